This design comes from an exercise in tuning for a short achievable clock period and few clock cycles per item on the open sky130 flow, not from production work.
At most, simulation tests tie the RTL to the original design; equivalence was not proved.
The runs stand in the order in which they began. Some may have run side by side, so a run need not build on the results above it, and the first need not be the original design.
Some runs may be left out. An edit can pass the tests and still lose a function that they never use.
No functional check of the RTL was part of runs 2, 3 and 5.
Power figures rest on the tool's default switching activity, not on a simulated workload.

`flow/config.mk`:
```
export PLATFORM = sky130hd
export DESIGN_NAME = dcache_ctrl
export DESIGN_NICKNAME = dcache_ctrl
export VERILOG_FILES = /design/flow/design.v
export SDC_FILE = /design/flow/constraint.sdc
export NUM_CORES = 4
export LEC_CHECK = 0
export CAP_MARGIN = 20
export CORE_MARGIN = 2
export CORE_UTILIZATION = 40
export SLEW_MARGIN = 20
```
`flow/constraint.sdc`:
```
create_clock -name core_clock -period 8.0 [get_ports {clk}]
set_input_delay 1.6000 -clock core_clock [delete_from_list [all_inputs] [get_ports {clk}]]
set_output_delay 1.6000 -clock core_clock [all_outputs]
set_load 0.01 [all_outputs]
```
`flow/design.v`:
```
package pipe_pkg;
    typedef enum logic [1:0] {
        IDLE  = 2'd0,
        FILL  = 2'd1,
        WRITE = 2'd2
    } dc_state_t;
    localparam logic [1:0] MEM_LOAD  = 2'b01;
    localparam logic [1:0] MEM_STORE = 2'b10;
    function automatic integer off_bits(input integer words);
        off_bits = $clog2(words);
    endfunction
    function automatic integer idx_bits(input integer lines);
        idx_bits = $clog2(lines);
    endfunction
    function automatic integer tag_bits(input integer lines, input integer words);
        tag_bits = 30 - $clog2(lines) - $clog2(words);
    endfunction
endpackage
module dcache_array #(
    parameter int LINES = 16,
    parameter int WORDS = 4
) (
    input  logic                                clk,
    input  logic                                rst,
    input  logic [pipe_pkg::idx_bits(LINES)-1:0]          rd_index,
    input  logic [pipe_pkg::off_bits(WORDS)-1:0]          rd_offset,
    output logic [31:0]                         rd_data,
    output logic [pipe_pkg::tag_bits(LINES, WORDS)-1:0]   rd_tag,
    output logic                                rd_valid,
    input  logic [pipe_pkg::idx_bits(LINES)-1:0]          wr_index,
    input  logic [pipe_pkg::off_bits(WORDS)-1:0]          wr_offset,
    input  logic [31:0]                         wr_data,
    input  logic                                wr_en,
    input  logic [pipe_pkg::tag_bits(LINES, WORDS)-1:0]   wr_tag,
    input  logic                                tag_en,
    input  logic                                inv_en
);
    localparam int TB = pipe_pkg::tag_bits(LINES, WORDS);
    logic [31:0]      data_mem [0:LINES*WORDS-1];
    logic [TB-1:0]    tag_mem  [0:LINES-1];
    logic [LINES-1:0] valid;
    assign rd_data  = data_mem[{rd_index, rd_offset}];
    assign rd_tag   = tag_mem[rd_index];
    assign rd_valid = valid[rd_index];
    always_ff @(posedge clk) begin
        if (wr_en) begin
            data_mem[{wr_index, wr_offset}] <= wr_data;
        end
        if (tag_en) begin
            tag_mem[wr_index] <= wr_tag;
        end
    end
    always_ff @(posedge clk) begin
        if (rst) begin
            valid <= '0;
        end else if (tag_en) begin
            valid[wr_index] <= 1'b1;
        end else if (inv_en) begin
            valid[wr_index] <= 1'b0;
        end
    end
endmodule
module dcache_ctrl #(
    parameter int LINES = 16,
    parameter int WORDS = 4
) (
    input  logic        clk,
    input  logic        rst,
    input  logic        req_valid,
    input  logic        req_we,
    input  logic [31:0] req_addr,
    input  logic [31:0] req_wdata,
    output logic [31:0] rdata,
    output logic        busy,
    output logic        mem_req,
    output logic        mem_we,
    output logic [31:0] mem_addr,
    output logic [31:0] mem_wdata,
    input  logic        mem_ack,
    input  logic [31:0] mem_rdata
);
    localparam int OB = pipe_pkg::off_bits(WORDS);
    localparam int IB = pipe_pkg::idx_bits(LINES);
    localparam int TB = pipe_pkg::tag_bits(LINES, WORDS);
    localparam logic [OB-1:0] LAST = OB'(WORDS - 1);
    pipe_pkg::dc_state_t     state;
    logic [OB-1:0] cnt;
    logic          done;
    logic [31:0]   done_addr;
    logic [31:0]   done_wdata;
    logic [OB-1:0] offset;
    logic [IB-1:0] index;
    logic [TB-1:0] tag;
    logic [31:0]   arr_data;
    logic [TB-1:0] arr_tag;
    logic          arr_valid;
    logic          hit;
    logic          same_req;
    logic          load_miss;
    logic          store_go;
    assign offset = req_addr[OB+1:2];
    assign index  = req_addr[OB+IB+1:OB+2];
    assign tag    = req_addr[31:OB+IB+2];
    assign hit = arr_valid & (arr_tag == tag);
    assign same_req  = req_valid & req_we & (req_addr == done_addr) & (req_wdata == done_wdata);
    assign load_miss = req_valid & ~req_we & ~hit;
    assign store_go  = req_valid & req_we & ~(done & same_req);
    assign busy  = (state != pipe_pkg::IDLE) | load_miss | store_go;
    assign rdata = (state == pipe_pkg::IDLE && req_valid && !req_we && hit) ? arr_data : 32'h0;
    assign mem_addr  = (state == pipe_pkg::FILL) ? {tag, index, cnt, 2'b00} : {req_addr[31:2], 2'b00};
    assign mem_wdata = req_wdata;
    dcache_array #(
        .LINES(LINES),
        .WORDS(WORDS)
    ) u_array (
        .clk      (clk),
        .rst      (rst),
        .rd_index (index),
        .rd_offset(offset),
        .rd_data  (arr_data),
        .rd_tag   (arr_tag),
        .rd_valid (arr_valid),
        .wr_index (index),
        .wr_offset((state == pipe_pkg::FILL) ? cnt : offset),
        .wr_data  ((state == pipe_pkg::FILL) ? mem_rdata : req_wdata),
        .wr_en    (mem_ack & ((state == pipe_pkg::FILL) | ((state == pipe_pkg::WRITE) & hit))),
        .wr_tag   (tag),
        .tag_en   ((state == pipe_pkg::FILL) & mem_ack & (cnt == LAST)),
        .inv_en   ((state == pipe_pkg::IDLE) & load_miss)
    );
    always_ff @(posedge clk) begin
        if (rst) begin
            state      <= pipe_pkg::IDLE;
            cnt        <= '0;
            done       <= 1'b0;
            done_addr  <= '0;
            done_wdata <= '0;
            mem_req    <= 1'b0;
            mem_we     <= 1'b0;
        end else begin
            case (state)
                pipe_pkg::IDLE: begin
                    if (done && !same_req) begin
                        done <= 1'b0;
                    end
                    if (load_miss) begin
                        state   <= pipe_pkg::FILL;
                        cnt     <= '0;
                        mem_req <= 1'b1;
                        mem_we  <= 1'b0;
                    end else if (store_go) begin
                        state   <= pipe_pkg::WRITE;
                        mem_req <= 1'b1;
                        mem_we  <= 1'b1;
                    end
                end
                pipe_pkg::FILL: begin
                    if (mem_ack) begin
                        cnt <= cnt + 1'b1;
                        if (cnt == LAST) begin
                            state   <= pipe_pkg::IDLE;
                            mem_req <= 1'b0;
                        end
                    end
                end
                pipe_pkg::WRITE: begin
                    if (mem_ack) begin
                        state      <= pipe_pkg::IDLE;
                        mem_req    <= 1'b0;
                        mem_we     <= 1'b0;
                        done       <= 1'b1;
                        done_addr  <= req_addr;
                        done_wdata <= req_wdata;
                    end
                end
                default: begin
                    state   <= pipe_pkg::IDLE;
                    mem_req <= 1'b0;
                    mem_we  <= 1'b0;
                end
            endcase
        end
    end
endmodule
```
`flow/run.sh`:
```
#!/bin/bash
# synth_recipe.tcl (not shown) runs the flow's synth.tcl, then flattens the netlist and writes it again
# the make line also repeats each setting of config.mk as NAME=value (left out here)
make -C /OpenROAD-flow-scripts/flow DESIGN_CONFIG=/design/flow/config.mk WORK_HOME=/design/flow/orfs CLKGATE_MAP_FILE= SYNTH_SCRIPT=/design/flow/synth_recipe.tcl finish
```
==> impl_metrics.toml, run 1 <==
[status]
run_status = "timing/DRC/antenna clean"

[global_routing]
grt_overflow = 0
grt_first_pass_wirelength_mm = 374
antenna_found_initial = 12
grt_pass1_vias = 48700
grt_use_total_pct = 21.1
grt_max_degree = 82

[cts]
cts_sinks = 2519
postCtsSetupBuffers = 0
cts_max_level = 5
cts_buffers = 276
cts_hold_buf = 0
clk_pin_slew_ns = 0.06
clock_latency_ns = 0.96
cts_tree = "done"
clock_path_buffers = 4
cts_resized = 0
cts.root.buffer_cell = "clkbuf_16"

[logic_synthesis]
synth_area_um2 = 98700
synth_common_cells = "edfxtp_1, mux4_2, nand2_1"
yosysMostFrequentCell = "edfxtp_1"
synth_edf_count = 2432
ys_ff_latch = 2519
syn_avg_cell_area_um2 = 22.3
synth_flop_cell = "edfxtp_1"
yosysTopAreaCell = "edfxtp_1"
syn_inst = 4429
ys_warn_count = 2
synth-seq-area-share_pct = 75.8
synth_top_area_share_pct = 74.0
yosys-top-cells-area = "edfxtp_1, mux4_2, dfxtp_1, mux2i_1, nand2_1"
synthDistinctLibCells = 72
synthArstFlopShare_pct = 0

[finish]
fillers = 20100
drive_gt1_share_pct = 29.6
nets = 4924
seq_area_um2 = 74800
area_growth_pct = 16.1
multi_input_area_um2 = 22700

[placed_design]
gp_congestion = 0.819
place_hpwl_mm = 148
pre_cts_ws_ns = 0.490
io_buffers = 197

[power]
peakVddDrop_uv = 243
leakage_nw = 35.4
powerDensity_nw_per_um2 = 248
p_total_mw = 28.4

[sta]
hold_ws_ns = 0.456
rsz0062_at_grt = "false"
clock-skew-final_ns = 0.0882
period_share_pct = 94.1
min_period_ns = 7.53
setup_slack_ns = 0.473
fin_setup_tns_ns = 0
max_freq_mhz = 133
slew_headroom_pct = 26.2
finalHoldViolations = 0
maxSlewViolCount = 0
setup_viol = 0
max_slew.worst_pin.slew_ns = 1.10

[worst_setup_path]
crit_top_cell = "buf_4"
critical_path.startpoint_type = "input pin"
worst-setup-path-type = "input pin to primary output"
required_ns = 6.40
crit_arrival_ns = 5.93
worstPathMaxFanout = 48
cp_cell_sequence = "buf_6 > buf_4 > buf_4 > mux2i_1 > nor3_1 > a2111oi_2 > o2111ai_1 > a2111oi_2 > o2111ai_1 > nor4_2 > buf_4 > nand4_1 > buf_12 > nor2b_1 > clkdlybuf4s50_1"
worst_path_max_delay_cell = "clkdlybuf4s50_1"
end_kind = "primary output"
worst_path_largest_cell_delay_ns = 0.55

[drt]
wire_per_inst_um = 32.4
dr.pass1.iters = 6
vias = 48100
ant_nets = 0
via_per_inst = 5.84
drt-initial-drc-count = 6043
drc = 0
finalWirelength_mm = 266

[die]
die_h_um = 501
ios = 200
die_w_um = 501
core_area_um2 = 246000
start_util_pct = 40.2
num_rows = 182
dieArea_um2 = 251000

[hold_path]
hold_path.class = "flop to flop"

[flow_run]
drv_cap = 0
==> worst paths after layout <==
| check | start | end | slack, ns | cells past startpoint |
|---|---|---|---|---|
| worst max-delay path | req_addr[5] | rdata[5] | 0.47 | 15 |
| worst min-delay path | done_wdata[7] | done_wdata[7] | 0.46 | 2 |
| worst max register to register | u_array.tag_mem[3][2] | u_array.data_mem[48][19] | 3.43 | 12 |
| worst min register to register | done_wdata[7] | done_wdata[7] | 0.46 | 2 |
==> placed cells by master, fill, tap and decap left out, types with 11 or more instances in the layout <==
master           netlist  final
nor3_1                75     17
o22ai_1               14     14
mux2i_1               70     70
nor2_1                37     21
clkbuf_1             180     62
bufinv_16              0     19
clkinv_2               0     37
a21oi_1               80     80
xnor2_1               45     45
clkinv_1               0     46
clkbuf_16              0    285
mux2_2                38     35
buf_4                 74    162
dfxtp_1               87     87
mux4_2               751    751
nand2_1              182    181
a22oi_1               11     11
buf_12                 0     67
nor3_2                 6     58
a31oi_1               12     12
clkdlybuf4s50_1        0    190
nand4_1               12     12
xor2_1                32     32
nor2_2                 0     16
inv_1                 28     27
nor2b_1               40     39
edfxtp_1            2432   2432
a311oi_1              16     16
==> through the flow <==
step           utilization (%)  area (µm²)  cells
4_1_cts                   46.6      115000   8223
2_1_floorplan                -       98700   4430
3_5_place_dp              43.2      106000   7759
5_1_grt                   46.6      115000   8229
3_3_place_gp              43.2      106000   7759
6_report                  46.6      115000   8231
==> report_power, final <==
part           leakage (nW)  internal (mW)  switching [mW]  total, mW
Sequential             22.6           14.6          0.0121       14.6
Clock                  4.13           7.12            4.99       12.1
Combinational          8.75          0.620            1.01       1.63
Total                  35.4           22.3            6.01       28.4
==> layer usage <==
layer | track usage, % | up-vias | wire [µm] | part of all wire [%]
li1 | - | 19400 | - | -
met1 | 28.6 | 26300 | 108000 | 40
met2 | 35.0 | 1942 | 134000 | 50
met3 | 3.29 | 420 | 16900 | 6.3
met4 | 6.76 | 6 | 7870 | 3.0
met5 | 0 | - | 41 | 0.015
==> worst max-delay path, delay by kind of cell <==
family,cells,cell delay [ns]
compound gates,4,1.12
buf+inv,6,2.08
mux,1,0.26
simple gates,4,0.67
==> cell families after synthesis <==
family          synth area share [%]
flops                           75.8
mux                             18.3
simple gates                    2.01
buf+inv                         1.70
compound gates                  1.46
xor+xnor                       0.683
fa+ha+maj                     0.0634
other cells                  0.00380
==> sequential cells by signal, indices dropped and copies added, names as in the netlist, named ones only <==
name,cells
done_addr,32
cnt,2
mem_we,1
state,2
done,1
mem_req,1
done_wdata,32
u_array.data_mem,2048
u_array.tag_mem,384
==> cell type report <==
type                    instances  area share, %
clock buffers                 350           6.46
diodes                          7         0.0153
well taps                    3220           3.52
inverters                      30          0.107
clock inverters               114          0.898
flip-flops and latches       2519           65.3
repair buffers                423           3.94
multi-input cells            1568           19.8
Testbench counts, summed over its fixed seeds: cycles 64,233, items 12,000.
==> run 2, diff against run 1 <==
==> flow/design.v (replaced) <==
package pipe_pkg;
    typedef enum logic [1:0] {
        IDLE  = 2'd0,
        FILL  = 2'd1,
        WRITE = 2'd2
    } dc_state_t;
    localparam logic [1:0] MEM_LOAD  = 2'b01;
    localparam logic [1:0] MEM_STORE = 2'b10;
    function automatic integer off_bits(input integer words);
        off_bits = $clog2(words);
    endfunction
    function automatic integer idx_bits(input integer lines);
        idx_bits = $clog2(lines);
    endfunction
    function automatic integer tag_bits(input integer lines, input integer words);
        tag_bits = 30 - $clog2(lines) - $clog2(words);
    endfunction
endpackage
module dcache_array #(
    parameter int LINES = 16,
    parameter int WORDS = 4
) (
    input  logic                                clk,
    input  logic                                rst,
    input  logic [29:0]                         rd_addr,
    output logic                                rd_match,
    output logic                                rd_present,
    output logic                                rd_fip,
    output logic [31:0]                         rd_data,
    input  logic                                st_en,
    input  logic [31:0]                         st_data,
    input  logic                                fl_en,
    input  logic [29:0]                         fl_addr,
    input  logic [31:0]                         fl_data,
    input  logic                                fl_last,
    input  logic                                al_en
);
    localparam int OB = pipe_pkg::off_bits(WORDS);
    localparam int IB = pipe_pkg::idx_bits(LINES);
    localparam int TB = pipe_pkg::tag_bits(LINES, WORDS);
    localparam int NW = LINES * WORDS;
    logic [31:0]      data_mem [0:NW-1];
    logic [TB-1:0]    tag_mem  [0:LINES-1];
    logic [LINES-1:0] valid;
    logic [NW-1:0]    wv;
    logic [LINES-1:0] fip;
    logic [IB+OB-1:0] rw;
    logic [IB-1:0]    ri;
    logic [TB-1:0]    rt;
    logic [IB+OB-1:0] fw;
    logic [LINES-1:0] lmatch;
    logic [NW-1:0]    wsel;
    assign rw = rd_addr[IB+OB-1:0];
    assign ri = rd_addr[IB+OB-1:OB];
    assign rt = rd_addr[29:IB+OB];
    assign fw = fl_addr[IB+OB-1:0];
    always_comb begin
        for (int l = 0; l < LINES; l++) begin
            lmatch[l] = valid[l] & (tag_mem[l] == rt);
        end
        for (int w = 0; w < NW; w++) begin
            wsel[w] = (rw == (IB+OB)'(w));
        end
        rd_data = '0;
        for (int w = 0; w < NW; w++) begin
            rd_data = rd_data | ({32{wsel[w]}} & data_mem[w]);
        end
    end
    assign rd_match   = lmatch[ri];
    assign rd_present = wv[rw];
    assign rd_fip     = fip[ri] & ~(fl_en & fl_last & (fw[IB+OB-1:OB] == ri));
    always_ff @(posedge clk) begin
        for (int w = 0; w < NW; w++) begin
            if (st_en && rd_match && wsel[w]) begin
                data_mem[w] <= st_data;
            end else if (fl_en && fw == (IB+OB)'(w) && !wv[w]) begin
                data_mem[w] <= fl_data;
            end
        end
        if (al_en) begin
            tag_mem[ri] <= rt;
        end
    end
    always_ff @(posedge clk) begin
        if (rst) begin
            valid <= '0;
            fip   <= '0;
            wv    <= '0;
        end else begin
            for (int w = 0; w < NW; w++) begin
                if (al_en && ri == (IB)'(w / WORDS)) begin
                    wv[w] <= 1'b0;
                end else if ((st_en && rd_match && wsel[w]) || (fl_en && fw == (IB+OB)'(w))) begin
                    wv[w] <= 1'b1;
                end
            end
            if (al_en) begin
                valid[ri] <= 1'b1;
            end
            for (int l = 0; l < LINES; l++) begin
                if (al_en && ri == IB'(l)) begin
                    fip[l] <= 1'b1;
                end else if (fl_en && fl_last && fw[IB+OB-1:OB] == IB'(l)) begin
                    fip[l] <= 1'b0;
                end
            end
        end
    end
endmodule
module dcache_ctrl #(
    parameter int LINES = 16,
    parameter int WORDS = 4
) (
    input  logic        clk,
    input  logic        rst,
    input  logic        req_valid,
    input  logic        req_we,
    input  logic [31:0] req_addr,
    input  logic [31:0] req_wdata,
    output logic [31:0] rdata,
    output logic        busy,
    output logic        mem_req,
    output logic        mem_we,
    output logic [31:0] mem_addr,
    output logic [31:0] mem_wdata,
    input  logic        mem_ack,
    input  logic [31:0] mem_rdata
);
    localparam int OB = pipe_pkg::off_bits(WORDS);
    localparam int QD = 2;                     
    localparam int QB = $clog2(QD);
    localparam logic [OB-1:0] LAST = OB'(WORDS - 1);
    logic        busy_r;
    logic [31:0] rdata_r;
    logic        arr_match;
    logic        arr_present;
    logic        arr_fip;
    logic [31:0] arr_data;
    logic        undecided;
    logic        fwd;
    logic        load_dec;
    logic        load_miss;
    logic        store_dec;
    logic        enq;
    logic        q_space;
    logic        mreq;
    logic        mwe;
    logic [29:0] maddr;
    logic [31:0] mwdata;
    logic        beat;
    logic        beat_fill;
    logic        cont_fill;
    logic        adv;
    logic          q_fill [0:QD-1];
    logic [29:0]   q_addr [0:QD-1];
    logic [31:0]   q_data [0:QD-1];
    logic [QB-1:0] q_rp;
    logic [QB-1:0] q_wp;
    logic [QB:0]   q_cnt;
    logic          q_empty;
    logic          take_q;
    logic          take_in;
    logic          push;
    assign undecided = req_valid & busy_r;
    assign beat      = mreq & mem_ack;
    assign beat_fill = beat & ~mwe;
    assign cont_fill = beat_fill & (maddr[OB-1:0] != LAST);
    assign fwd       = beat_fill & (maddr == req_addr[31:2]);
    assign q_empty = (q_cnt == '0);
    assign q_space = (q_cnt != (QB+1)'(QD));
    assign load_dec  = undecided & ~req_we & arr_match & (arr_present | fwd);
    assign load_miss = undecided & ~req_we & ~arr_match & ~arr_fip & q_space;
    assign store_dec = undecided & req_we & q_space;
    assign enq       = load_miss | store_dec;
    dcache_array #(
        .LINES(LINES),
        .WORDS(WORDS)
    ) u_array (
        .clk       (clk),
        .rst       (rst),
        .rd_addr   (req_addr[31:2]),
        .rd_match  (arr_match),
        .rd_present(arr_present),
        .rd_fip    (arr_fip),
        .rd_data   (arr_data),
        .st_en     (store_dec),
        .st_data   (req_wdata),
        .fl_en     (beat_fill),
        .fl_addr   (maddr),
        .fl_data   (mem_rdata),
        .fl_last   (~cont_fill),
        .al_en     (load_miss)
    );
    always_ff @(posedge clk) begin
        if (rst) begin
            busy_r <= 1'b1;
        end else begin
            busy_r <= ~(load_dec | store_dec);
        end
        rdata_r <= arr_present ? arr_data : mem_rdata;
    end
    assign busy  = busy_r;
    assign rdata = rdata_r;
    assign adv     = ~mreq | (beat & ~cont_fill);
    assign take_q  = adv & ~q_empty;
    assign take_in = adv & q_empty & enq;
    assign push    = enq & ~take_in;
    always_ff @(posedge clk) begin
        if (rst) begin
            mreq  <= 1'b0;
            q_rp  <= '0;
            q_wp  <= '0;
            q_cnt <= '0;
        end else begin
            if (cont_fill) begin
                maddr[OB-1:0] <= maddr[OB-1:0] + 1'b1;
            end else if (take_q) begin
                mreq   <= 1'b1;
                mwe    <= ~q_fill[q_rp];
                maddr  <= q_addr[q_rp];
                mwdata <= q_data[q_rp];
            end else if (take_in) begin
                mreq   <= 1'b1;
                mwe    <= req_we;
                maddr  <= req_we ? req_addr[31:2] : {req_addr[31:OB+2], OB'(0)};
                mwdata <= req_wdata;
            end else if (adv) begin
                mreq   <= 1'b0;
            end
            if (push) begin
                q_fill[q_wp] <= ~req_we;
                q_addr[q_wp] <= req_we ? req_addr[31:2] : {req_addr[31:OB+2], OB'(0)};
                q_data[q_wp] <= req_wdata;
                q_wp         <= q_wp + 1'b1;
            end
            if (take_q) begin
                q_rp <= q_rp + 1'b1;
            end
            q_cnt <= q_cnt + (QB+1)'(push) - (QB+1)'(take_q);
        end
    end
    assign mem_req   = mreq;
    assign mem_we    = mwe;
    assign mem_addr  = {maddr, 2'b00};
    assign mem_wdata = mwdata;
endmodule
--- a/flow/config.mk
+++ b/flow/config.mk
@@ -5,7 +5,10 @@
 export SDC_FILE = /design/flow/constraint.sdc
 export NUM_CORES = 4
 export LEC_CHECK = 0
+export ABC_CLOCK_PERIOD_IN_PS = 3000
 export CAP_MARGIN = 20
 export CORE_MARGIN = 2
 export CORE_UTILIZATION = 40
+export SETUP_SLACK_MARGIN = 3
 export SLEW_MARGIN = 20
+export TNS_END_PERCENT = 5
==> run 2 against run 1 <==
Compared with the run above: power increased by 19%; setup slack improved by 2.1 ns; clock-buffer cell count increased by 44; register-to-register slack improved by 0.26 ns; cell area increased by 36%; first-iteration DRC count increased to 3.5 times the previous value; critical path type is now input pin to flop; largest power group unchanged.
==> impl_metrics.toml, run 2 <==
[cts]
clk_pin_slew_ns = 0.06
cts_hold_buf = 0
cts_sinks = 2756
clock_path_buffers = 4
clock_latency_ns = 0.97
cts_buffers = 312
cts_tree = "done"
cts_max_level = 5
cts.root.buffer_cell = "clkbuf_16"

[logic_synthesis]
yosysMostFrequentCell = "edfxtp_1"
synth_top_area_share_pct = 58.3
synth_flop_cell = "edfxtp_1"
synth-seq-area-share_pct = 60.3
synthDistinctLibCells = 68
synthArstFlopShare_pct = 0
yosysTopAreaCell = "edfxtp_1"
yosys-top-cells-area = "edfxtp_1, mux2_4, mux2_2, a22o_1, a221oi_1"
ys_warn_count = 3
synth_common_cells = "edfxtp_1, mux2_4, mux2_2"
syn_inst = 8515
synth_edf_count = 2621
synth_area_um2 = 135000
syn_avg_cell_area_um2 = 15.9
ys_ff_latch = 2756

[global_routing]
grt_use_total_pct = 36.0
grt_overflow = 0
antenna_found_initial = 59
grt_max_degree = 96
grt_pass1_vias = 86700
grt_first_pass_wirelength_mm = 823

[finish]
final_area_um2 = 156000
regMostFlops = "u_array.data_mem"
mostFrequentLayoutCell = "edfxtp_1"
nets = 8743
drive_gt1_share_pct = 39.1
area_growth_pct = 15.3
top_regs = "u_array.data_mem (2048), u_array.tag_mem (384)"
fillers = 28800
largest_reg_flops = 2048
final_cell_mix = "edfxtp_1, mux2_4, mux2_2, buf_4, a22o_1"

[power]
peakVddDrop_uv = 159
pwr-share-clk_pct = 42.8
seq_power_share_pct = 48.2
power_frac_comb_pct = 8.9
powerDensity_nw_per_um2 = 216
switching_power_mw = 8.27
intPower_mw = 25.4
p_sw_share_pct = 24.6
leakage_nw = 55.0
p_total_mw = 33.7

[drt]
wire_per_inst_um = 47.3
via_per_inst = 7.14
drc = 0
ant_nets = 0
dr.pass1.iters = 9
vias = 96100
drt-initial-drc-count = 21000
finalWirelength_mm = 636

[sta]
max_freq_mhz = 185
clock-skew-final_ns = 0.0790
min_period_ns = 5.42
rsz0062_at_grt = "true"
max_slew.worst_pin.slew_ns = 1.30
finalHoldViolations = 0
maxSlewViolCount = 0
setup_viol = 0
slew_headroom_pct = 13.3
period_share_pct = 67.7
fin_setup_tns_ns = 0

[placed_design]
gp_congestion = 0.916
place_hpwl_mm = 349
io_buffers = 195
place_area_um2 = 144000

[die]
start_util_pct = 40.1
die_h_um = 585
ios = 200
die_w_um = 585
dieArea_um2 = 342000
core_area_um2 = 336000
num_rows = 213

[worst_setup_path]
critical_path.startpoint_type = "input pin"
end_kind = "flop"
required_ns = 8.53
reg2reg_depth = 10
crit_arrival_ns = 5.95
worst-setup-path-type = "input pin to flop"
worstPathMaxFanout = 32

[status]
run_status = "timing/DRC/antenna clean"

[hold_path]
whs_path_depth = 2
hold_path.class = "flop to flop"

[flow_run]
drv_cap = 0
==> run 2: kinds of logic after synthesis <==
kind of cell | after synthesis | synth area share [%]
flip-flops | 2756 | 60.3
multiplexers | 2150 | 21.1
AO/OA/AOI/OAI | 1426 | 8.98
buffers and inverters | 1041 | 4.00
AND/OR/NAND/NOR | 712 | 2.75
XOR/XNOR | 418 | 2.71
adder cells (fa/ha/maj) | 11 | 0.102
other | 1 | 0.00278
==> run 2: final timing paths <==
path,from,slack (ns),end
max reg2reg,u_array.tag_mem[2][16],3.69,u_array.data_mem[39][4]
min,u_array.fip[11],0.47,u_array.fip[11]
max,req_addr[5],2.58,u_array.data_mem[24][4]
min reg2reg,u_array.fip[11],0.47,u_array.fip[11]
==> run 2: worst max-delay path, stage by stage <==
cell and delay, ns:
clkdlybuf4s50_1 0.62, buf_4 0.31, ha_2 0.39, nand2_2 0.27, nor2_4 0.98, buf_4 0.63
o211ai_4 0.40, o21ai_4 0.17, buf_12 0.45
==> run 2: power by group through the flow <==
stage | combinational [mW] | sequential, mW | clock [mW]
after CTS | 2.97 | 16.3 | 14.4
after global routing | 3.15 | 16.3 | 14.9
after global placement | 2.88 | 16.5 | 0
final | 3.01 | 16.2 | 14.4
after detailed placement | 2.94 | 16.6 | 0
after floorplan | 1.83 | 16.5 | 0
==> run 2: layout make-up <==
| class | instances | area [µm²] | share of cell area, % |
|---|---|---|---|
| antenna | 47 | 118 | 0.0756 |
| clock buffer | 394 | 8290 | 5.33 |
| clock inverter | 172 | 1630 | 1.05 |
| inverter | 26 | 114 | 0.0732 |
| multi-input combinational | 4720 | 50200 | 32.3 |
| sequential | 2756 | 81400 | 52.3 |
| tap | 4515 | 5650 | 3.63 |
| timing repair buffer | 815 | 8200 | 5.27 |
==> run 2: stage by stage <==
step | setup slack (ns) | hold slack (ns) | utilization [%] | std cells
global route | 2.77 | 0.478 | 46.2 | 13400
finish | 2.58 | 0.466 | 46.3 | 13400
CTS | 2.69 | 0.462 | 46.1 | 13400
global placement | 0.865 | 0.447 | 42.8 | 12700
floorplan | 2.01 | 0.433 | - | 8516
detailed placement | 0.863 | 0.453 | 42.9 | 12700
==> run 2: timing repair <==
item                                     CTS  global route
resized for setup                         67            35
gates cloned                               2             0
endpoints found under the setup margin  4648          2166
setup buffers                             73             3
pin swaps                                 31             0
==> run 2: routing by layer <==
| metal | vias to the layer above | track usage, % | share of wire, % |
|---|---|---|---|
| met2 | 10400 | 49.5 | 40 |
| met4 | 38 | 24.0 | 8.2 |
| met3 | 2879 | 16.5 | 17 |
| met1 | 48600 | 45.0 | 34 |
| met5 | - | 0.420 | 0.084 |
| li1 | 34100 | - | - |
==> run 3, diff against run 2 <==
--- a/flow/design.v
+++ b/flow/design.v
@@ -27,13 +27,14 @@
     output logic                                rd_present,
     output logic                                rd_fip,
     output logic [31:0]                         rd_data,
+    input  logic [29:0]                         wr_addr,
     input  logic                                st_en,
     input  logic [31:0]                         st_data,
+    input  logic                                al_en,
     input  logic                                fl_en,
     input  logic [29:0]                         fl_addr,
     input  logic [31:0]                         fl_data,
-    input  logic                                fl_last,
-    input  logic                                al_en
+    input  logic                                fl_last
 );
     localparam int OB = pipe_pkg::off_bits(WORDS);
     localparam int IB = pipe_pkg::idx_bits(LINES);
@@ -47,38 +48,46 @@
     logic [IB+OB-1:0] rw;
     logic [IB-1:0]    ri;
     logic [TB-1:0]    rt;
+    logic [IB+OB-1:0] ww;
+    logic [IB-1:0]    wi;
     logic [IB+OB-1:0] fw;
+    logic [IB-1:0]    fi;
     logic [LINES-1:0] lmatch;
-    logic [NW-1:0]    wsel;
+    logic [NW-1:0]    rsel;
     assign rw = rd_addr[IB+OB-1:0];
     assign ri = rd_addr[IB+OB-1:OB];
     assign rt = rd_addr[29:IB+OB];
+    assign ww = wr_addr[IB+OB-1:0];
+    assign wi = wr_addr[IB+OB-1:OB];
     assign fw = fl_addr[IB+OB-1:0];
+    assign fi = fl_addr[IB+OB-1:OB];
     always_comb begin
         for (int l = 0; l < LINES; l++) begin
             lmatch[l] = valid[l] & (tag_mem[l] == rt);
         end
         for (int w = 0; w < NW; w++) begin
-            wsel[w] = (rw == (IB+OB)'(w));
+            rsel[w] = (rw == (IB+OB)'(w));
         end
         rd_data = '0;
         for (int w = 0; w < NW; w++) begin
-            rd_data = rd_data | ({32{wsel[w]}} & data_mem[w]);
+            rd_data = rd_data | ({32{rsel[w]}} & data_mem[w]);
         end
     end
     assign rd_match   = lmatch[ri];
     assign rd_present = wv[rw];
-    assign rd_fip     = fip[ri] & ~(fl_en & fl_last & (fw[IB+OB-1:OB] == ri));
+    assign rd_fip     = fip[ri] & ~(fl_en & fl_last & (fi == ri));
     always_ff @(posedge clk) begin
         for (int w = 0; w < NW; w++) begin
-            if (st_en && rd_match && wsel[w]) begin
+            if (st_en && ww == (IB+OB)'(w)) begin
                 data_mem[w] <= st_data;
             end else if (fl_en && fw == (IB+OB)'(w) && !wv[w]) begin
                 data_mem[w] <= fl_data;
             end
         end
-        if (al_en) begin
-            tag_mem[ri] <= rt;
+        for (int l = 0; l < LINES; l++) begin
+            if (al_en && wi == IB'(l)) begin
+                tag_mem[l] <= wr_addr[29:IB+OB];
+            end
         end
     end
     always_ff @(posedge clk) begin
@@ -88,19 +97,17 @@
             wv    <= '0;
         end else begin
             for (int w = 0; w < NW; w++) begin
-                if (al_en && ri == (IB)'(w / WORDS)) begin
+                if ((st_en && ww == (IB+OB)'(w)) || (fl_en && fw == (IB+OB)'(w))) begin
+                    wv[w] <= 1'b1;
+                end else if (al_en && wi == IB'(w / WORDS)) begin
                     wv[w] <= 1'b0;
-                end else if ((st_en && rd_match && wsel[w]) || (fl_en && fw == (IB+OB)'(w))) begin
-                    wv[w] <= 1'b1;
                 end
             end
-            if (al_en) begin
-                valid[ri] <= 1'b1;
-            end
             for (int l = 0; l < LINES; l++) begin
-                if (al_en && ri == IB'(l)) begin
-                    fip[l] <= 1'b1;
-                end else if (fl_en && fl_last && fw[IB+OB-1:OB] == IB'(l)) begin
+                if (al_en && wi == IB'(l)) begin
+                    valid[l] <= 1'b1;
+                    fip[l]   <= 1'b1;
+                end else if (fl_en && fl_last && fi == IB'(l)) begin
                     fip[l] <= 1'b0;
                 end
             end
@@ -127,11 +134,12 @@
     input  logic [31:0] mem_rdata
 );
     localparam int OB = pipe_pkg::off_bits(WORDS);
-    localparam int QD = 2;                     
+    localparam int QD = 4;                     
     localparam int QB = $clog2(QD);
     localparam logic [OB-1:0] LAST = OB'(WORDS - 1);
     logic        busy_r;
     logic [31:0] rdata_r;
+    logic        wait_fill;                    
     logic        arr_match;
     logic        arr_present;
     logic        arr_fip;
@@ -141,8 +149,13 @@
     logic        load_dec;
     logic        load_miss;
     logic        store_dec;
-    logic        enq;
     logic        q_space;
+    logic        rq_we;
+    logic [29:0] rq_addr;
+    logic [31:0] rq_wdata;
+    logic        st_d;                         
+    logic        al_d;                         
+    logic        op_d;                         
     logic        mreq;
     logic        mwe;
     logic [29:0] maddr;
@@ -159,8 +172,9 @@
     logic [QB:0]   q_cnt;
     logic          q_empty;
     logic          take_q;
-    logic          take_in;
+    logic          take_d;
     logic          push;
+    logic [29:0]   op_addr;
     assign undecided = req_valid & busy_r;
     assign beat      = mreq & mem_ack;
     assign beat_fill = beat & ~mwe;
@@ -168,10 +182,9 @@
     assign fwd       = beat_fill & (maddr == req_addr[31:2]);
     assign q_empty = (q_cnt == '0);
     assign q_space = (q_cnt != (QB+1)'(QD));
-    assign load_dec  = undecided & ~req_we & arr_match & (arr_present | fwd);
-    assign load_miss = undecided & ~req_we & ~arr_match & ~arr_fip & q_space;
+    assign load_dec  = undecided & ~req_we & (wait_fill ? fwd : (arr_match & (arr_present | fwd)));
+    assign load_miss = undecided & ~req_we & ~wait_fill & ~arr_match & ~arr_fip & q_space;
     assign store_dec = undecided & req_we & q_space;
-    assign enq       = load_miss | store_dec;
     dcache_array #(
         .LINES(LINES),
         .WORDS(WORDS)
@@ -183,28 +196,41 @@
         .rd_present(arr_present),
         .rd_fip    (arr_fip),
         .rd_data   (arr_data),
-        .st_en     (store_dec),
-        .st_data   (req_wdata),
+        .wr_addr   (rq_addr),
+        .st_en     (st_d),
+        .st_data   (rq_wdata),
+        .al_en     (al_d),
         .fl_en     (beat_fill),
         .fl_addr   (maddr),
         .fl_data   (mem_rdata),
-        .fl_last   (~cont_fill),
-        .al_en     (load_miss)
+        .fl_last   (~cont_fill)
     );
     always_ff @(posedge clk) begin
         if (rst) begin
-            busy_r <= 1'b1;
+            busy_r    <= 1'b1;
+            wait_fill <= 1'b0;
+            st_d      <= 1'b0;
+            al_d      <= 1'b0;
+            op_d      <= 1'b0;
         end else begin
-            busy_r <= ~(load_dec | store_dec);
-        end
-        rdata_r <= arr_present ? arr_data : mem_rdata;
+            busy_r    <= ~(load_dec | store_dec);
+            wait_fill <= (wait_fill | load_miss) & ~load_dec;
+            st_d      <= store_dec & arr_match;
+            al_d      <= load_miss;
+            op_d      <= store_dec | load_miss;
+        end
+        rdata_r  <= (wait_fill | ~arr_present) ? mem_rdata : arr_data;
+        rq_we    <= req_we;
+        rq_addr  <= req_addr[31:2];
+        rq_wdata <= req_wdata;
     end
     assign busy  = busy_r;
     assign rdata = rdata_r;
+    assign op_addr = rq_we ? rq_addr : {rq_addr[29:OB], OB'(0)};
     assign adv     = ~mreq | (beat & ~cont_fill);
     assign take_q  = adv & ~q_empty;
-    assign take_in = adv & q_empty & enq;
-    assign push    = enq & ~take_in;
+    assign take_d  = adv & q_empty & op_d;
+    assign push    = op_d & ~take_d;
     always_ff @(posedge clk) begin
         if (rst) begin
             mreq  <= 1'b0;
@@ -219,18 +245,18 @@
                 mwe    <= ~q_fill[q_rp];
                 maddr  <= q_addr[q_rp];
                 mwdata <= q_data[q_rp];
-            end else if (take_in) begin
+            end else if (take_d) begin
                 mreq   <= 1'b1;
-                mwe    <= req_we;
-                maddr  <= req_we ? req_addr[31:2] : {req_addr[31:OB+2], OB'(0)};
-                mwdata <= req_wdata;
+                mwe    <= rq_we;
+                maddr  <= op_addr;
+                mwdata <= rq_wdata;
             end else if (adv) begin
                 mreq   <= 1'b0;
             end
             if (push) begin
-                q_fill[q_wp] <= ~req_we;
-                q_addr[q_wp] <= req_we ? req_addr[31:2] : {req_addr[31:OB+2], OB'(0)};
-                q_data[q_wp] <= req_wdata;
+                q_fill[q_wp] <= ~rq_we;
+                q_addr[q_wp] <= op_addr;
+                q_data[q_wp] <= rq_wdata;
                 q_wp         <= q_wp + 1'b1;
             end
             if (take_q) begin
--- a/flow/config.mk
+++ b/flow/config.mk
@@ -5,10 +5,10 @@
 export SDC_FILE = /design/flow/constraint.sdc
 export NUM_CORES = 4
 export LEC_CHECK = 0
-export ABC_CLOCK_PERIOD_IN_PS = 3000
+export ABC_CLOCK_PERIOD_IN_PS = 2500
 export CAP_MARGIN = 20
 export CORE_MARGIN = 2
 export CORE_UTILIZATION = 40
-export SETUP_SLACK_MARGIN = 3
+export SETUP_SLACK_MARGIN = 5
 export SLEW_MARGIN = 20
 export TNS_END_PERCENT = 5
==> run 3 against run 2 <==
Compared with the run above: still clean; synthesized cell count grew 5.5%; core utilization is 2.1 points higher; register-to-register slack improved by 0.73 ns; setup slack better by 1.8 ns; critical path type is now flop to flop; highest routed layer unchanged.
==> impl_metrics.toml, run 3 <==
[worst_setup_path]
required_ns = 8.72
crit_arrival_ns = 4.30
reg2reg_depth = 6
end_kind = "flop"
r2r-start = "rq_addr[2]"
worstPathMaxFanout = 18
worst-setup-path-type = "flop to flop"
critical_path.startpoint_type = "flop"
r2r_setup_slack_ns = 4.42
timing.rr.end = "u_array.data_mem[39][4]"

[sta]
max_freq_mhz = 279
min_period_ns = 3.58
rsz0062_at_grt = "true"
clock-skew-final_ns = 0.0895
hold_ws_ns = 0.439
finalHoldViolations = 0
setup_viol = 0
slew_headroom_pct = 9.49
period_share_pct = 44.8
maxSlewViolCount = 0
fin_setup_tns_ns = 0
max_slew.worst_pin.slew_ns = 1.36

[hold_path]
holdPathEnd = "q_data[2][12]"
hold_path.startpoint = "rq_wdata[12]"
hold_path.class = "flop to flop"
whs_path_depth = 0

[finish]
top_regs = "u_array.data_mem (2048), u_array.tag_mem (384), q_data (128)"
final_cell_mix = "edfxtp_1, mux2_2, a22oi_1, buf_4, nand2_1"
regMostFlops = "u_array.data_mem"
area_growth_pct = 20.5
drive_gt1_share_pct = 41.0
nets = 9509
multi_input_area_um2 = 47000
largest_reg_flops = 2048
mostFrequentLayoutCell = "edfxtp_1"
final_area_um2 = 162000
fillers = 28500
seq_area_um2 = 86700

[power]
intPower_mw = 27.8
pwr-share-clk_pct = 42.8
peakVddDrop_uv = 207
switching_power_mw = 8.95
leakage_nw = 54.9
powerDensity_nw_per_um2 = 227
power_frac_comb_pct = 9.3
seq_power_share_pct = 47.9
p_sw_share_pct = 24.3

[status]
run_status = "timing/DRC/antenna clean"

[cts]
clock_latency_ns = 1.02
cts_max_level = 5
clk_pin_slew_ns = 0.06
cts_buffers = 327
cts_hold_buf = 0
clock_path_buffers = 4
cts_sinks = 2953
cts.root.buffer_cell = "clkbuf_16"
cts_tree = "done"

[drt]
dr.pass1.iters = 17
drt-initial-drc-count = 23700
vias = 102000
wire_per_inst_um = 46.9
via_per_inst = 7.15
finalWirelength_mm = 670
ant_nets = 0
drc = 0

[placed_design]
gp_congestion = 0.938
place_hpwl_mm = 359
place_area_um2 = 144000
io_buffers = 195

[global_routing]
grt_pass1_vias = 92400
grt_first_pass_wirelength_mm = 865
grt_overflow = 0
antenna_found_initial = 93
grt_use_total_pct = 38.1
grt_max_degree = 101

[logic_synthesis]
synth_flop_cell = "edfxtp_1"
syn_avg_cell_area_um2 = 15.0
yosysTopAreaCell = "edfxtp_1"
synth_top_area_share_pct = 61.2
synthDistinctLibCells = 65
ys_ff_latch = 2953
synthArstFlopShare_pct = 0
ys_warn_count = 4
synth-seq-area-share_pct = 64.2
synth_edf_count = 2747
syn_inst = 8986
yosys-top-cells-area = "edfxtp_1, mux2_2, a22oi_1, dfxtp_1, clkbuf_1"
yosysMostFrequentCell = "edfxtp_1"
synth_common_cells = "edfxtp_1, mux2_2, a22oi_1"
synth_area_um2 = 135000

[flow_run]
drv_cap = 0

[die]
dieArea_um2 = 342000
start_util_pct = 40.1
ios = 200
num_rows = 213
die_w_um = 585
die_h_um = 585
core_area_um2 = 336000
## run 3: worst max-delay path, cell delays in order, from the launching register on
cell and delay (ns):
dfxtp_2 0.52, nor2b_1 0.45, nand3_2 0.54, nor2_4 0.23, buf_4 0.55, buf_6 0.47, mux2_2 0.39
## run 3: metal layers
layer | vias to the layer above | track usage, % | wire length [µm]
met4 | 73 | 26.8 | 59300
met3 | 3381 | 18.8 | 117000
met1 | 51300 | 46.4 | 224000
met2 | 11500 | 51.8 | 267000
met5 | - | 3.26 | 1740
li1 | 35900 | - | -
## run 3: final cells by class
type	count	share of cell area, %
repair buffers	1034	7.27
diodes	93	0.143
clock buffers	442	5.53
repair inverters	1	0.00462
clock inverters	157	1.14
multi-input cells	5039	29.0
flip-flops and latches	2953	53.4
well taps	4515	3.48
inverters	41	0.0971
## run 3: worst max path at each step
stage	startpoint	to	slack, ns
after floorplan	mem_ack	q_cnt[2]	4.13
after global placement	req_addr[7]	rdata_r[6]	2.28
after detailed placement	req_addr[6]	rdata_r[7]	2.26
after CTS	rq_addr[5]	u_array.data_mem[45][15]	4.32
after global routing	mwdata[19]	mem_wdata[19]	4.50
final	rq_addr[2]	u_array.data_mem[39][4]	4.42
## run 3: kinds of logic after synthesis
family,after synthesis,share of synthesized area (%)
muxes,2206,19.1
xor gates and xnor gates,419,2.72
other,1,0.00278
buffers and inverters,1005,3.02
adders and majority gates,11,0.108
and+or+nand+nor,1136,4.09
DFF,2953,64.2
AOI/OAI and AO/OA,1255,6.67
## run 3: power groups by stage
stage	registers [mW]	clock network (mW)	logic (mW)
after floorplan	17.8	0	1.86
after global placement	18.0	0	2.91
after detailed placement	18.0	0	2.99
after CTS	17.6	15.6	3.32
after global routing	17.6	16.2	3.54
final	17.6	15.8	3.42
## run 3: through the flow
stage / std cells / setup slack [ns] / total power [mW] / utilization [%]
5_1_grt: 14200 / 4.50 / 37.4 / 48.3
6_report: 14300 / 4.42 / 36.8 / 48.3
3_5_place_dp: 13100 / 2.26 / 20.9 / 42.8
3_3_place_gp: 13100 / 2.28 / 20.9 / 42.7
2_1_floorplan: 8987 / 4.13 / 19.6 / -
4_1_cts: 14100 / 4.32 / 36.6 / 48.1
## run 3: what timing repair did
item / CTS / global route
setup endpoints to repair: 4337 / 3664
setup buffers: 365 / 33
cloned: 34 / 0
gates resized for setup: 561 / 130
pin swaps: 178 / 9
==> run 4, diff against run 3 <==
--- a/flow/design.v
+++ b/flow/design.v
@@ -80,7 +80,7 @@
         for (int w = 0; w < NW; w++) begin
             if (st_en && ww == (IB+OB)'(w)) begin
                 data_mem[w] <= st_data;
-            end else if (fl_en && fw == (IB+OB)'(w) && !wv[w]) begin
+            end else if (fl_en && fw == (IB+OB)'(w) && (!wv[w] || (al_en && wi == fi))) begin
                 data_mem[w] <= fl_data;
             end
         end
@@ -173,6 +173,8 @@
     logic          q_empty;
     logic          take_q;
     logic          take_d;
+    logic          take_in;
+    logic          in_d;                       
     logic          push;
     logic [29:0]   op_addr;
     assign undecided = req_valid & busy_r;
@@ -229,15 +231,18 @@
     assign op_addr = rq_we ? rq_addr : {rq_addr[29:OB], OB'(0)};
     assign adv     = ~mreq | (beat & ~cont_fill);
     assign take_q  = adv & ~q_empty;
-    assign take_d  = adv & q_empty & op_d;
-    assign push    = op_d & ~take_d;
+    assign take_d  = adv & q_empty & op_d & ~in_d;
+    assign take_in = adv & q_empty & ~(op_d & ~in_d) & (store_dec | load_miss);
+    assign push    = op_d & ~in_d & ~take_d;
     always_ff @(posedge clk) begin
         if (rst) begin
             mreq  <= 1'b0;
             q_rp  <= '0;
             q_wp  <= '0;
             q_cnt <= '0;
+            in_d  <= 1'b0;
         end else begin
+            in_d  <= take_in;
             if (cont_fill) begin
                 maddr[OB-1:0] <= maddr[OB-1:0] + 1'b1;
             end else if (take_q) begin
@@ -250,6 +255,11 @@
                 mwe    <= rq_we;
                 maddr  <= op_addr;
                 mwdata <= rq_wdata;
+            end else if (take_in) begin
+                mreq   <= 1'b1;
+                mwe    <= req_we;
+                maddr  <= req_we ? req_addr[31:2] : {req_addr[31:OB+2], OB'(0)};
+                mwdata <= req_wdata;
             end else if (adv) begin
                 mreq   <= 1'b0;
             end
==> run 4 against run 3 <==
Compared with the run above: wire length shrank 7.3%; largest cell class unchanged; cell area shrank 0.91%; hold slack got worse by 0.0081 ns; cell count is 1.2% lower; first-iteration DRC count down 19%; die area rose by 0.44%; still clean on timing, DRC and antenna; area after synthesis rose by 0.44%; clock-buffer cell count grew 11; highest routed layer unchanged; critical endpoint is now u_array.data_mem[49][20]; maximum frequency down 5.2%; largest power group unchanged; sequential power about the same; setup slack got worse by 0.20 ns; register-to-register slack worse by 0.20 ns.
==> impl_metrics.toml, run 4 <==
[status]
run_status = "timing/DRC/antenna clean"

[worst_setup_path]
timing.rr.end = "u_array.data_mem[49][20]"
r2r-start = "rq_addr[0]"
required_ns = 8.66
crit_arrival_ns = 4.43
r2r_setup_slack_ns = 4.22
critical_path.startpoint_type = "flop"
worst-setup-path-type = "flop to flop"
end_kind = "flop"
reg2reg_depth = 6
worstPathMaxFanout = 33

[global_routing]
met2_usage_pct = 51.1
grt_max_degree = 93
grt_overflow = 0
grt_most_used_layer = "met2"
grt_util_met1_pct = 44.0
grt_use_total_pct = 35.1
grt_first_pass_wirelength_mm = 815
antenna_found_initial = 46
met3_usage_pct = 13.8
grt_pass1_vias = 90300

[logic_synthesis]
yosys.area_share.simple_pct = 3.70
synth-seq-area-share_pct = 64.0
synthDistinctLibCells = 61
syn_inst = 8929
synth_area_um2 = 135000
muxShareOfSynthArea_pct = 18.9
synth_top_area_share_pct = 60.9
synth_comb_area_leader = "multiplexers"
synth_xor_area_share_pct = 2.73
synthAdderAreaFrac_pct = 0.107
syn_avg_cell_area_um2 = 15.2
yosysTopAreaCell = "edfxtp_1"
synthArstFlopShare_pct = 0
synth_common_cells = "edfxtp_1, mux2_2, clkbuf_1"
ys_ff_latch = 2954
synth_compound_area_share_pct = 7.37
synth_flop_cell = "edfxtp_1"
synth_edf_count = 2747
yosys-top-cells-area = "edfxtp_1, mux2_2, dfxtp_1, a22oi_1, clkbuf_1"
ys_warn_count = 4
yosysMostFrequentCell = "edfxtp_1"

[drt]
vias = 97500
drt-initial-drc-count = 19200
via_per_inst = 6.91
wire_per_inst_um = 44.0
dr.pass1.iters = 9
drc = 0
finalWirelength_mm = 621
ant_nets = 0

[cts]
cts_tree = "done"
clock_path_buffers = 4
cts_buffers = 327
cts_hold_buf = 0
cts.root.buffer_cell = "clkbuf_16"
clock_latency_ns = 1.04
cts_max_level = 5
clk_pin_slew_ns = 0.06
cts_sinks = 2954

[placed_design]
place_hpwl_mm = 338
gp_congestion = 0.914
io_buffers = 195

[sta]
hold_ws_ns = 0.431
maxSlewViolCount = 0
slew_headroom_pct = 11.4
fin_setup_tns_ns = 0
period_share_pct = 47.2
rsz0062_at_grt = "true"
finalHoldViolations = 0
min_period_ns = 3.78
clock-skew-final_ns = 0.105
max_freq_mhz = 265
setup_viol = 0
max_slew.worst_pin.slew_ns = 1.33

[power]
peakVddDrop_uv = 204
powerDensity_nw_per_um2 = 223
leakage_nw = 53.4
p_total_mw = 35.8

[die]
dieArea_um2 = 343000
num_rows = 213
die_h_um = 586
core_area_um2 = 337000
start_util_pct = 40.2
ios = 200
die_w_um = 586

[finish]
fillers = 28800
area_growth_pct = 18.8
top_regs = "u_array.data_mem (2048), u_array.tag_mem (384), q_data (128)"
final_cell_mix = "edfxtp_1, mux2_2, buf_4, a22oi_1, clkbuf_16"
nets = 9412
mostFrequentLayoutCell = "edfxtp_1"
multi_input_area_um2 = 47500
regMostFlops = "u_array.data_mem"
drive_gt1_share_pct = 41.4
fin_util_pct = 47.8
seq_area_um2 = 86700
largest_reg_flops = 2048

[hold_path]
hold_path.class = "flop to flop"
holdPathEnd = "u_array.tag_mem[11][11]"
hold_path.startpoint = "rq_addr[17]"
whs_path_depth = 0

[flow_run]
drv_cap = 0
## run 4: power by group
| group | total [mW] | leakage, nW | switching [mW] | internal, mW |
|---|---|---|---|---|
| registers | 17.5 | 26.4 | 0.233 | 17.2 |
| logic | 3.70 | 22.1 | 2.16 | 1.54 |
| clock network | 14.7 | 4.92 | 6.52 | 8.17 |
## run 4: worst max path at each step
stage / start / slack, ns / end
after global routing: req_addr[30] / 4.32 / mwdata[0]
final: rq_addr[0] / 4.22 / u_array.data_mem[49][20]
after CTS: maddr[16] / 4.37 / mem_addr[18]
after global placement: req_addr[6] / 1.34 / rdata_r[20]
after floorplan: req_addr[4] / 3.28 / maddr[10]
after detailed placement: req_addr[6] / 1.33 / rdata_r[20]
## run 4: logic make-up after synthesis
logic type,after synthesis
compound gates,1271
xor+xnor,422
fa+ha+maj,11
buf+inv,1039
flops,2954
mux,2199
other cells,1
simple gates,1032
## run 4: final cells by class
class	instances	share of cell area, %
multi-input combinational	4945	29.5
clock buffer	453	5.56
inverter	35	0.0816
clock inverter	143	0.701
tap	4515	3.51
antenna	19	0.0295
sequential	2954	53.9
timing repair buffer	1037	6.77
## run 4: layer usage
| metal | up-vias | part of all wire (%) | routed length [µm] |
|---|---|---|---|
| li1 | 35900 | - | - |
| met1 | 49700 | 34 | 214000 |
| met2 | 9281 | 42 | 260000 |
| met3 | 2439 | 16 | 98400 |
| met4 | 50 | 7.7 | 47700 |
| met5 | - | 0.083 | 513 |
## run 4: critical path, stage by stage, from the launching register on
cell and delay (ns):
dfxtp_1 0.68, nand2b_1 0.30, nor2_1 0.78, nand2_2 0.08, buf_4 0.44, nand2_2 0.67, buf_4 0.48
## run 4: through the flow
| step | cell area, µm² | worst slack, ns | instances |
|---|---|---|---|
| floorplan | 136000 | 3.28 | 8930 |
| global placement | 143000 | 1.34 | 13100 |
| detailed placement | 143000 | 1.33 | 13100 |
| CTS | 160000 | 4.37 | 14000 |
| global route | 161000 | 4.32 | 14100 |
| finish | 161000 | 4.22 | 14100 |
## run 4: timing repair
item,4_1_cts,5_1_grt
pin swaps,233,20
resized for setup,757,81
setup buffers,334,49
endpoints found under the setup margin,3506,3205
hold endpoints to repair,0,0
cloned,29,0
Testbench counts for the RTL of run 4, summed over its fixed seeds: cycles 53,649, items 12,000.
==> run 5, diff against run 4 <==
--- a/flow/design.v
+++ b/flow/design.v
@@ -28,6 +28,8 @@
     output logic                                rd_fip,
     output logic [31:0]                         rd_data,
     input  logic [29:0]                         wr_addr,
+    input  logic [LINES*WORDS-1:0]              wr_wsel,
+    input  logic [LINES-1:0]                    wr_lsel,
     input  logic                                st_en,
     input  logic [31:0]                         st_data,
     input  logic                                al_en,
@@ -78,14 +80,14 @@
     assign rd_fip     = fip[ri] & ~(fl_en & fl_last & (fi == ri));
     always_ff @(posedge clk) begin
         for (int w = 0; w < NW; w++) begin
-            if (st_en && ww == (IB+OB)'(w)) begin
+            if (st_en && wr_wsel[w]) begin
                 data_mem[w] <= st_data;
             end else if (fl_en && fw == (IB+OB)'(w) && (!wv[w] || (al_en && wi == fi))) begin
                 data_mem[w] <= fl_data;
             end
         end
         for (int l = 0; l < LINES; l++) begin
-            if (al_en && wi == IB'(l)) begin
+            if (al_en && wr_lsel[l]) begin
                 tag_mem[l] <= wr_addr[29:IB+OB];
             end
         end
@@ -97,14 +99,14 @@
             wv    <= '0;
         end else begin
             for (int w = 0; w < NW; w++) begin
-                if ((st_en && ww == (IB+OB)'(w)) || (fl_en && fw == (IB+OB)'(w))) begin
+                if ((st_en && wr_wsel[w]) || (fl_en && fw == (IB+OB)'(w))) begin
                     wv[w] <= 1'b1;
-                end else if (al_en && wi == IB'(w / WORDS)) begin
+                end else if (al_en && wr_lsel[w / WORDS]) begin
                     wv[w] <= 1'b0;
                 end
             end
             for (int l = 0; l < LINES; l++) begin
-                if (al_en && wi == IB'(l)) begin
+                if (al_en && wr_lsel[l]) begin
                     valid[l] <= 1'b1;
                     fip[l]   <= 1'b1;
                 end else if (fl_en && fl_last && fi == IB'(l)) begin
@@ -134,6 +136,7 @@
     input  logic [31:0] mem_rdata
 );
     localparam int OB = pipe_pkg::off_bits(WORDS);
+    localparam int IB = pipe_pkg::idx_bits(LINES);
     localparam int QD = 4;                     
     localparam int QB = $clog2(QD);
     localparam logic [OB-1:0] LAST = OB'(WORDS - 1);
@@ -153,6 +156,8 @@
     logic        rq_we;
     logic [29:0] rq_addr;
     logic [31:0] rq_wdata;
+    logic [LINES*WORDS-1:0] rq_wsel;           
+    logic [LINES-1:0]       rq_lsel;           
     logic        st_d;                         
     logic        al_d;                         
     logic        op_d;                         
@@ -199,6 +204,8 @@
         .rd_fip    (arr_fip),
         .rd_data   (arr_data),
         .wr_addr   (rq_addr),
+        .wr_wsel   (rq_wsel),
+        .wr_lsel   (rq_lsel),
         .st_en     (st_d),
         .st_data   (rq_wdata),
         .al_en     (al_d),
@@ -225,6 +232,12 @@
         rq_we    <= req_we;
         rq_addr  <= req_addr[31:2];
         rq_wdata <= req_wdata;
+        for (int w = 0; w < LINES * WORDS; w++) begin
+            rq_wsel[w] <= (req_addr[OB+IB+1:2] == (OB+IB)'(w));
+        end
+        for (int l = 0; l < LINES; l++) begin
+            rq_lsel[l] <= (req_addr[OB+IB+1:OB+2] == IB'(l));
+        end
     end
     assign busy  = busy_r;
     assign rdata = rdata_r;
==> flow/flow/run.sh (new file) <==
#!/bin/bash
# Own layout flow: the standard layout (standard.sh, standard synthesis unchanged), except
# that the port buffers placed at every input and output are buf_4 cells instead of the
# default delay-type buffer, so the resizer can size them like any other buffer.
set -euo pipefail
cd "$(dirname "${BASH_SOURCE[0]}")/.."
bash standard.sh "BUFFER_PORTS_ARGS=-buffer_cell sky130_fd_sc_hd__buf_4" finish > standard_flow.log 2>&1
==> flow/standard.sh (new file) <==
#!/bin/bash
# synth_recipe.tcl (not shown) runs the flow's synth.tcl, then flattens the netlist and writes it again
# the make line also repeats each setting of config.mk as NAME=value (left out here)
make -C /OpenROAD-flow-scripts/flow DESIGN_CONFIG=/design/flow/config.mk WORK_HOME=/design/flow/orfs CLKGATE_MAP_FILE= SYNTH_SCRIPT=/design/flow/synth_recipe.tcl "${@:-finish}"
--- a/flow/config.mk
+++ b/flow/config.mk
@@ -11,4 +11,3 @@
 export CORE_UTILIZATION = 40
 export SETUP_SLACK_MARGIN = 5
 export SLEW_MARGIN = 20
-export TNS_END_PERCENT = 5
removed: flow/run.sh
==> run 5 against run 4 <==
Compared with the run above: critical path type is now input pin to flop; clock skew decreased by 0.023 ns; largest cell class unchanged; non-clock buffer count decreased by 42; via count increased by 8.2%; sequential cell count increased by 80; sequential share of layout area decreased by 1.3 points; first-iteration DRC count increased by 26%; hold slack improved by 0.0055 ns; clock-buffer cell count increased by 8; maximum frequency increased by 5.1%; die area increased by 1.3%; register-to-register slack improved by 0.39 ns.
==> impl_metrics.toml, run 5 <==
[drt]
ant_nets = 0
via_per_inst = 7.38
drc = 0
wire_per_inst_um = 50.2
dr.pass1.iters = 13
finalWirelength_mm = 717
vias = 105000
drt-initial-drc-count = 24200

[finish]
fin_util_pct = 49.1
final_area_um2 = 168000
largest_reg_flops = 2048
area_growth_pct = 22.6
regMostFlops = "u_array.data_mem"
drive_gt1_share_pct = 44.8
multi_input_area_um2 = 50500
nets = 9472
stdcell_count = 14300
top_regs = "u_array.data_mem (2048), u_array.tag_mem (384), q_data (128)"
fillers = 28500
mostFrequentLayoutCell = "edfxtp_1"
final_cell_mix = "edfxtp_1, mux2_2, buf_4, clkbuf_16, a22o_1"
seq_area_um2 = 88400

[sta]
fin_setup_tns_ns = 0
finalHoldViolations = 0
setup_viol = 0
rsz0062_at_grt = "true"
max_slew.worst_pin.slew_ns = 1.37
hold_ws_ns = 0.436
period_share_pct = 44.9
slew_headroom_pct = 8.81
clock-skew-final_ns = 0.0813
maxSlewViolCount = 0
min_period_ns = 3.59
setup_slack_ns = 4.41
max_freq_mhz = 278

[power]
switching_power_mw = 9.29
leakage_nw = 56.6
p_sw_share_pct = 24.8
intPower_mw = 28.2
seq_power_share_pct = 47.7
power_frac_comb_pct = 10.3
pwr-share-clk_pct = 41.9
powerDensity_nw_per_um2 = 223
peakVddDrop_uv = 211
p_total_mw = 37.5

[global_routing]
grt_max_degree = 129
grt_pass1_vias = 92400
grt_use_total_pct = 38.7
grt_overflow = 0
grt_first_pass_wirelength_mm = 891
antenna_found_initial = 76

[die]
die_h_um = 590
core_area_um2 = 342000
start_util_pct = 40.1
num_rows = 215
die_w_um = 590
dieArea_um2 = 348000
ios = 200

[placed_design]
gp_congestion = 0.883
place_area_um2 = 145000
place_hpwl_mm = 329
dp_cells = 13000
io_buffers = 195
pre_cts_ws_ns = 2.34

[logic_synthesis]
yosysTopAreaCell = "edfxtp_1"
yosysMostFrequentCell = "edfxtp_1"
synth_top_area_share_pct = 60.1
synth_compound_area_share_pct = 7.40
synth_common_cells = "edfxtp_1, mux2_2, clkbuf_1"
synth_comb_area_leader = "multiplexers"
synth_edf_count = 2747
syn_inst = 8992
ys_ff_latch = 3034
syn_avg_cell_area_um2 = 15.3
yosys-top-cells-area = "edfxtp_1, mux2_2, dfxtp_1, a221oi_1, a22o_1"
synth-seq-area-share_pct = 64.3
synthArstFlopShare_pct = 0
yosys.area_share.simple_pct = 3.63
synth_area_um2 = 137000
synthDistinctLibCells = 61
ys_warn_count = 4
synth_flop_cell = "edfxtp_1"
synth_xor_area_share_pct = 2.70
synthAdderAreaFrac_pct = 0.106
muxShareOfSynthArea_pct = 18.6

[cts]
cts.root.buffer_cell = "clkbuf_16"
cts_tree = "done"
cts_sinks = 3034
clock_latency_ns = 1.01
clock_path_buffers = 4
cts_buffers = 335
cts_max_level = 5
clk_pin_slew_ns = 0.06
cts_hold_buf = 0

[hold_path]
hold_path.startpoint = "rq_addr[23]"
hold_path.class = "flop to flop"

[worst_setup_path]
cp_cell_sequence = "buf_16 > buf_4 > xor2_1 > nor4_1 > nand4_1 > a22oi_2 > a221oi_4 > o311ai_4 > a2111oi_4 > buf_6 > buf_6 > buf_16"
crit_arrival_ns = 4.33
path_buf_inv = 5
required_ns = 8.73
setup.worst_path.start = "req_addr[11]"
worstPathMaxFanout = 8
r2r-start = "maddr[2]"
cp_top_family = "compound AO/OA/AOI/OAI gates"
end_kind = "flop"
worst_path_largest_cell_delay_ns = 0.38
critical_path.startpoint_type = "input pin"
worst_path_max_delay_cell = "o311ai_4"
worst-setup-path-type = "input pin to flop"

[flow_run]
drv_cap = 0

[status]
run_status = "timing/DRC/antenna clean"
run 5: power groups by stage:
stage                     logic (mW)  registers, mW  clock network, mW
after floorplan                 1.99           18.1                  0
after global placement          2.92           18.3                  0
after detailed placement        2.99           18.3                  0
after CTS                       3.60           17.9               15.6
after global routing            4.02           17.9               16.2
final                           3.88           17.9               15.7
run 5: final timing paths:
| path | to | slack, ns | cells past startpoint |
|---|---|---|---|
| setup / recovery | maddr[5] | 4.41 | 12 |
| hold / removal | u_array.tag_mem[10][17] | 0.44 | 0 |
| setup reg to reg | u_array.data_mem[53][8] | 4.61 | 8 |
| hold reg to reg | u_array.tag_mem[10][17] | 0.44 | 0 |
run 5: logic make-up (layout without fill, tap and decap cells):
family / Yosys count / count (layout)
DFF: 3034 / 3034
muxes: 2193 / 2193
AOI/OAI and AO/OA: 1256 / 1256
buffers and inverters: 1042 / 1642
and+or+nand+nor: 1032 / 1070
xor gates and xnor gates: 423 / 423
adders and majority gates: 11 / 11
other: 1 / 100
run 5: layout make-up:
cell class,count,area share (%)
clock inverter,147,0.822
clock buffer,461,5.57
timing repair buffer,995,7.42
inverter,39,0.0871
sequential,3034,52.6
antenna,98,0.146
multi-input combinational,4955,30.0
tap,4557,3.39
run 5: repair_timing:
action,in CTS,in global routing
setup buffers,376,114
endpoints found under the setup margin,3567,1003
gates cloned,54,32
pin swaps,176,100
gates resized for setup,750,223
run 5: layer usage:
metal | up-vias | global-route usage, % | wire length (µm)
met1 | 52800 | 47.0 | 234000
li1 | 36400 | - | -
met4 | 101 | 27.9 | 67900
met3 | 3727 | 19.2 | 131000
met2 | 12400 | 52.4 | 282000
met5 | - | 2.57 | 2640
==> run 6, diff against run 5 <==
--- a/flow/design.v
+++ b/flow/design.v
@@ -35,6 +35,7 @@
     input  logic                                al_en,
     input  logic                                fl_en,
     input  logic [29:0]                         fl_addr,
+    input  logic [LINES*WORDS-1:0]              fl_wsel,
     input  logic [31:0]                         fl_data,
     input  logic                                fl_last
 );
@@ -55,7 +56,8 @@
     logic [IB+OB-1:0] fw;
     logic [IB-1:0]    fi;
     logic [LINES-1:0] lmatch;
-    logic [NW-1:0]    rsel;
+    logic [31:0]      lword [0:LINES-1];
+    logic [LINES-1:0] lsel;
     assign rw = rd_addr[IB+OB-1:0];
     assign ri = rd_addr[IB+OB-1:OB];
     assign rt = rd_addr[29:IB+OB];
@@ -67,12 +69,13 @@
         for (int l = 0; l < LINES; l++) begin
             lmatch[l] = valid[l] & (tag_mem[l] == rt);
         end
-        for (int w = 0; w < NW; w++) begin
-            rsel[w] = (rw == (IB+OB)'(w));
+        for (int l = 0; l < LINES; l++) begin
+            lword[l] = data_mem[l * WORDS + int'(rd_addr[OB-1:0])];
+            lsel[l]  = (ri == IB'(l));
         end
         rd_data = '0;
-        for (int w = 0; w < NW; w++) begin
-            rd_data = rd_data | ({32{rsel[w]}} & data_mem[w]);
+        for (int l = 0; l < LINES; l++) begin
+            rd_data = rd_data | ({32{lsel[l]}} & lword[l]);
         end
     end
     assign rd_match   = lmatch[ri];
@@ -82,7 +85,7 @@
         for (int w = 0; w < NW; w++) begin
             if (st_en && wr_wsel[w]) begin
                 data_mem[w] <= st_data;
-            end else if (fl_en && fw == (IB+OB)'(w) && (!wv[w] || (al_en && wi == fi))) begin
+            end else if (fl_en && fl_wsel[w] && (!wv[w] || (al_en && wr_lsel[w / WORDS]))) begin
                 data_mem[w] <= fl_data;
             end
         end
@@ -99,7 +102,7 @@
             wv    <= '0;
         end else begin
             for (int w = 0; w < NW; w++) begin
-                if ((st_en && wr_wsel[w]) || (fl_en && fw == (IB+OB)'(w))) begin
+                if ((st_en && wr_wsel[w]) || (fl_en && fl_wsel[w])) begin
                     wv[w] <= 1'b1;
                 end else if (al_en && wr_lsel[w / WORDS]) begin
                     wv[w] <= 1'b0;
@@ -141,6 +144,7 @@
     localparam int QB = $clog2(QD);
     localparam logic [OB-1:0] LAST = OB'(WORDS - 1);
     logic        busy_r;
+    logic        busy_o;                       
     logic [31:0] rdata_r;
     logic        wait_fill;                    
     logic        arr_match;
@@ -165,6 +169,14 @@
     logic        mwe;
     logic [29:0] maddr;
     logic [31:0] mwdata;
+    logic [LINES*WORDS-1:0] mwsel;             
+    logic        mwe_o;
+    logic [29:0] maddr_o;
+    logic [31:0] mwdata_o;
+    logic        mreq_n;
+    logic        mwe_n;
+    logic [29:0] maddr_n;
+    logic [31:0] mwdata_n;
     logic        beat;
     logic        beat_fill;
     logic        cont_fill;
@@ -211,18 +223,21 @@
         .al_en     (al_d),
         .fl_en     (beat_fill),
         .fl_addr   (maddr),
+        .fl_wsel   (mwsel),
         .fl_data   (mem_rdata),
         .fl_last   (~cont_fill)
     );
     always_ff @(posedge clk) begin
         if (rst) begin
             busy_r    <= 1'b1;
+            busy_o    <= 1'b1;
             wait_fill <= 1'b0;
             st_d      <= 1'b0;
             al_d      <= 1'b0;
             op_d      <= 1'b0;
         end else begin
             busy_r    <= ~(load_dec | store_dec);
+            busy_o    <= ~(load_dec | store_dec);
             wait_fill <= (wait_fill | load_miss) & ~load_dec;
             st_d      <= store_dec & arr_match;
             al_d      <= load_miss;
@@ -239,7 +254,7 @@
             rq_lsel[l] <= (req_addr[OB+IB+1:OB+2] == IB'(l));
         end
     end
-    assign busy  = busy_r;
+    assign busy  = busy_o;
     assign rdata = rdata_r;
     assign op_addr = rq_we ? rq_addr : {rq_addr[29:OB], OB'(0)};
     assign adv     = ~mreq | (beat & ~cont_fill);
@@ -247,6 +262,30 @@
     assign take_d  = adv & q_empty & op_d & ~in_d;
     assign take_in = adv & q_empty & ~(op_d & ~in_d) & (store_dec | load_miss);
     assign push    = op_d & ~in_d & ~take_d;
+    always_comb begin
+        mreq_n   = mreq;
+        mwe_n    = mwe;
+        maddr_n  = maddr;
+        mwdata_n = mwdata;
+        if (cont_fill) begin
+            maddr_n[OB-1:0] = maddr[OB-1:0] + 1'b1;
+        end else if (take_q) begin
+            mreq_n   = 1'b1;
+            mwe_n    = ~q_fill[q_rp];
+            maddr_n  = q_addr[q_rp];
+            mwdata_n = q_data[q_rp];
+        end else if (take_d) begin
+            mreq_n   = 1'b1;
+            mwe_n    = rq_we;
+            maddr_n  = op_addr;
+            mwdata_n = rq_wdata;
+        end else if (adv) begin
+            mreq_n   = take_in;
+            mwe_n    = req_we;
+            maddr_n  = req_we ? req_addr[31:2] : {req_addr[31:OB+2], OB'(0)};
+            mwdata_n = req_wdata;
+        end
+    end
     always_ff @(posedge clk) begin
         if (rst) begin
             mreq  <= 1'b0;
@@ -255,27 +294,8 @@
             q_cnt <= '0;
             in_d  <= 1'b0;
         end else begin
+            mreq  <= mreq_n;
             in_d  <= take_in;
-            if (cont_fill) begin
-                maddr[OB-1:0] <= maddr[OB-1:0] + 1'b1;
-            end else if (take_q) begin
-                mreq   <= 1'b1;
-                mwe    <= ~q_fill[q_rp];
-                maddr  <= q_addr[q_rp];
-                mwdata <= q_data[q_rp];
-            end else if (take_d) begin
-                mreq   <= 1'b1;
-                mwe    <= rq_we;
-                maddr  <= op_addr;
-                mwdata <= rq_wdata;
-            end else if (take_in) begin
-                mreq   <= 1'b1;
-                mwe    <= req_we;
-                maddr  <= req_we ? req_addr[31:2] : {req_addr[31:OB+2], OB'(0)};
-                mwdata <= req_wdata;
-            end else if (adv) begin
-                mreq   <= 1'b0;
-            end
             if (push) begin
                 q_fill[q_wp] <= ~rq_we;
                 q_addr[q_wp] <= op_addr;
@@ -287,9 +307,24 @@
             end
             q_cnt <= q_cnt + (QB+1)'(push) - (QB+1)'(take_q);
         end
+        mwe    <= mwe_n;
+        maddr  <= maddr_n;
+        mwdata <= mwdata_n;
+        if (rst) begin
+            mwe_o    <= 1'b0;
+            maddr_o  <= '0;
+            mwdata_o <= '0;
+        end else begin
+            mwe_o    <= mwe_n;
+            maddr_o  <= maddr_n;
+            mwdata_o <= mwdata_n;
+        end
+        for (int w = 0; w < LINES * WORDS; w++) begin
+            mwsel[w] <= (maddr_n[OB+IB-1:0] == (OB+IB)'(w));
+        end
     end
     assign mem_req   = mreq;
-    assign mem_we    = mwe;
-    assign mem_addr  = {maddr, 2'b00};
-    assign mem_wdata = mwdata;
+    assign mem_we    = mwe_o;
+    assign mem_addr  = {maddr_o, 2'b00};
+    assign mem_wdata = mwdata_o;
 endmodule
--- a/flow/config.mk
+++ b/flow/config.mk
@@ -8,6 +8,8 @@
 export ABC_CLOCK_PERIOD_IN_PS = 2500
 export CAP_MARGIN = 20
 export CORE_MARGIN = 2
-export CORE_UTILIZATION = 40
+export CORE_UTILIZATION = 55
+export CTS_CLUSTER_DIAMETER = 80
+export CTS_CLUSTER_SIZE = 30
 export SETUP_SLACK_MARGIN = 5
 export SLEW_MARGIN = 20
==> run 6 against run 5 <==
Compared with the run above: sequential cell count grew 127; setup slack gained 0.39 ns; critical path depth shrank 3; hold slack gained 0.045 ns; die area shrank 24%; wire length shrank 25%; global-route usage grew 1.0 points; sequential share of layout area grew 4.4 points; clock-buffer cell count shrank 283; critical path type unchanged; largest cell class unchanged; largest power group unchanged.
==> impl_metrics.toml, run 6 <==
[logic_synthesis]
yosysTopAreaCell = "edfxtp_1"
synthDistinctLibCells = 60
ys_warn_count = 5
synth_top_area_share_pct = 56.0
synth_common_cells = "edfxtp_1, mux2_2, clkbuf_1"
synth_area_um2 = 144000
syn_avg_cell_area_um2 = 16.1
synth-seq-area-share_pct = 62.7
synthArstFlopShare_pct = 0
synth_flop_cell = "edfxtp_1"
ys_ff_latch = 3161
yosys-top-cells-area = "edfxtp_1, mux2_2, mux4_2, dfxtp_1, clkbuf_1"
yosysMostFrequentCell = "edfxtp_1"
syn_inst = 8958
synth_edf_count = 2684

[cts]
cts_max_level = 4
clock_latency_ns = 0.87
clock_path_buffers = 3
cts_tree = "done"
cts_hold_buf = 0
cts_sinks = 3161
cts_buffers = 148
cts.root.buffer_cell = "clkbuf_16"
clk_pin_slew_ns = 0.10

[placed_design]
place_hpwl_mm = 278
gp_congestion = 0.833
dp_cells = 11800
io_buffers = 195

[worst_setup_path]
required_ns = 8.78
critical_path.startpoint_type = "input pin"
worst-setup-path-type = "input pin to flop"
worstPathMaxFanout = 23
worst_path_largest_cell_delay_ns = 0.45
cp_cell_sequence = "buf_4 > nor2b_4 > nand2_1 > clkinv_4 > buf_6 > a22oi_1 > nand4_1 > nor2_1 > o21ai_2"
end_kind = "flop"
crit_arrival_ns = 3.98
worst_path_max_delay_cell = "buf_6"

[drt]
via_per_inst = 7.23
dr.pass1.iters = 6
wire_per_inst_um = 44.0
drc = 0
ant_nets = 0
finalWirelength_mm = 539
drt-initial-drc-count = 15000
vias = 88700

[power]
leakage_nw = 52.0
p_total_mw = 34.3
powerDensity_nw_per_um2 = 217
peakVddDrop_uv = 226

[global_routing]
antenna_found_initial = 33
grt_use_total_pct = 39.7
grt_pass1_vias = 84000
grt_first_pass_wirelength_mm = 715
grt_max_degree = 82
grt_overflow = 0

[finish]
regMostFlops = "u_array.data_mem"
area_growth_pct = 10.1
mostFrequentLayoutCell = "edfxtp_1"
top_regs = "u_array.data_mem (2048), u_array.tag_mem (384), q_data (128)"
final_cell_mix = "edfxtp_1, mux2_2, mux4_2, dfxtp_1, buf_4"
stdcell_count = 12300
largest_reg_flops = 2048
nets = 8828
drive_gt1_share_pct = 44.0

[sta]
fin_setup_tns_ns = 0
period_share_pct = 40.0
rsz0062_at_grt = "true"
max_slew.worst_pin.slew_ns = 1.26
finalHoldViolations = 0
setup_viol = 0
clock-skew-final_ns = 0.0321
maxSlewViolCount = 0
max_freq_mhz = 312
min_period_ns = 3.20
slew_headroom_pct = 15.7

[flow_run]
drv_cap = 0

[die]
die_w_um = 515
num_rows = 187
die_h_um = 515
core_area_um2 = 260000
start_util_pct = 55.4
ios = 200
dieArea_um2 = 266000

[status]
run_status = "timing/DRC/antenna clean"

[hold_path]
hold_path.class = "flop to flop"
[run 6: metal layers]
metal | GRT usage, % | vias up | part of all wire, %
met5 | 0.146 | - | 0.017
met4 | 15.6 | 8 | 4.7
met3 | 10.4 | 1094 | 13
met2 | 58.4 | 6412 | 44
met1 | 56.6 | 47100 | 38
li1 | - | 34000 | -
[run 6: stage by stage]
| step | hold slack (ns) | area (µm²) | utilization, % | worst slack, ns |
|---|---|---|---|---|
| floorplan | 0.432 | 145000 | - | 4.42 |
| global placement | 0.446 | 148000 | 57.1 | 2.92 |
| detailed placement | 0.456 | 148000 | 57.1 | 2.89 |
| CTS | 0.477 | 156000 | 60.1 | 4.96 |
| global route | 0.506 | 158000 | 61.0 | 4.92 |
| finish | 0.481 | 158000 | 61.0 | 4.80 |
[run 6: power breakdown]
| group | switching (mW) | internal [mW] |
|---|---|---|
| sequential | 0.363 | 18.5 |
| combinational | 3.39 | 2.23 |
| clock | 5.80 | 4.03 |
| total | 9.55 | 24.7 |
[run 6: path summary, 6_finish.rpt]
| check | from | end | slack (ns) | cells after the start |
|---|---|---|---|---|
| hold reg to reg | u_array.valid[12] | u_array.valid[12] | 0.48 | 2 |
| setup / recovery | req_addr[6] | rdata_r[4] | 4.80 | 9 |
| setup reg to reg | st_d | u_array.data_mem[22][6] | 4.95 | 5 |
| hold / removal | u_array.valid[12] | u_array.valid[12] | 0.48 | 2 |
[run 6: area by class of cell]
type                       count  area [µm²]
fill                       19300      101000
sequential                  3161       90300
multi-input combinational   4772       51600
timing repair buffer         588        6800
tap                         3402        4260
clock buffer                 178        4060
clock inverter                98        1060
inverter                      47         318
antenna                       11        27.5
timing repair inverter         1        8.76
[run 6: timing repair]
item,in CTS,in global routing
cloned,31,20
setup buffers,40,94
pin swaps,17,46
gates resized for setup,350,187
endpoints found under the setup margin,2752,963
[run 6: cells by family after synthesis]
logic type,share of synthesized area [%]
mux,25.4
simple gates,3.73
other cells,0.00261
compound gates,2.66
buf+inv,2.90
xor+xnor,2.55
flops,62.7
fa+ha+maj,0.0748
[run 6: critical path: cells and delay by family]
family,cells,cell delay (ns)
buffers and inverters,3,0.91
AND/OR/NAND/NOR,4,0.96
AO/OA/AOI/OAI,2,0.40
Testbench counts for the RTL of run 6, summed over its fixed seeds: cycles 53,649, items 12,000.
==> run 7, diff against run 6 <==
--- a/flow/config.mk
+++ b/flow/config.mk
@@ -8,7 +8,7 @@
 export ABC_CLOCK_PERIOD_IN_PS = 2500
 export CAP_MARGIN = 20
 export CORE_MARGIN = 2
-export CORE_UTILIZATION = 55
+export CORE_UTILIZATION = 50
 export CTS_CLUSTER_DIAMETER = 80
 export CTS_CLUSTER_SIZE = 30
 export SETUP_SLACK_MARGIN = 5
==> run 7 against run 6 <==
Compared with the run above: combinational power down 3.9%; non-clock buffer count decreased by 105; clock skew up 0.059 ns; clock-buffer cell count is 4 higher; maximum frequency down 1.4%; area after synthesis unchanged; cell count grew 2.2%; critical endpoint is now mem_req; synthesized cell count did not move; largest power group unchanged; die area increased by 9.9%; sequential cell count unchanged.
==> impl_metrics.toml, run 7 <==
[sta]
max_freq_mhz = 308
min_period_ns = 3.25
setup_slack_ns = 4.75
slew_headroom_pct = 15.0
clock-skew-final_ns = 0.0911
fin_setup_tns_ns = 0
max_slew.worst_pin.slew_ns = 1.28
finalHoldViolations = 0
setup_viol = 0
rsz0062_at_grt = "true"
period_share_pct = 40.6
maxSlewViolCount = 0

[placed_design]
pre_cts_ws_ns = 2.89
place_hpwl_mm = 272
gp_congestion = 0.824
io_buffers = 195
place_area_um2 = 149000

[worst_setup_path]
reg2reg_depth = 4
end_kind = "primary output"
cp_top_family = "buffers and inverters"
cp_cell_sequence = "buf_12 > buf_16 > buf_6"
worst-setup-path-type = "flop to primary output"
required_ns = 6.40
worst_path_largest_cell_delay_ns = 0.36
path_buf_inv = 3
crit_arrival_ns = 1.65
critical_path.startpoint_type = "flop"
worstPathMaxFanout = 3
worst-path-stages = 3
worst_path_max_delay_cell = "dfxtp_4"

[logic_synthesis]
synthArstFlopShare_pct = 0
yosysTopAreaCell = "edfxtp_1"
synth_top_area_share_pct = 56.0
ys_ff_latch = 3161
ys_warn_count = 5
synth_area_um2 = 144000
syn_avg_cell_area_um2 = 16.1
yosys-top-cells-area = "edfxtp_1, mux2_2, mux4_2, dfxtp_1, clkbuf_1"
synth-seq-area-share_pct = 62.7
synth_flop_cell = "edfxtp_1"
synth_edf_count = 2684
synth_common_cells = "edfxtp_1, mux2_2, clkbuf_1"
yosysMostFrequentCell = "edfxtp_1"
synthDistinctLibCells = 60
syn_inst = 8958

[finish]
regMostFlops = "u_array.data_mem"
drive_gt1_share_pct = 43.8
nets = 8736
top_regs = "u_array.data_mem (2048), u_array.tag_mem (384), q_data (128)"
largest_reg_flops = 2048
mostFrequentLayoutCell = "edfxtp_1"
area_growth_pct = 9.94
final_cell_mix = "edfxtp_1, mux2_2, mux4_2, dfxtp_1, nor2_1"
final_area_um2 = 158000
fin_util_pct = 55.3

[global_routing]
grt_max_degree = 70
grt_overflow = 0
grt_pass1_vias = 83800
antenna_found_initial = 31
grt_first_pass_wirelength_mm = 717
grt_use_total_pct = 35.9

[power]
leakage_nw = 51.5
powerDensity_nw_per_um2 = 219
intPower_mw = 25.0
seq_power_share_pct = 54.4
pwr-share-clk_pct = 30.0
peakVddDrop_uv = 215
switching_power_mw = 9.68
power_frac_comb_pct = 15.6
p_sw_share_pct = 27.9

[drt]
drt-initial-drc-count = 13900
dr.pass1.iters = 10
via_per_inst = 6.94
wire_per_inst_um = 42.7
vias = 87000
drc = 0
finalWirelength_mm = 535
ant_nets = 0

[status]
run_status = "timing/DRC/antenna clean"

[cts]
cts_sinks = 3161
cts_max_level = 4
cts_buffers = 159
cts_tree = "done"
clk_pin_slew_ns = 0.10
cts_hold_buf = 0
clock_path_buffers = 4
clock_latency_ns = 0.95
cts.root.buffer_cell = "clkbuf_16"

[die]
num_rows = 196
core_area_um2 = 286000
ios = 200
dieArea_um2 = 292000
die_w_um = 540
die_h_um = 540
start_util_pct = 50.3

[flow_run]
drv_cap = 0

[hold_path]
whs_path_depth = 0
hold_path.class = "flop to flop"
==> run 7: cell types whose count changed in the layout (fill, tap and decap cells not counted), sizes merged <==
cell / before / now
bufbuf: 15 / 14
and3b: 1 / 3
clkbuf: 198 / 192
inv: 86 / 83
a21oi: 31 / 32
buf: 553 / 459
nand2: 403 / 405
clkinvlp: 12 / 11
and2: 15 / 11
clkinv: 40 / 55
==> run 7: cells by family after synthesis <==
logic type	count (synthesis)	share of synthesized area, %
multiplexers	2646	25.4
AO/OA/AOI/OAI	542	2.66
adder cells (fa/ha/maj)	8	0.0748
AND/OR/NAND/NOR	1146	3.73
other	1	0.00261
XOR/XNOR	419	2.55
flip-flops	3161	62.7
buffers and inverters	1035	2.90
==> run 7: worst paths after layout <==
check | start | end | slack, ns
setup / recovery | mreq | mem_req | 4.75
hold / removal | rq_addr[29] | u_array.tag_mem[4][23] | 0.46
setup reg to reg | st_d | u_array.data_mem[50][21] | 4.92
hold reg to reg | rq_addr[29] | u_array.tag_mem[4][23] | 0.46
==> run 7: per-stage QoR <==
stage / power [mW] / std cells / hold WS [ns]
finish: 34.6 / 12500 / 0.459
global route: 35.5 / 12500 / 0.476
CTS: 34.5 / 12500 / 0.459
detailed placement: 24.0 / 12100 / 0.435
global placement: 23.9 / 12100 / 0.413
floorplan: 22.2 / 8959 / 0.432
==> run 7: layer usage <==
layer | track usage (%) | vias to the layer above | routed length, µm
met5 | 0 | - | 67
met4 | 15.8 | 12 | 27500
met3 | 7.73 | 1082 | 56200
met2 | 55.1 | 5470 | 243000
met1 | 49.3 | 46500 | 208000
li1 | - | 33900 | -
==> run 7: area by class of cell <==
| type | instances | area (µm²) |
|---|---|---|
| clock buffers | 182 | 4200 |
| repair buffers | 483 | 5690 |
| clock inverters | 108 | 1420 |
| well taps | 3762 | 4710 |
| fillers | 22400 | 128000 |
| repair inverters | 2 | 17.5 |
| multi-input cells | 4773 | 51400 |
| inverters | 47 | 295 |
| diodes | 11 | 27.5 |
| flip-flops and latches | 3161 | 90300 |
==> run 7: timing repair <==
action,CTS,global route
pin swaps,23,33
setup buffers,41,21
resized for setup,399,144
endpoints found under the setup margin,2989,345
gates cloned,35,8
==> run 7: power groups by stage <==
stage                     combinational (mW)  sequential (mW)  clock, mW
final                                   5.40             18.9       10.4
after global routing                    5.62             18.9       10.9
after CTS                               5.21             18.9       10.4
after detailed placement                4.82             19.2          0
after global placement                  4.74             19.2          0
after floorplan                         3.14             19.1          0
==> run 7: worst register-to-register path: cells and delay by family (launching register included) <==
kind	cells	cell delay [ns]
buffers and inverters	2	1.20
and+or+nand+nor	2	0.91
DFF	1	0.45
==> run 8, diff against run 7 <==
--- a/flow/design.v
+++ b/flow/design.v
@@ -143,7 +143,7 @@
     localparam int QD = 4;                     
     localparam int QB = $clog2(QD);
     localparam logic [OB-1:0] LAST = OB'(WORDS - 1);
-    logic        busy_r;
+    logic        ready_r;                      
     logic        busy_o;                       
     logic [31:0] rdata_r;
     logic        wait_fill;                    
@@ -165,7 +165,9 @@
     logic        st_d;                         
     logic        al_d;                         
     logic        op_d;                         
-    logic        mreq;
+    logic        mreq;                         
+    logic        midle;
+    logic        mreq_o;                       
     logic        mwe;
     logic [29:0] maddr;
     logic [31:0] mwdata;
@@ -194,7 +196,8 @@
     logic          in_d;                       
     logic          push;
     logic [29:0]   op_addr;
-    assign undecided = req_valid & busy_r;
+    assign undecided = req_valid & ~ready_r;
+    assign mreq      = ~midle;
     assign beat      = mreq & mem_ack;
     assign beat_fill = beat & ~mwe;
     assign cont_fill = beat_fill & (maddr[OB-1:0] != LAST);
@@ -229,14 +232,14 @@
     );
     always_ff @(posedge clk) begin
         if (rst) begin
-            busy_r    <= 1'b1;
+            ready_r   <= 1'b0;
             busy_o    <= 1'b1;
             wait_fill <= 1'b0;
             st_d      <= 1'b0;
             al_d      <= 1'b0;
             op_d      <= 1'b0;
         end else begin
-            busy_r    <= ~(load_dec | store_dec);
+            ready_r   <= load_dec | store_dec;
             busy_o    <= ~(load_dec | store_dec);
             wait_fill <= (wait_fill | load_miss) & ~load_dec;
             st_d      <= store_dec & arr_match;
@@ -288,13 +291,15 @@
     end
     always_ff @(posedge clk) begin
         if (rst) begin
-            mreq  <= 1'b0;
+            midle  <= 1'b1;
+            mreq_o <= 1'b0;
             q_rp  <= '0;
             q_wp  <= '0;
             q_cnt <= '0;
             in_d  <= 1'b0;
         end else begin
-            mreq  <= mreq_n;
+            midle  <= ~mreq_n;
+            mreq_o <= mreq_n;
             in_d  <= take_in;
             if (push) begin
                 q_fill[q_wp] <= ~rq_we;
@@ -323,7 +328,7 @@
             mwsel[w] <= (maddr_n[OB+IB-1:0] == (OB+IB)'(w));
         end
     end
-    assign mem_req   = mreq;
+    assign mem_req   = mreq_o;
     assign mem_we    = mwe_o;
     assign mem_addr  = {maddr_o, 2'b00};
     assign mem_wdata = mwdata_o;
--- a/flow/config.mk
+++ b/flow/config.mk
@@ -8,7 +8,7 @@
 export ABC_CLOCK_PERIOD_IN_PS = 2500
 export CAP_MARGIN = 20
 export CORE_MARGIN = 2
-export CORE_UTILIZATION = 50
+export CORE_UTILIZATION = 45
 export CTS_CLUSTER_DIAMETER = 80
 export CTS_CLUSTER_SIZE = 30
 export SETUP_SLACK_MARGIN = 5
==> run 8 against run 7 <==
Compared with the run above: still clean on timing, DRC and antenna; maximum frequency is 4.8% higher; register-to-register slack improved by 0.02 ns; sequential cell count rose by 2; cell count grew 3.0%; combinational power down 2%; power fell by 0.82%; critical path type unchanged; largest cell class unchanged; largest power group unchanged.
==> impl_metrics.toml, run 8 <==
[status]
run_status = "timing/DRC/antenna clean"

[cts]
cts_tree = "done"
clock_latency_ns = 0.95
cts_max_level = 4
cts_hold_buf = 0
cts_sinks = 3163
cts.root.buffer_cell = "clkbuf_16"
clk_pin_slew_ns = 0.11
cts_buffers = 158
clock_path_buffers = 4

[finish]
nets = 8692
mostFrequentLayoutCell = "edfxtp_1"
stdcell_count = 12900
regMostFlops = "u_array.data_mem"
final_area_um2 = 159000
largest_reg_flops = 2048
fin_util_pct = 49.8
final_cell_mix = "edfxtp_1, mux2_2, mux4_2, dfxtp_1, nor2_1"
area_growth_pct = 10.2
drive_gt1_share_pct = 43.9
top_regs = "u_array.data_mem (2048), u_array.tag_mem (384), q_data (128)"

[logic_synthesis]
synth_flop_cell = "edfxtp_1"
synth_top_area_share_pct = 56.0
synth_area_um2 = 144000
syn_inst = 8894
synthDistinctLibCells = 60
yosys-top-cells-area = "edfxtp_1, mux2_2, mux4_2, dfxtp_1, clkbuf_1"
ys_warn_count = 5
ys_ff_latch = 3163
yosysTopAreaCell = "edfxtp_1"
synth_edf_count = 2684
synth-seq-area-share_pct = 62.7
synth_common_cells = "edfxtp_1, mux2_2, clkbuf_1"
syn_avg_cell_area_um2 = 16.2
yosysMostFrequentCell = "edfxtp_1"
synthArstFlopShare_pct = 0

[worst_setup_path]
worst_path_max_delay_cell = "dfxtp_4"
cp_cell_sequence = "buf_6"
worst-setup-path-type = "flop to primary output"
critical_path.startpoint_type = "flop"
cp_top_family = "flip-flops"
required_ns = 6.40
crit_arrival_ns = 1.50
worstPathMaxFanout = 1
path_buf_inv = 1
end_kind = "primary output"
worst_path_largest_cell_delay_ns = 0.44

[sta]
slew_headroom_pct = 21.5
max_slew.worst_pin.slew_ns = 1.18
fin_setup_tns_ns = 0
min_period_ns = 3.10
rsz0062_at_grt = "true"
clock-skew-final_ns = 0.0889
maxSlewViolCount = 0
setup_viol = 0
max_freq_mhz = 323
finalHoldViolations = 0
period_share_pct = 38.7

[power]
p_total_mw = 34.4
powerDensity_nw_per_um2 = 217
peakVddDrop_uv = 266
leakage_nw = 51.7

[die]
ios = 200
die_h_um = 569
num_rows = 207
die_w_um = 569
core_area_um2 = 318000
start_util_pct = 45.2
dieArea_um2 = 324000

[global_routing]
antenna_found_initial = 37
grt_pass1_vias = 83800
grt_overflow = 0
grt_first_pass_wirelength_mm = 706
grt_max_degree = 72
grt_use_total_pct = 31.7

[drt]
vias = 86500
finalWirelength_mm = 530
drc = 0
via_per_inst = 6.70
ant_nets = 0
drt-initial-drc-count = 12800
wire_per_inst_um = 41.1
dr.pass1.iters = 7

[flow_run]
drv_cap = 0

[placed_design]
gp_congestion = 0.822
place_area_um2 = 149000
io_buffers = 195
place_hpwl_mm = 266
dp_cells = 12500

[hold_path]
hold_path.class = "flop to flop"
## run 8: cell types whose count changed in the layout (fill, tap and decap cells not counted), moves of 50 or more
cell and delta:
and3_1 -58, o31ai_1 -50, a21o_1 +56, nand2_1 -52
mux2i_1 +61
## run 8: kinds of logic (layout without fill, tap and decap cells)
family / Yosys count / count (layout) / share of synthesized area (%)
xor gates and xnor gates: 419 / 419 / 2.55
other: 1 / 16 / 0.00261
and+or+nand+nor: 1026 / 1030 / 3.29
buffers and inverters: 1020 / 832 / 2.88
AOI/OAI and AO/OA: 549 / 550 / 2.68
muxes: 2708 / 2708 / 25.8
adders and majority gates: 8 / 8 / 0.0748
DFF: 3163 / 3163 / 62.7
## run 8: power breakdown
group | switching, mW | internal, mW
combinational | 3.16 | 2.15
clock | 5.99 | 4.18
sequential | 0.359 | 18.5
total | 9.51 | 24.8
## run 8: layer usage
metal	up-vias	wire, µm	GRT usage, %
met5	-	40	0
met4	6	31100	15.8
met3	1215	54500	6.26
met2	5564	245000	50.0
met1	46000	200000	42.0
li1	33700	-	-
## run 8: per-stage QoR
stage	hold WS (ns)	setup WS [ns]
6_report	0.443	4.90
5_1_grt	0.466	4.86
4_1_cts	0.439	4.86
3_5_place_dp	0.419	2.41
3_3_place_gp	0.417	2.37
2_1_floorplan	0.432	4.31
## run 8: worst paths after layout
| check | startpoint | to | slack, ns | cells after the start |
|---|---|---|---|---|
| worst max-delay path | rdata_r[27] | rdata[27] | 4.90 | 1 |
| worst min-delay path | rq_addr[13] | u_array.tag_mem[8][7] | 0.44 | 0 |
| worst max register to register | st_d | u_array.data_mem[36][8] | 4.94 | 4 |
| worst min register to register | rq_addr[13] | u_array.tag_mem[8][7] | 0.44 | 0 |
## run 8: final cells by class
class | instances | area [µm²]
well taps | 4180 | 5230
fillers | 26400 | 160000
multi-input cells | 4717 | 51200
clock inverters | 107 | 1220
clock buffers | 182 | 4200
flip-flops and latches | 3163 | 90400
diodes | 14 | 35.0
inverters | 49 | 367
repair buffers | 494 | 5890
## run 8: repair_timing
action / CTS / global route
pin swaps: 11 / 24
setup endpoints to repair: 2082 / 453
gates resized for setup: 440 / 151
gates cloned: 26 / 19
hold endpoints to repair: 0 / 0
setup buffers: 36 / 42
Testbench counts for the RTL of run 8, summed over its fixed seeds: cycles 53,649, items 12,000.
==> run 9, diff against run 8 <==
--- a/flow/design.v
+++ b/flow/design.v
@@ -57,7 +57,8 @@
     logic [IB-1:0]    fi;
     logic [LINES-1:0] lmatch;
     logic [31:0]      lword [0:LINES-1];
-    logic [LINES-1:0] lsel;
+    logic [3:0]       ilo;
+    logic [3:0]       ihi;
     assign rw = rd_addr[IB+OB-1:0];
     assign ri = rd_addr[IB+OB-1:OB];
     assign rt = rd_addr[29:IB+OB];
@@ -69,13 +70,16 @@
         for (int l = 0; l < LINES; l++) begin
             lmatch[l] = valid[l] & (tag_mem[l] == rt);
         end
+        for (int h = 0; h < 4; h++) begin
+            ilo[h] = (ri[1:0] == 2'(h));
+            ihi[h] = (ri[3:2] == 2'(h));
+        end
         for (int l = 0; l < LINES; l++) begin
             lword[l] = data_mem[l * WORDS + int'(rd_addr[OB-1:0])];
-            lsel[l]  = (ri == IB'(l));
         end
         rd_data = '0;
         for (int l = 0; l < LINES; l++) begin
-            rd_data = rd_data | ({32{lsel[l]}} & lword[l]);
+            rd_data = rd_data | ({32{ilo[l % 4]}} & {32{ihi[l / 4]}} & lword[l]);
         end
     end
     assign rd_match   = lmatch[ri];
--- a/flow/config.mk
+++ b/flow/config.mk
@@ -8,7 +8,7 @@
 export ABC_CLOCK_PERIOD_IN_PS = 2500
 export CAP_MARGIN = 20
 export CORE_MARGIN = 2
-export CORE_UTILIZATION = 45
+export CORE_UTILIZATION = 50
 export CTS_CLUSTER_DIAMETER = 80
 export CTS_CLUSTER_SIZE = 30
 export SETUP_SLACK_MARGIN = 5
==> run 9 against run 8 <==
Compared with the run above: sequential power about the same; maximum frequency down 5.4%; first-iteration DRC count up 8.7%; synthesized cell count down 0.20%; wire length about the same; clock-buffer cell count down 2; setup slack worse by 0.18 ns; core utilization up 6.1 points; clock skew down 0.033 ns; area after synthesis about the same; cell count down 2.8%; register-to-register slack worse by 0.03 ns; critical endpoint is now rdata_r[26]; largest cell class unchanged.
==> impl_metrics.toml, run 9 <==
[placed_design]
gp_congestion = 0.837
place_area_um2 = 149000
io_buffers = 195
place_hpwl_mm = 271

[sta]
max_slew.worst_pin.slew_ns = 1.26
maxSlewViolCount = 0
period_share_pct = 40.9
fin_setup_tns_ns = 0
finalHoldViolations = 0
clock-skew-final_ns = 0.0563
slew_headroom_pct = 15.9
rsz0062_at_grt = "true"
max_freq_mhz = 305
hold_ws_ns = 0.447
min_period_ns = 3.28
setup_viol = 0

[power]
powerDensity_nw_per_um2 = 216
peakVddDrop_uv = 187
leakage_nw = 52.3
intPower_mw = 25.1
p_sw_share_pct = 27.3
power_frac_comb_pct = 15.3
seq_power_share_pct = 54.8
switching_power_mw = 9.42
pwr-share-clk_pct = 29.9

[finish]
drive_gt1_share_pct = 45.5
final_area_um2 = 160000
fillers = 22200
area_growth_pct = 11.0
mostFrequentLayoutCell = "edfxtp_1"
final_cell_mix = "edfxtp_1, mux2_2, mux4_2, dfxtp_1, buf_4"
regMostFlops = "u_array.data_mem"
nets = 8756
largest_reg_flops = 2048
top_regs = "u_array.data_mem (2048), u_array.tag_mem (384), q_data (128)"
fin_util_pct = 55.9

[drt]
vias = 86700
dr.pass1.iters = 9
drt-initial-drc-count = 13900
wire_per_inst_um = 42.3
ant_nets = 0
finalWirelength_mm = 530
drc = 0
via_per_inst = 6.91

[worst_setup_path]
end_kind = "flop"
crit_arrival_ns = 4.08
setup.worst_path.start = "req_addr[2]"
critical_path.startpoint_type = "input pin"
required_ns = 8.81
worstPathMaxFanout = 7
worst-setup-path-type = "input pin to flop"
r2r-start = "al_d"

[die]
num_rows = 196
dieArea_um2 = 292000
core_area_um2 = 286000
die_w_um = 540
die_h_um = 540
start_util_pct = 50.4
ios = 200

[cts]
cts_sinks = 3163
clock_latency_ns = 0.95
cts_buffers = 155
cts_tree = "done"
clk_pin_slew_ns = 0.11
cts.root.buffer_cell = "clkbuf_16"
cts_max_level = 4
clock_path_buffers = 4
cts_hold_buf = 0

[logic_synthesis]
synthDistinctLibCells = 58
synth_flop_cell = "edfxtp_1"
synth-seq-area-share_pct = 62.7
yosys-top-cells-area = "edfxtp_1, mux2_2, mux4_2, dfxtp_1, clkbuf_1"
synth_edf_count = 2684
synth_top_area_share_pct = 56.0
syn_inst = 8876
synth_common_cells = "edfxtp_1, mux2_2, clkbuf_1"
yosysTopAreaCell = "edfxtp_1"
ys_ff_latch = 3163
syn_avg_cell_area_um2 = 16.2
synthArstFlopShare_pct = 0
synth_area_um2 = 144000
ys_warn_count = 5
yosysMostFrequentCell = "edfxtp_1"

[global_routing]
grt_first_pass_wirelength_mm = 706
grt_overflow = 0
antenna_found_initial = 31
grt_max_degree = 93
grt_use_total_pct = 35.4
grt_pass1_vias = 82600

[status]
run_status = "timing/DRC/antenna clean"

[hold_path]
hold_path.startpoint = "rq_addr[22]"
hold_path.class = "flop to flop"

[flow_run]
drv_cap = 0
-- run 9: cell types whose count changed after synthesis, sizes merged, moves of 15 or more --
cell | previous run | this run
and2 | 7 | 64
nor2b | 62 | 9
nand2 | 347 | 305
o21ai | 56 | 20
a21oi | 26 | 59
o21a | 2 | 17
-- run 9: path summary, 6_finish.rpt --
kind              slack (ns)                      end  cells after the start
setup reg to reg        4.91  u_array.data_mem[7][18]                      4
hold reg to reg         0.45   u_array.tag_mem[6][16]                      0
hold / removal          0.45   u_array.tag_mem[6][16]                      0
setup / recovery        4.72              rdata_r[26]                      9
-- run 9: repair_timing --
| item | CTS | global route |
|---|---|---|
| cloned | 31 | 14 |
| setup buffers | 93 | 58 |
| pin swaps | 51 | 53 |
| gates resized for setup | 505 | 178 |
| setup endpoints to repair | 2954 | 287 |
-- run 9: kinds of logic (layout without fill, tap and decap cells) --
family / count (synthesis) / in the layout / share of synthesized area, %
and+or+nand+nor: 986 / 991 / 3.18
AOI/OAI and AO/OA: 565 / 565 / 2.79
muxes: 2711 / 2711 / 25.8
other: 1 / 8 / 0.00261
DFF: 3163 / 3163 / 62.7
xor gates and xnor gates: 419 / 419 / 2.55
adders and majority gates: 8 / 8 / 0.0748
buffers and inverters: 1023 / 915 / 2.88
-- run 9: power by group through the flow --
stage	Clock [mW]	Sequential, mW	Combinational, mW
finish	10.3	18.9	5.29
global route	10.9	19.0	5.53
CTS	10.3	18.9	5.06
detailed placement	0	19.2	4.60
global placement	0	19.2	4.53
floorplan	0	19.2	3.10
-- run 9: layer usage --
metal	vias up	part of all wire, %	global-route usage (%)
li1	33800	-	-
met3	1015	11	9.07
met2	5533	45	53.8
met4	22	5.0	14.1
met5	-	0.053	0
met1	46300	38	48.7
-- run 9: per-stage QoR --
stage / worst slack [ns] / power, mW / instances
final: 4.72 / 34.5 / 12500
after global routing: 4.76 / 35.4 / 12500
after CTS: 4.81 / 34.3 / 12500
after detailed placement: 2.94 / 23.8 / 12100
after global placement: 2.26 / 23.7 / 12100
after floorplan: 4.34 / 22.3 / 8877
-- run 9: critical path, cell delays in order --
cell     delay [ns]
buf_16         0.16
buf_6          0.13
buf_16         0.17
buf_6          0.12
mux4_2         0.51
a22oi_2        0.38
nand4_1        0.49
nor2_2         0.38
a21oi_2        0.11
-- run 9: final cells by class --
| cell class | count | area [µm²] | area share (%) |
|---|---|---|---|
| well taps | 3762 | 4710 | 2.95 |
| inverters | 48 | 342 | 0.214 |
| flip-flops and latches | 3163 | 90400 | 56.6 |
| clock inverters | 104 | 1270 | 0.797 |
| diodes | 6 | 15.0 | 0.00940 |
| repair buffers | 583 | 7180 | 4.50 |
| multi-input cells | 4696 | 51700 | 32.3 |
| clock buffers | 180 | 4180 | 2.62 |
Testbench counts for the RTL of run 9, summed over its fixed seeds: cycles 53,649, items 12,000.
==> run 10, diff against run 9 <==
--- a/flow/design.v
+++ b/flow/design.v
@@ -57,8 +57,7 @@
     logic [IB-1:0]    fi;
     logic [LINES-1:0] lmatch;
     logic [31:0]      lword [0:LINES-1];
-    logic [3:0]       ilo;
-    logic [3:0]       ihi;
+    logic [LINES-1:0] lsel;
     assign rw = rd_addr[IB+OB-1:0];
     assign ri = rd_addr[IB+OB-1:OB];
     assign rt = rd_addr[29:IB+OB];
@@ -70,16 +69,13 @@
         for (int l = 0; l < LINES; l++) begin
             lmatch[l] = valid[l] & (tag_mem[l] == rt);
         end
-        for (int h = 0; h < 4; h++) begin
-            ilo[h] = (ri[1:0] == 2'(h));
-            ihi[h] = (ri[3:2] == 2'(h));
-        end
         for (int l = 0; l < LINES; l++) begin
             lword[l] = data_mem[l * WORDS + int'(rd_addr[OB-1:0])];
+            lsel[l]  = (ri == IB'(l));
         end
         rd_data = '0;
         for (int l = 0; l < LINES; l++) begin
-            rd_data = rd_data | ({32{ilo[l % 4]}} & {32{ihi[l / 4]}} & lword[l]);
+            rd_data = rd_data | ({32{lsel[l]}} & lword[l]);
         end
     end
     assign rd_match   = lmatch[ri];
--- a/flow/config.mk
+++ b/flow/config.mk
@@ -10,6 +10,6 @@
 export CORE_MARGIN = 2
 export CORE_UTILIZATION = 50
 export CTS_CLUSTER_DIAMETER = 80
-export CTS_CLUSTER_SIZE = 30
+export CTS_CLUSTER_SIZE = 24
 export SETUP_SLACK_MARGIN = 5
 export SLEW_MARGIN = 20
==> run 10 against run 9 <==
Compared with the run above: still clean on timing, DRC and antenna; global-route usage is 0.18 points lower; clock-buffer cell count grew 63; die area barely moved; power fell by 0.61%; wire length up 1.3%; area after synthesis about the same; cell area fell by 0.26%; sequential cell count unchanged; setup slack better by 0.14 ns; hold slack improved by 0.024 ns; critical endpoint is now rdata_r[11]; largest power group unchanged; highest routed layer unchanged.
==> impl_metrics.toml, run 10 <==
[status]
run_status = "timing/DRC/antenna clean"

[drt]
dr.pass1.iters = 6
drc = 0
finalWirelength_mm = 537
ant_nets = 0
drt-initial-drc-count = 14300
via_per_inst = 6.95
vias = 87500
wire_per_inst_um = 42.7

[worst_setup_path]
worst-setup-path-type = "input pin to flop"
critical_path.startpoint_type = "input pin"
cp_cell_sequence = "buf_16 > buf_16 > buf_4 > buf_16 > mux4_2 > a22oi_2 > nand4_1 > nor2_1 > o21ai_1"
r2r-start = "st_d"
setup.worst_path.start = "req_addr[2]"
required_ns = 8.79
cp_top_family = "buffers and inverters"
worst_path_largest_cell_delay_ns = 0.59
crit_arrival_ns = 3.93
worst_path_max_delay_cell = "mux4_2"
worstPathMaxFanout = 23
crit_top_cell = "buf_16"
path_buf_inv = 4
end_kind = "flop"

[sta]
period_share_pct = 39.1
max_slew.worst_pin.slew_ns = 1.22
hold_ws_ns = 0.472
min_period_ns = 3.13
setup_viol = 0
maxSlewViolCount = 0
finalHoldViolations = 0
rsz0062_at_grt = "true"
fin_setup_tns_ns = 0
slew_headroom_pct = 18.5
clock-skew-final_ns = 0.0519
max_freq_mhz = 319
setup_slack_ns = 4.87

[global_routing]
grt_pass1_vias = 82800
grt_first_pass_wirelength_mm = 705
antenna_found_initial = 32
met2_usage_pct = 53.6
grt_util_met1_pct = 49.2
grt_use_total_pct = 35.2
grt_overflow = 0
grt_max_degree = 94
met3_usage_pct = 6.68
grt_most_used_layer = "met2"

[logic_synthesis]
syn_inst = 8894
yosysMostFrequentCell = "edfxtp_1"
synthArstFlopShare_pct = 0
synth_top_area_share_pct = 56.0
yosys-top-cells-area = "edfxtp_1, mux2_2, mux4_2, dfxtp_1, clkbuf_1"
yosysTopAreaCell = "edfxtp_1"
synth_common_cells = "edfxtp_1, mux2_2, clkbuf_1"
synth-seq-area-share_pct = 62.7
synthDistinctLibCells = 60
synth_edf_count = 2684
synth_flop_cell = "edfxtp_1"
syn_avg_cell_area_um2 = 16.2
ys_warn_count = 5
synth_area_um2 = 144000
ys_ff_latch = 3163

[die]
core_area_um2 = 286000
die_w_um = 540
ios = 200
dieArea_um2 = 292000
start_util_pct = 50.3
die_h_um = 540
num_rows = 196

[finish]
largest_reg_flops = 2048
area_growth_pct = 10.8
regMostFlops = "u_array.data_mem"
final_cell_mix = "edfxtp_1, mux2_2, mux4_2, dfxtp_1, buf_4"
drive_gt1_share_pct = 43.9
final_area_um2 = 159000
mostFrequentLayoutCell = "edfxtp_1"
nets = 8805
top_regs = "u_array.data_mem (2048), u_array.tag_mem (384), q_data (128)"

[placed_design]
place_area_um2 = 149000
pre_cts_ws_ns = 2.91
place_hpwl_mm = 270
gp_congestion = 0.825
io_buffers = 195

[power]
intPower_mw = 25.2
peakVddDrop_uv = 197
seq_power_share_pct = 55.0
powerDensity_nw_per_um2 = 215
p_total_mw = 34.3
leakage_nw = 52.3
power_frac_comb_pct = 15.3
switching_power_mw = 9.16
pwr-share-clk_pct = 29.7
p_sw_share_pct = 26.7

[cts]
clock_path_buffers = 4
clock_latency_ns = 0.92
cts_max_level = 4
cts_tree = "done"
cts_hold_buf = 0
cts_buffers = 172
cts.root.buffer_cell = "clkbuf_16"
clk_pin_slew_ns = 0.10
cts_sinks = 3163

[hold_path]
hold_path.startpoint = "u_array.valid[0]"
hold_path.class = "flop to flop"

[flow_run]
drv_cap = 0
run 10: area by class of cell:
type | instances | area, µm²
antenna | 11 | 27.5
clock buffer | 243 | 4890
clock inverter | 53 | 527
fill | 22300 | 126000
inverter | 49 | 345
multi-input combinational | 4737 | 51700
sequential | 3163 | 90400
tap | 3762 | 4710
timing repair buffer | 573 | 6760
run 10: what timing repair did:
| item | in CTS | in global routing |
|---|---|---|
| pin swaps | 16 | 30 |
| cloned | 32 | 29 |
| gates resized for setup | 396 | 140 |
| setup buffers | 32 | 119 |
| endpoints found under the setup margin | 2592 | 1185 |
run 10: worst register-to-register path, stage by stage, from the launching register on:
cell	delay [ns]
dfxtp_4	0.49
buf_6	0.37
nand2_2	0.13
buf_4	0.90
nand2_8	0.69
run 10: logic make-up after synthesis:
kind of cell | Yosys count | share of synthesized area, %
and+or+nand+nor | 1026 | 3.29
xor gates and xnor gates | 419 | 2.55
buffers and inverters | 1020 | 2.88
adders and majority gates | 8 | 0.0748
muxes | 2708 | 25.8
AOI/OAI and AO/OA | 549 | 2.68
DFF | 3163 | 62.7
other | 1 | 0.00261
run 10: through the flow:
stage,cells,util [%]
after floorplan,8895,-
after global routing,12600,55.8
after global placement,12100,52.0
final,12600,55.8
after detailed placement,12100,52.0
after CTS,12400,54.9
run 10: routing by layer:
layer  vias to the layer above  share of wire, %
li1                      33900                 -
met1                     46600                38
met2                      5949                45
met3                      1126                11
met4                        14               5.3
met5                         -             0.016
run 10: worst paths after layout:
check | to | slack (ns) | depth (start not counted)
worst max-delay path | rdata_r[11] | 4.87 | 9
worst min-delay path | u_array.valid[0] | 0.47 | 2
worst max register to register | u_array.data_mem[0][8] | 4.88 | 4
worst min register to register | u_array.valid[0] | 0.47 | 2
run 10: power groups by stage:
stage	logic (mW)	registers [mW]	clock network, mW
2_1_floorplan	3.06	19.1	0
3_3_place_gp	4.56	19.2	0
3_5_place_dp	4.64	19.2	0
4_1_cts	4.93	18.9	10.3
5_1_grt	5.48	18.9	10.8
6_report	5.25	18.9	10.2
Testbench counts for the RTL of run 10, summed over its fixed seeds: cycles 53,649, items 12,000.
==> run 11, diff against run 10 <==
--- a/flow/config.mk
+++ b/flow/config.mk
@@ -8,7 +8,7 @@
 export ABC_CLOCK_PERIOD_IN_PS = 2500
 export CAP_MARGIN = 20
 export CORE_MARGIN = 2
-export CORE_UTILIZATION = 50
+export CORE_UTILIZATION = 40
 export CTS_CLUSTER_DIAMETER = 80
 export CTS_CLUSTER_SIZE = 24
 export SETUP_SLACK_MARGIN = 5
==> run 11 against run 10 <==
Compared with the run above: register-to-register slack gained 0.10 ns; die area is 25% higher; global-route usage shrank 7.4 points; area after synthesis stayed put; clock-buffer cell count down 2; cell area barely moved; largest power group unchanged; core utilization fell by 11 points; sequential cell count unchanged; hold slack got worse by 0.028 ns; wire length fell by 3.0%; clock power hardly changed; setup slack improved by 0.011 ns.
==> impl_metrics.toml, run 11 <==
[status]
run_status = "timing/DRC/antenna clean"

[finish]
top_regs = "u_array.data_mem (2048), u_array.tag_mem (384), q_data (128)"
regMostFlops = "u_array.data_mem"
multi_input_area_um2 = 51300
final_cell_mix = "edfxtp_1, mux2_2, mux4_2, dfxtp_1, nor2_1"
seq_area_um2 = 90400
area_growth_pct = 10.7
final_area_um2 = 159000
drive_gt1_share_pct = 43.1
stdcell_count = 13500
mostFrequentLayoutCell = "edfxtp_1"
fillers = 31300
largest_reg_flops = 2048
nets = 8686

[worst_setup_path]
path_buf_inv = 5
critical_path.startpoint_type = "input pin"
crit_arrival_ns = 4.00
required_ns = 8.87
crit_top_cell = "buf_16"
worstPathMaxFanout = 8
worst_path_max_delay_cell = "mux4_2"
worst_path_largest_cell_delay_ns = 0.49
cp_cell_sequence = "buf_16 > buf_4 > mux4_2 > a22oi_2 > a21oi_1 > o31ai_4 > buf_12 > buf_16 > bufbuf_16 > nand2_1 > o21ai_1"
end_kind = "flop"
cp_top_family = "buffers and inverters"
worst-setup-path-type = "input pin to flop"

[die]
dieArea_um2 = 364000
core_area_um2 = 358000
num_rows = 220
start_util_pct = 40.1
die_w_um = 604
die_h_um = 604
ios = 200

[logic_synthesis]
synthArstFlopShare_pct = 0
synth_top_area_share_pct = 56.0
synth_area_um2 = 144000
yosysTopAreaCell = "edfxtp_1"
syn_inst = 8894
yosys-top-cells-area = "edfxtp_1, mux2_2, mux4_2, dfxtp_1, clkbuf_1"
synth_common_cells = "edfxtp_1, mux2_2, clkbuf_1"
yosysMostFrequentCell = "edfxtp_1"
synth_flop_cell = "edfxtp_1"
syn_avg_cell_area_um2 = 16.2
ys_ff_latch = 3163
ys_warn_count = 5
synthDistinctLibCells = 60
synth-seq-area-share_pct = 62.7
synth_edf_count = 2684

[placed_design]
io_buffers = 195
gp_congestion = 0.821
dp_cells = 13100
pre_cts_ws_ns = 2.68
place_area_um2 = 150000
place_hpwl_mm = 270

[power]
seq_power_share_pct = 55.4
leakage_nw = 51.6
pwr-share-clk_pct = 29.6
peakVddDrop_uv = 181
power_frac_comb_pct = 14.9
switching_power_mw = 9.18
intPower_mw = 25.0
p_sw_share_pct = 26.8
powerDensity_nw_per_um2 = 215

[sta]
setup_viol = 0
setup_slack_ns = 4.88
finalHoldViolations = 0
min_period_ns = 3.12
max_freq_mhz = 320
fin_setup_tns_ns = 0
slew_headroom_pct = 16.5
max_slew.worst_pin.slew_ns = 1.25
rsz0062_at_grt = "true"
clock-skew-final_ns = 0.0668
maxSlewViolCount = 0
period_share_pct = 39.0

[drt]
ant_nets = 0
dr.pass1.iters = 8
finalWirelength_mm = 521
drt-initial-drc-count = 12800
vias = 85900
drc = 0
met1Wirelength_mm = 198
wire_per_inst_um = 38.7
wl_met2_mm = 242
wl_met3_mm = 51.0
highest_layer = "met5"
via_per_inst = 6.37

[cts]
cts_tree = "done"
clk_pin_slew_ns = 0.10
cts.root.buffer_cell = "clkbuf_16"
clock_path_buffers = 4
cts_sinks = 3163
cts_buffers = 167
cts_hold_buf = 0
clock_latency_ns = 0.95
cts_max_level = 4

[global_routing]
antenna_found_initial = 26
grt_use_total_pct = 27.8
grt_first_pass_wirelength_mm = 700
grt_max_degree = 77
grt_overflow = 0
grt_pass1_vias = 83800

[hold_path]
hold_path.class = "flop to flop"

[flow_run]
drv_cap = 0
==> run 11: cell types whose count changed in the layout (fill, tap and decap cells not counted), sizes merged <==
cell / delta
buf: -86
nand2: -17
clkbuf: -12
bufinv: +2
clkinv: +2
inv: -2
bufbuf: -1
clkinvlp: -1
diode: -1
nor2: -1
==> run 11: final timing paths <==
check              startpoint                  endpoint  slack (ns)  cells after the start
hold reg to reg    rq_addr[6]     u_array.tag_mem[8][0]        0.44                      0
setup / recovery  req_addr[2]               rdata_r[29]        4.88                     11
setup reg to reg         st_d  u_array.data_mem[47][12]        4.98                      4
hold / removal     rq_addr[6]     u_array.tag_mem[8][0]        0.44                      0
==> run 11: metrics by stage <==
step / hold WS (ns) / util [%] / total power [mW]
floorplan: 0.432 / - / 22.2
global placement: 0.417 / 41.8 / 23.8
detailed placement: 0.423 / 41.8 / 23.9
CTS: 0.447 / 44.2 / 34.1
global route: 0.450 / 44.4 / 35.0
finish: 0.444 / 44.4 / 34.2
==> run 11: worst reg2reg max path: cells and delay by family (launching register included) <==
| family | cells | cell delay [ns] |
|---|---|---|
| buffers and inverters | 2 | 1.15 |
| flip-flops | 1 | 0.48 |
| AND/OR/NAND/NOR | 2 | 0.76 |
==> run 11: cells by family after synthesis <==
| family | after synthesis | synth area share, % |
|---|---|---|
| other cells | 1 | 0.00261 |
| xor+xnor | 419 | 2.55 |
| mux | 2708 | 25.8 |
| fa+ha+maj | 8 | 0.0748 |
| buf+inv | 1020 | 2.88 |
| compound gates | 549 | 2.68 |
| simple gates | 1026 | 3.29 |
| flops | 3163 | 62.7 |
==> run 11: power groups by stage <==
| stage | clock network, mW | logic, mW | registers [mW] |
|---|---|---|---|
| final | 10.1 | 5.10 | 19.0 |
| after floorplan | 0 | 3.06 | 19.1 |
| after detailed placement | 0 | 4.65 | 19.3 |
| after CTS | 10.2 | 4.97 | 18.9 |
| after global placement | 0 | 4.57 | 19.2 |
| after global routing | 10.7 | 5.35 | 19.0 |
==> run 11: what timing repair did <==
item	in CTS	in global routing
setup endpoints to repair	2455	580
cloned	28	10
pin swaps	20	22
gates resized for setup	491	117
hold endpoints to repair	0	0
setup buffers	58	11
==> run 11: routing by layer <==
metal / global-route usage (%) / vias to the layer above
li1: - / 33600
met1: 36.6 / 45800
met2: 44.2 / 5261
met3: 4.74 / 1240
met4: 14.4 / 6
met5: 0 / -
==> run 11: cell type report <==
cell class	instances	area share, %
clock inverter	53	0.406
timing repair buffer	476	3.63
tap	4773	3.75
multi-input combinational	4719	32.2
inverter	49	0.240
sequential	3163	56.8
timing repair inverter	1	0.00550
clock buffer	241	2.92
antenna	10	0.0157

-- separate check: timing with driven ports --
No port has a modelled driver above. Below, the same layouts with a new extraction and two added sets of constraints. Step 1: set_driving_cell puts a clkbuf_16 on clk and a buf_2 on each other input, an assumption about the parent block. Step 2 times the ports against the registers' clock, not the clock port: input delays grow and output delays shrink by t, the midpoint of the rising clock arrivals with the driver on. a / b / c = ideal / step 1 / step 2; a / b = the first two.
run | shift t [ns] | setup WS [ns] | slew at the worst register clock pin (ns)
run 1 | 0.997 | 0.473 / 0.435 / 0.435 | 0.07 / 0.07
run 2 | 1.040 | 2.580 / 2.651 / 1.611 | 0.07 / 0.07
run 3 | 1.089 | 4.420 / 4.419 / 3.456 | 0.07 / 0.07
run 4 | 1.075 | 4.223 / 4.222 / 3.154 | 0.07 / 0.07
run 5 | 1.077 | 4.405 / 4.398 / 3.321 | 0.07 / 0.07
run 6 | 0.949 | 4.799 / 4.532 / 3.583 | 0.12 / 0.12
run 7 | 1.004 | 4.753 / 4.657 / 3.655 | 0.12 / 0.12
run 8 | 1.002 | 4.902 / 4.623 / 3.621 | 0.12 / 0.12
run 9 | 1.020 | 4.725 / 4.448 / 3.428 | 0.12 / 0.12
run 10 | 0.990 | 4.869 / 4.540 / 3.550 | 0.11 / 0.11
run 11 | 1.032 | 4.879 / 4.637 / 3.605 | 0.11 / 0.11
After both steps every run listed still meets setup and hold. For run 10, which loses most, drivers alone change the setup slack by -0.329 ns; drivers and shift together by -1.319 ns.
